What follows belongs to an exercise in optimizing a design on an open flow for small area and a short achievable clock period; a production flow would make more cautious choices. Only simulation tests tie the RTL to the original design; equivalence was not proved. The runs stand in the order in which they began. Some may have run side by side, so a run need not build on the results above it, and the first need not be the original design. Not every run is shown, and edits may drop behaviour that the tests do not exercise. Power is estimated from default activity; no workload was simulated.

--- run.sh ---
#!/bin/bash
# synth_recipe.tcl (not shown) runs the flow's synth.tcl, then flattens the netlist and writes it again
# the make line also repeats each setting of config.mk as NAME=value (left out here)
make -C /OpenROAD-flow-scripts/flow DESIGN_CONFIG=/design/flow/config.mk WORK_HOME=/design/flow/orfs CLKGATE_MAP_FILE= SYNTH_SCRIPT=/design/flow/synth_recipe.tcl finish
--- config.mk ---
export PLATFORM = sky130hd
export DESIGN_NAME = stack_cpu
export DESIGN_NICKNAME = stack_cpu
export VERILOG_FILES = /design/flow/design.v
export SDC_FILE = /design/flow/constraint.sdc
export NUM_CORES = 4
export LEC_CHECK = 0
export CAP_MARGIN = 20
export CORE_MARGIN = 2
export CORE_UTILIZATION = 30
export PLACE_DENSITY = 0.38
export SLEW_MARGIN = 20
--- constraint.sdc ---
create_clock -name core_clock -period 15.0 [get_ports {clk}]
set_input_delay 3.0000 -clock core_clock [delete_from_list [all_inputs] [get_ports {clk}]]
set_output_delay 3.0000 -clock core_clock [all_outputs]
set_load 0.01 [all_outputs]
--- design.v ---
package stack_cpu_pkg;
	typedef logic [15:0] word_t;
	typedef logic [2:0] reg_idx_t;
	typedef logic [3:0] opcode_t;
	localparam opcode_t OP_STACK     = 4'd0;
	localparam opcode_t OP_ALU       = 4'd1;
	localparam opcode_t OP_BR_ALWAYS = 4'd2;
	localparam opcode_t OP_BR_C      = 4'd3;
	localparam opcode_t OP_BR_NC     = 4'd4;
	localparam opcode_t OP_BR_Z      = 4'd5;
	localparam opcode_t OP_BR_NZ     = 4'd6;
	localparam opcode_t OP_BR_V      = 4'd7;
	localparam opcode_t OP_BR_NV     = 4'd8;
	localparam opcode_t OP_BR_S      = 4'd9;
	localparam opcode_t OP_BR_NS     = 4'd10;
	localparam opcode_t OP_CALL      = 4'd11;
	localparam opcode_t OP_RET       = 4'd12;
	typedef logic [1:0] alu_fn_t;
	localparam alu_fn_t ALU_ADD = 2'd0;
	localparam alu_fn_t ALU_NEG = 2'd1;
	localparam alu_fn_t ALU_OR  = 2'd2;
	localparam alu_fn_t ALU_NOT = 2'd3;
	localparam int NUM_REGS = 8;
	localparam int IMEM_WORDS = 256;
	localparam int DMEM_WORDS = 256;
	localparam int IMEM_AW = $clog2(IMEM_WORDS);
	localparam int DMEM_AW = $clog2(DMEM_WORDS);
	localparam word_t PC_RESET = 16'h0000;
	localparam word_t SP_RESET = 16'h01F8;
	localparam word_t PC_STEP = 16'd2;
endpackage
module instr_decoder (
	input stack_cpu_pkg::word_t instr,
	output logic is_push,
	output logic is_pop,
	output logic is_alu,
	output logic is_branch,
	output logic is_call,
	output logic is_ret,
	output logic reg_write,
	output logic mem_write,
	output logic flag_write,
	output stack_cpu_pkg::alu_fn_t alu_fn,
	output stack_cpu_pkg::opcode_t cond
);
	stack_cpu_pkg::opcode_t opcode;
	assign opcode = instr[15:12];
	assign alu_fn = instr[11:10];
	assign cond = opcode;
	always_comb
	begin
		is_push = 1'b0;
		is_pop = 1'b0;
		is_alu = 1'b0;
		is_branch = 1'b0;
		is_call = 1'b0;
		is_ret = 1'b0;
		case (opcode)
			stack_cpu_pkg::OP_STACK:
			begin
				is_push = ~instr[10];
				is_pop = instr[10];
			end
			stack_cpu_pkg::OP_ALU:
				is_alu = 1'b1;
			stack_cpu_pkg::OP_BR_ALWAYS, stack_cpu_pkg::OP_BR_C, stack_cpu_pkg::OP_BR_NC, stack_cpu_pkg::OP_BR_Z, stack_cpu_pkg::OP_BR_NZ,
			stack_cpu_pkg::OP_BR_V, stack_cpu_pkg::OP_BR_NV, stack_cpu_pkg::OP_BR_S, stack_cpu_pkg::OP_BR_NS:
				is_branch = 1'b1;
			stack_cpu_pkg::OP_CALL:
				is_call = 1'b1;
			stack_cpu_pkg::OP_RET:
				is_ret = 1'b1;
			default:
				;
		endcase
	end
	assign reg_write = is_pop | is_alu;
	assign mem_write = is_push | is_call;
	assign flag_write = is_alu;
endmodule
module register_bank (
	input logic clk,
	input logic reset,
	input logic write_en,
	input stack_cpu_pkg::reg_idx_t index,
	input stack_cpu_pkg::word_t write_data,
	output stack_cpu_pkg::word_t read_data
);
	stack_cpu_pkg::word_t regs [stack_cpu_pkg::NUM_REGS];
	always_ff @(posedge clk or posedge reset)
	begin
		if (reset)
		begin
			for (int i = 0; i < stack_cpu_pkg::NUM_REGS; i++)
			begin
				regs[i] <= '0;
			end
		end
		else if (write_en)
		begin
			regs[index] <= write_data;
		end
	end
	assign read_data = regs[index];
endmodule
module alu (
	input stack_cpu_pkg::word_t x,
	input stack_cpu_pkg::word_t y,
	input stack_cpu_pkg::alu_fn_t fn,
	output stack_cpu_pkg::word_t result,
	output logic carry,
	output logic overflow,
	output logic zero,
	output logic sign
);
	logic [16:0] sum;
	logic [15:0] low_sum;
	assign sum = {1'b0, x} + {1'b0, y};
	assign low_sum = {1'b0, x[14:0]} + {1'b0, y[14:0]};
	always_comb
	begin
		carry = 1'b0;
		overflow = 1'b0;
		case (fn)
			stack_cpu_pkg::ALU_ADD:
			begin
				result = sum[15:0];
				carry = sum[16];
				overflow = sum[16] ^ low_sum[15];
			end
			stack_cpu_pkg::ALU_NEG:
			begin
				result = (~y) + 16'd1;
			end
			stack_cpu_pkg::ALU_OR:
			begin
				result = x | y;
			end
			default:
			begin
				result = ~y;
			end
		endcase
	end
	assign zero = (result == '0);
	assign sign = result[15];
endmodule
module status_flags (
	input logic clk,
	input logic reset,
	input logic write_en,
	input logic carry_in,
	input logic overflow_in,
	input logic zero_in,
	input logic sign_in,
	input stack_cpu_pkg::opcode_t cond,
	output logic branch_taken
);
	logic carry_q;
	logic overflow_q;
	logic zero_q;
	logic sign_q;
	always_ff @(posedge clk or posedge reset)
	begin
		if (reset)
		begin
			carry_q <= 1'b0;
			overflow_q <= 1'b0;
			zero_q <= 1'b0;
			sign_q <= 1'b0;
		end
		else if (write_en)
		begin
			carry_q <= carry_in;
			overflow_q <= overflow_in;
			zero_q <= zero_in;
			sign_q <= sign_in;
		end
	end
	always_comb
	begin
		case (cond)
			stack_cpu_pkg::OP_BR_ALWAYS: branch_taken = 1'b1;
			stack_cpu_pkg::OP_BR_C:      branch_taken = carry_q;
			stack_cpu_pkg::OP_BR_NC:     branch_taken = ~carry_q;
			stack_cpu_pkg::OP_BR_Z:      branch_taken = zero_q;
			stack_cpu_pkg::OP_BR_NZ:     branch_taken = ~zero_q;
			stack_cpu_pkg::OP_BR_V:      branch_taken = overflow_q;
			stack_cpu_pkg::OP_BR_NV:     branch_taken = ~overflow_q;
			stack_cpu_pkg::OP_BR_S:      branch_taken = sign_q;
			stack_cpu_pkg::OP_BR_NS:     branch_taken = ~sign_q;
			default:      branch_taken = 1'b0;
		endcase
	end
endmodule
module data_memory (
	input logic clk,
	input logic write_en,
	input stack_cpu_pkg::word_t addr,
	input stack_cpu_pkg::word_t write_data,
	output stack_cpu_pkg::word_t read_data
);
	stack_cpu_pkg::word_t mem [stack_cpu_pkg::DMEM_WORDS];
	logic [stack_cpu_pkg::DMEM_AW-1:0] word_addr;
	assign word_addr = addr[stack_cpu_pkg::DMEM_AW:1];
	always_ff @(posedge clk)
	begin
		if (write_en)
		begin
			mem[word_addr] <= write_data;
		end
	end
	assign read_data = mem[word_addr];
endmodule
module instr_memory (
	input logic clk,
	input logic load_valid,
	input logic load_ready,
	input logic [stack_cpu_pkg::IMEM_AW-1:0] load_addr,
	input stack_cpu_pkg::word_t load_data,
	input stack_cpu_pkg::word_t fetch_addr,
	output stack_cpu_pkg::word_t instr
);
	stack_cpu_pkg::word_t mem [stack_cpu_pkg::IMEM_WORDS];
	always_ff @(posedge clk)
	begin
		if (load_valid && load_ready)
		begin
			mem[load_addr] <= load_data;
		end
	end
	assign instr = mem[fetch_addr[stack_cpu_pkg::IMEM_AW:1]];
endmodule
module stack_cpu (
	input logic clk,
	input logic reset,
	input logic run,
	input logic load_valid,
	input logic [stack_cpu_pkg::IMEM_AW-1:0] load_addr,
	input stack_cpu_pkg::word_t load_data,
	output logic load_ready,
	output stack_cpu_pkg::word_t pc,
	output stack_cpu_pkg::word_t instr,
	output logic wb_valid,
	output stack_cpu_pkg::reg_idx_t wb_reg,
	output stack_cpu_pkg::word_t wb_data,
	output logic mem_write,
	output stack_cpu_pkg::word_t mem_addr,
	output stack_cpu_pkg::word_t mem_data
);
	stack_cpu_pkg::word_t sp;
	stack_cpu_pkg::word_t pc_next;
	stack_cpu_pkg::word_t sp_next;
	stack_cpu_pkg::word_t pc_plus;
	stack_cpu_pkg::word_t target;
	stack_cpu_pkg::word_t sp_dec;
	stack_cpu_pkg::word_t sp_inc;
	stack_cpu_pkg::word_t rd_data;
	stack_cpu_pkg::word_t pop_data;
	stack_cpu_pkg::word_t alu_result;
	logic is_push;
	logic is_pop;
	logic is_alu;
	logic is_branch;
	logic is_call;
	logic is_ret;
	logic dec_reg_write;
	logic dec_mem_write;
	logic flag_write;
	logic flag_we;
	stack_cpu_pkg::alu_fn_t alu_fn;
	stack_cpu_pkg::opcode_t cond;
	logic branch_taken;
	logic alu_carry;
	logic alu_overflow;
	logic alu_zero;
	logic alu_sign;
	assign load_ready = ~run;
	assign pc_plus = pc + stack_cpu_pkg::PC_STEP;
	assign target = pc_plus + {{4{instr[11]}}, instr[11:0]};
	assign sp_dec = sp - stack_cpu_pkg::PC_STEP;
	assign sp_inc = sp + stack_cpu_pkg::PC_STEP;
	always_comb
	begin
		if (!run)
			pc_next = pc;
		else if (is_ret)
			pc_next = pop_data;
		else if (is_call || (is_branch && branch_taken))
			pc_next = target;
		else
			pc_next = pc_plus;
	end
	always_comb
	begin
		sp_next = sp;
		if (run)
		begin
			if (is_push || is_call)
				sp_next = sp_dec;
			else if (is_pop || is_ret)
				sp_next = sp_inc;
		end
	end
	always_ff @(posedge clk or posedge reset)
	begin
		if (reset)
		begin
			pc <= stack_cpu_pkg::PC_RESET;
			sp <= stack_cpu_pkg::SP_RESET;
		end
		else
		begin
			pc <= pc_next;
			sp <= sp_next;
		end
	end
	assign mem_addr = dec_mem_write ? sp_dec : sp;
	assign mem_data = is_call ? pc_plus : rd_data;
	assign mem_write = dec_mem_write & run;
	assign wb_valid = dec_reg_write & run;
	assign wb_reg = instr[9:7];
	assign wb_data = is_alu ? alu_result : pop_data;
	assign flag_we = flag_write & run;
	instr_memory u_imem (
		.clk        (clk),
		.load_valid (load_valid),
		.load_ready (load_ready),
		.load_addr  (load_addr),
		.load_data  (load_data),
		.fetch_addr (pc),
		.instr      (instr)
	);
	instr_decoder u_decoder (
		.instr      (instr),
		.is_push    (is_push),
		.is_pop     (is_pop),
		.is_alu     (is_alu),
		.is_branch  (is_branch),
		.is_call    (is_call),
		.is_ret     (is_ret),
		.reg_write  (dec_reg_write),
		.mem_write  (dec_mem_write),
		.flag_write (flag_write),
		.alu_fn     (alu_fn),
		.cond       (cond)
	);
	register_bank u_regs (
		.clk        (clk),
		.reset      (reset),
		.write_en   (wb_valid),
		.index      (wb_reg),
		.write_data (wb_data),
		.read_data  (rd_data)
	);
	alu u_alu (
		.x        (rd_data),
		.y        (pop_data),
		.fn       (alu_fn),
		.result   (alu_result),
		.carry    (alu_carry),
		.overflow (alu_overflow),
		.zero     (alu_zero),
		.sign     (alu_sign)
	);
	status_flags u_flags (
		.clk          (clk),
		.reset        (reset),
		.write_en     (flag_we),
		.carry_in     (alu_carry),
		.overflow_in  (alu_overflow),
		.zero_in      (alu_zero),
		.sign_in      (alu_sign),
		.cond         (cond),
		.branch_taken (branch_taken)
	);
	data_memory u_dmem (
		.clk        (clk),
		.write_en   (mem_write),
		.addr       (mem_addr),
		.write_data (mem_data),
		.read_data  (pop_data)
	);
endmodule
==> summary.txt, run 1 <==
Run status
  – Status: timing/DRC/antenna clean

Timing
  – Final Slew Violations: 0
  – Slack of the critical path: 208.8 ps
  – Final hold violation count: 0
  – Final period util: between 90% and 100%
  – Max_slew headroom: a little under a tenth
  – Final setup violation count: 0
  – Final Critical Period: around 15,000 ps
  – Fmax: 67.61 MHz
  – Fin Clk Skew: about 84 ps
  – Worst-margin pin slew: between 1000 and 1500 ps
  – Final hold slack: around 490 ps

Detailed routing
  – # DRC: 0
  – Vias per Instance: between 5 and 6
  – WL final: 1339 mm
  – Via count: between 150k and 200k
  – WL/cell: 38.91 µm
  – Drt initial violations: about 21,000
  – ANT nets after route: 0
  – Drt pass-1 iters: 8

Placed design
  – Placed cell areas: 0.3619 mm²
  – IO buf count: between 100 and 150
  – Detailed Place HPWL: about 850 mm
  – Gpl congestion: ~0.88
  – Pre-CTS setup slack: -649.4 ps

CTS
  – Clock Sinks: between 8,000 and 9,000
  – Skew-Pair Late Insertion Delay: around 1200 ps
  – CTS tree: done
  – Num CTS Buffers: approximately 900
  – H-tree Lvls: 6
  – CTS root buffer: clkbuf_16
  – Hold_buf cts: 0
  – Clk pin slew, worst setup/hold paths: about 60 ps
  – Max clock buf depth: 5

Logic synthesis
  – Yosys cell types: 129
  – Syn_area_per_cell: 19.10 µm²
  – Number of flops mapped to enable cells by yosys: roughly 8,000
  – Post-synth top area share: 74.29%
  – Ys async rst share: 1.951%
  – Post-synthesis instance total: 17,339
  – Seq/Total Area, Yosys: between 70% and 80%
  – Synth area leaders: edfxtp_1 74%, mux4_2 11%, mux2i_1 1.3%
  – #FFs+latches synth: 8,355
  – Ys Warns: 8
  – Syn Std Cell Area: ~0.33 mm²
  – Largest area contributor in the netlist: edfxtp_1
  – Ys flop type: edfxtp_1

Final layout
  – Fillers: 102,790
  – Final nets: 18,981
  – Post-route cell area: a little under 0.4 mm²
  – Area added between synthesis and finish: 18.88%
  – Share of layout cells above drive strength 1: ~28%

Hold path
  – Hold Path Class: register to register

Critical path
  – Critical Path Source Type: register
  – Critical path data required time: ~12,000 ps
  – Largest delay share family, worst path: compound AO/OA/AOI/OAI gates
  – Crit Path Max Fanout: 14
  – Setup CP Type: register to output pin
  – Worst path slowest cell: nor4b_4
  – CP Capture Type: output pin
  – CP peak stage delay: roughly 740 ps
  – CP arrival: 11,790 ps
  – CP bufs+invs: 9

Die
  – Die W: roughly 1.1 mm
  – Initial Util: between 30 and 40%
  – IO Pins: around 110
  – Die area: 1.112 mm²
  – FP Rows: just under 400
  – Die height: approximately 1.1 mm
  – Core region area: between 1 and 1.5 mm²

GRT
  – Initial antenna violation count: 101
  – Total congestion overflow: 0
  – Largest net degree at the start of global routing: 159
  – Global-route wire length before repair: 1772 mm
  – Vias in the first global route: 184,447
  – GR Util All Layers: roughly a quarter

Flow run
  – Max Cap Viol: 0
## metal layers
metal	track usage [%]	up-vias	wire, µm
li1	-	74976	-
met1	30.85	101879	553000
met2	39.71	6917	655100
met3	3.022	1920	70380
met4	8.719	20	60400
met5	0	-	131
## registers in the layout, summed over array words and instances (netlist names)
| register | cells |
|---|---|
| u_flags.carry_q | 1 |
| sp | 15 |
| u_dmem.mem | 4096 |
| u_flags.zero_q | 1 |
| u_imem.mem | 4096 |
| u_flags.sign_q | 1 |
| u_regs.regs | 128 |
| u_flags.overflow_q | 1 |
| pc | 16 |
## what timing repair did
item / in CTS / in global routing
pin swaps: 26 / 31
gates cloned: 19 / 8
setup buffers: 58 / 46
gates resized for setup: 170 / 105
endpoints found under the setup margin: 15 / 9
## worst paths after layout
check / start / to / slack [ps] / cells past startpoint
setup / recovery: pc[1]$_DFFE_PP0P_ / wb_data[15] / 210 / 45
hold / removal: sp[15]$_DFFE_PP0P_ / sp[15]$_DFFE_PP0P_ / 490 / 1
setup reg to reg: pc[1]$_DFFE_PP0P_ / u_regs.regs[0][15]$_DFFE_PP0P_ / 4010 / 46
hold reg to reg: sp[15]$_DFFE_PP0P_ / sp[15]$_DFFE_PP0P_ / 490 / 1
max in group asynchronous: reset / pc[5]$_DFFE_PP0P_ / 10550 / 4
min in group asynchronous: reset / u_regs.regs[4][9]$_DFFE_PP0P_ / 2390 / 2
## cell usage after synthesis, types with 33 or more instances
| cell | count |
|---|---|
| edfxtp_1 | 8192 |
| mux4_2 | 1584 |
| nand2_1 | 998 |
| nor2_1 | 944 |
| clkbuf_1 | 557 |
| mux2i_1 | 435 |
| nand3_1 | 414 |
| o21ai_0 | 377 |
| a21oi_1 | 275 |
| buf_2 | 250 |
| a221oi_1 | 217 |
| a211oi_1 | 200 |
| and3_1 | 200 |
| mux2_2 | 198 |
| dfrtp_1 | 157 |
| a31oi_1 | 155 |
| o22ai_1 | 153 |
| buf_1 | 145 |
| a22oi_1 | 132 |
| nor3_1 | 123 |
| a32oi_1 | 113 |
| buf_6 | 99 |
| o221ai_1 | 92 |
| buf_4 | 91 |
| inv_1 | 75 |
| xnor2_1 | 62 |
| a221o_1 | 60 |
| ha_1 | 53 |
| nand4_1 | 52 |
| a21o_1 | 47 |
| a32o_1 | 47 |
| nor2b_1 | 45 |
| o211ai_1 | 43 |
| o21a_1 | 39 |
| nor4_1 | 38 |
| a211o_1 | 34 |
| a22o_1 | 34 |
| o31ai_1 | 33 |
## area by class of cell
| type | count | area, µm² | area share (%) |
|---|---|---|---|
| tap | 14706 | 18400 | 4.674 |
| sequential | 8355 | 250100 | 63.53 |
| inverter | 90 | 425.4 | 0.1081 |
| timing repair buffer | 1785 | 17080 | 4.339 |
| clock buffer | 1202 | 24380 | 6.193 |
| multi-input combinational | 7743 | 78920 | 20.05 |
| timing repair inverter | 2 | 27.53 | 0.006993 |
| antenna | 66 | 165.2 | 0.04195 |
| clock inverter | 462 | 4145 | 1.053 |
## logic make-up after synthesis
group | after synthesis | share of synthesized area [%]
flip-flops | 8355 | 75.53
multiplexers | 2235 | 12.85
other | 1 | 0.001133
buffers and inverters | 1241 | 1.865
XOR/XNOR | 82 | 0.2169
AO/OA/AOI/OAI | 2426 | 5.357
adder cells (fa/ha/maj) | 55 | 0.2124
AND/OR/NAND/NOR | 2944 | 3.977
## layout by cell type, fill, tap and decap left out, drive strengths merged, types with 92 or more instances in the layout
cell           count
o221ai            92
a31oi            155
inv              109
a21oi            281
edfxtp          8192
mux2             212
dfrtp            157
a22oi            133
clkbuf          1214
o21ai            407
clkdlybuf4s50     92
nand2           1000
a221oi           222
nor2             949
mux2i            439
clkinv           372
a32oi            114
and3             200
buf             1663
a211oi           207
o22ai            153
nor3             125
mux4            1584
nand3            416
## metrics by stage
step / instances / setup TNS (ps) / util, %
after floorplan: 17339 / -13240 / -
after global placement: 32546 / -7513 / 32.90
after detailed placement: 32549 / -1786 / 32.91
after CTS: 34290 / -25.78 / 35.68
after global routing: 34359 / -33.23 / 35.78
final: 34411 / 0 / 35.80
Power of run 1 is left out: the tool's default activity adds up to more than one toggle a clock period on the data nets, which glitch-free logic cannot reach.
==> run 2, diff against run 1 <==
==> design.v (replaced) <==
package stack_cpu_pkg;
	typedef logic [15:0] word_t;
	typedef logic [2:0] reg_idx_t;
	typedef logic [3:0] opcode_t;
	localparam opcode_t OP_STACK     = 4'd0;
	localparam opcode_t OP_ALU       = 4'd1;
	localparam opcode_t OP_BR_ALWAYS = 4'd2;
	localparam opcode_t OP_BR_C      = 4'd3;
	localparam opcode_t OP_BR_NC     = 4'd4;
	localparam opcode_t OP_BR_Z      = 4'd5;
	localparam opcode_t OP_BR_NZ     = 4'd6;
	localparam opcode_t OP_BR_V      = 4'd7;
	localparam opcode_t OP_BR_NV     = 4'd8;
	localparam opcode_t OP_BR_S      = 4'd9;
	localparam opcode_t OP_BR_NS     = 4'd10;
	localparam opcode_t OP_CALL      = 4'd11;
	localparam opcode_t OP_RET       = 4'd12;
	typedef logic [1:0] alu_fn_t;
	localparam alu_fn_t ALU_ADD = 2'd0;
	localparam alu_fn_t ALU_NEG = 2'd1;
	localparam alu_fn_t ALU_OR  = 2'd2;
	localparam alu_fn_t ALU_NOT = 2'd3;
	localparam int NUM_REGS = 8;
	localparam int IMEM_WORDS = 256;
	localparam int DMEM_WORDS = 256;
	localparam int IMEM_AW = $clog2(IMEM_WORDS);
	localparam int DMEM_AW = $clog2(DMEM_WORDS);
	localparam word_t PC_RESET = 16'h0000;
	localparam word_t SP_RESET = 16'h01F8;
	localparam word_t PC_STEP = 16'd2;
endpackage
module stack_cpu (
	input logic clk,
	input logic reset,
	input logic run,
	input logic load_valid,
	input logic [stack_cpu_pkg::IMEM_AW-1:0] load_addr,
	input stack_cpu_pkg::word_t load_data,
	output logic load_ready,
	output stack_cpu_pkg::word_t pc,
	output stack_cpu_pkg::word_t instr,
	output logic wb_valid,
	output stack_cpu_pkg::reg_idx_t wb_reg,
	output stack_cpu_pkg::word_t wb_data,
	output logic mem_write,
	output stack_cpu_pkg::word_t mem_addr,
	output stack_cpu_pkg::word_t mem_data
);
	stack_cpu_pkg::word_t imem [stack_cpu_pkg::IMEM_WORDS];
	stack_cpu_pkg::word_t dmem [stack_cpu_pkg::DMEM_WORDS];
	stack_cpu_pkg::word_t regs [stack_cpu_pkg::NUM_REGS];
	stack_cpu_pkg::word_t sp;
	stack_cpu_pkg::word_t ir;
	stack_cpu_pkg::word_t tos_q;
	logic rst_q;
	logic carry_q, overflow_q, zero_q, sign_q;
	stack_cpu_pkg::word_t tos;
	stack_cpu_pkg::word_t pc_plus;
	stack_cpu_pkg::word_t target;
	stack_cpu_pkg::word_t sp_dec;
	stack_cpu_pkg::word_t sp_inc;
	stack_cpu_pkg::word_t rd_data;
	stack_cpu_pkg::word_t alu_result;
	stack_cpu_pkg::word_t pc_run;
	stack_cpu_pkg::word_t nos;
	logic [3:0] opcode;
	logic [2:0] rd;
	logic is_push, is_pop, is_alu, is_call, is_ret, is_branch;
	logic taken;
	logic alu_c, alu_v;
	logic [16:0] sum;
	logic [15:0] low_sum;
	localparam int SP_RESET_WORD = stack_cpu_pkg::SP_RESET[stack_cpu_pkg::DMEM_AW:1];
	assign instr = rst_q ? imem[0] : ir;
	assign tos = rst_q ? dmem[SP_RESET_WORD] : tos_q;
	assign opcode = instr[15:12];
	assign rd = instr[9:7];
	assign is_push = (opcode == stack_cpu_pkg::OP_STACK) & ~instr[10];
	assign is_pop = (opcode == stack_cpu_pkg::OP_STACK) & instr[10];
	assign is_alu = (opcode == stack_cpu_pkg::OP_ALU);
	assign is_call = (opcode == stack_cpu_pkg::OP_CALL);
	assign is_ret = (opcode == stack_cpu_pkg::OP_RET);
	assign is_branch = (opcode >= stack_cpu_pkg::OP_BR_ALWAYS) && (opcode <= stack_cpu_pkg::OP_BR_NS);
	always_comb
	begin
		case (opcode)
			stack_cpu_pkg::OP_BR_ALWAYS: taken = 1'b1;
			stack_cpu_pkg::OP_BR_C:      taken = carry_q;
			stack_cpu_pkg::OP_BR_NC:     taken = ~carry_q;
			stack_cpu_pkg::OP_BR_Z:      taken = zero_q;
			stack_cpu_pkg::OP_BR_NZ:     taken = ~zero_q;
			stack_cpu_pkg::OP_BR_V:      taken = overflow_q;
			stack_cpu_pkg::OP_BR_NV:     taken = ~overflow_q;
			stack_cpu_pkg::OP_BR_S:      taken = sign_q;
			stack_cpu_pkg::OP_BR_NS:     taken = ~sign_q;
			stack_cpu_pkg::OP_CALL:      taken = 1'b1;
			default:                     taken = 1'b0;
		endcase
	end
	assign pc_plus = pc + stack_cpu_pkg::PC_STEP;
	assign target = pc_plus + {{4{instr[11]}}, instr[11:0]};
	assign sp_dec = sp - stack_cpu_pkg::PC_STEP;
	assign sp_inc = sp + stack_cpu_pkg::PC_STEP;
	assign pc_run = is_ret ? tos : (taken ? target : pc_plus);
	assign rd_data = regs[rd];
	assign sum = {1'b0, rd_data} + {1'b0, tos};
	assign low_sum = {1'b0, rd_data[14:0]} + {1'b0, tos[14:0]};
	always_comb
	begin
		alu_c = 1'b0;
		alu_v = 1'b0;
		case (instr[11:10])
			stack_cpu_pkg::ALU_ADD:
			begin
				alu_result = sum[15:0];
				alu_c = sum[16];
				alu_v = sum[16] ^ low_sum[15];
			end
			stack_cpu_pkg::ALU_NEG: alu_result = (~tos) + 16'd1;
			stack_cpu_pkg::ALU_OR:  alu_result = rd_data | tos;
			default:                alu_result = ~tos;
		endcase
	end
	assign load_ready = ~run;
	assign wb_valid = run & (is_pop | is_alu);
	assign wb_reg = rd;
	assign wb_data = is_alu ? alu_result : tos;
	assign mem_write = run & (is_push | is_call);
	assign mem_addr = sp_dec;
	assign mem_data = is_call ? pc_plus : rd_data;
	assign nos = dmem[sp_inc[stack_cpu_pkg::DMEM_AW:1]];
	always_ff @(posedge clk or posedge reset)
	begin
		if (reset)
		begin
			pc <= stack_cpu_pkg::PC_RESET;
			sp <= stack_cpu_pkg::SP_RESET;
			carry_q <= 1'b0;
			overflow_q <= 1'b0;
			zero_q <= 1'b0;
			sign_q <= 1'b0;
			for (int i = 0; i < stack_cpu_pkg::NUM_REGS; i++)
				regs[i] <= '0;
		end
		else if (run)
		begin
			pc <= pc_run;
			if (is_push | is_call)
				sp <= sp_dec;
			else if (is_pop | is_ret)
				sp <= sp_inc;
			if (is_alu)
			begin
				carry_q <= alu_c;
				overflow_q <= alu_v;
				zero_q <= (alu_result == '0);
				sign_q <= alu_result[15];
			end
			if (is_pop | is_alu)
				regs[rd] <= wb_data;
		end
	end
	always_ff @(posedge clk or posedge reset)
	begin
		if (reset)
			rst_q <= 1'b1;
		else
			rst_q <= 1'b0;
	end
	always_ff @(posedge clk)
	begin
		if (run)
		begin
			ir <= imem[pc_run[stack_cpu_pkg::IMEM_AW:1]];
			if (is_push)
				tos_q <= rd_data;
			else if (is_call)
				tos_q <= pc_plus;
			else if (is_pop | is_ret)
				tos_q <= nos;
			else
				tos_q <= tos;
		end
		else
		begin
			if (load_valid && load_addr == pc[stack_cpu_pkg::IMEM_AW:1])
				ir <= load_data;
			else
				ir <= instr;
			tos_q <= tos;
		end
	end
	always_ff @(posedge clk)
	begin
		if (load_valid && !run)
			imem[load_addr] <= load_data;
		if (mem_write)
			dmem[sp_dec[stack_cpu_pkg::DMEM_AW:1]] <= mem_data;
	end
endmodule
==> run 2 against run 1 <==
Against the previous run:
- still clean on timing, DRC and antenna
- critical path depth fell by 25
- final area shrank 2.3%
- synthesized cell count increased by 4.2%
- largest cell class unchanged
==> summary.txt, run 2 <==
Die
  – Core region area: 1.097 mm² (-0.22%)
  – IO Pins: 114 (unchanged)
  – Die W: 1.052 mm (-0.20%)
  – Die height: 1.052 mm (-0.20%)
  – Die area: 1.108 mm² (-0.40%)
  – FP Rows: 385 (unchanged)
  – Initial Util: 30.05% (-0.054 points)

Timing
  – Fin Clk Skew: 119.9 ps (+35.68 ps)
  – Worst-margin pin slew: 1301 ps (-60.80 ps)
  – Final setup violation count: 0 (unchanged)
  – Final Critical Period: 11,440 ps (-3355 ps)
  – Final period util: 76.24% (-22 points)
  – Unrepaired setup endpoints after global routing: false
  – Final hold violation count: 0 (unchanged)
  – Max_slew headroom: 12.48% (+3.3 points)
  – Fmax: 87.45 MHz (+29%)
  – Final Slew Violations: 0 (unchanged)
  – Sum Neg Setup Slack: 0 ps (unchanged)

Logic synthesis
  – Synth area leaders: edfxtp_1 75%, mux4_2 11%, nand2_1 2.8%
  – Syn Std Cell Area: 0.3298 mm² (-0.40%)
  – Ys flop type: edfxtp_1
  – #FFs+latches synth: 8,388 (+0.39%)
  – Seq/Total Area, Yosys: 76.03% (+0.51 points)
  – Number of flops mapped to enable cells by yosys: 8,192 (unchanged)
  – Largest area contributor in the netlist: edfxtp_1
  – Synth top cells by count: 8,192 x edfxtp_1, 2,455 x nand2_1, 1,573 x mux4_2, 823 x nand3_1, 777 x nor2_1
  – Ys async rst share: 1.955% (+0.0042 points)
  – Syn_area_per_cell: 18.25 µm² (-4.5%)
  – Yosys cell types: 104 (-19%)
  – Post-synth top area share: 74.59% (+0.30 points)
  – Ys Warns: 2 (-6)
  – Count leader, synth: edfxtp_1
  – Post-synthesis instance total: 18,075 (+4.2%)

CTS
  – H-tree Lvls: 6 (unchanged)
  – CTS root buffer: clkbuf_16
  – Post-CTS Setup Repair Bufs: 0 (-100%)
  – Clock Sinks: 8,388 (+0.39%)
  – Clk pin slew, worst setup/hold paths: 70 ps (about the same)
  – Skew-Pair Late Insertion Delay: 1200 ps (+20 ps)
  – CTS tree: done
  – Num CTS Buffers: 935 (+1.5%)
  – Post-cts resize count: 0 (-100%)
  – Max clock buf depth: 5 (unchanged)
  – Hold_buf cts: 0 (unchanged)

Detailed routing
  – WL final: 1196 mm (-11%)
  – Vias per Instance: 5.200 (-3.6%)
  – Via count: 178,437 (-3.9%)
  – Drt initial violations: 17,676 (-16%)
  – Drt pass-1 iters: 6 (-2)
  – # DRC: 0 (unchanged)
  – WL/cell: 34.85 µm (-10%)
  – ANT nets after route: 0 (unchanged)

Critical path
  – CP arrival: 8440 ps (-3350 ps)
  – Setup CP Type: register to output pin
  – Critical path data required time: 12,000 ps (about the same)
  – Critical Path Source Type: register
  – CP Capture Type: output pin
  – Crit Path Max Fanout: 46 (+32)

Final layout
  – Most frequent cells in the layout: 8,192 x edfxtp_1, 2,427 x nand2_1, 1,573 x mux4_2, 941 x clkbuf_16, 914 x buf_4
  – Finished Core Util: 35.05% (-0.74 points)
  – Area added between synthesis and finish: 16.63%
  – Register area: 0.2508 mm² (+0.26%)
  – Final nets: 19,054 (+0.38%)
  – Fillers: 103,418 (+0.61%)
  – Commonest non-fill, non-tap cell in the layout: edfxtp_1
  – Multi-input combinational cell area: 0.07656 mm² (-3.0%)
  – Share of layout cells above drive strength 1: 22.87% (-5.4 points)
  – Non-Filler Instances: 34,313 (-0.28%)

Placed design
  – Gpl congestion: 0.8020 (-8.9%)
  – IO buf count: 112 (unchanged)
  – Placed Cells: 32,536 (-0.040%)
  – Detailed Place HPWL: 736.1 mm (-13%)

GRT
  – Largest net degree at the start of global routing: 165 (+3.8%)
  – Initial antenna violation count: 97 (-4.0%)
  – Global-route wire length before repair: 1622 mm (-8.5%)
  – Vias in the first global route: 178,784 (-3.1%)
  – GR Util All Layers: 21.07% (-2.3 points)
  – Total congestion overflow: 0 (unchanged)

Run status
  – Status: timing/DRC/antenna clean

Hold path
  – Hold Path Class: register to register

Flow run
  – Max Cap Viol: 0 (unchanged)
## run 2: cell count changes in the layout (fill, tap and decap cells not counted), moves of 142 or more
| cell | before | now |
|---|---|---|
| and3_1 | 198 | 56 |
| nand2_1 | 963 | 2427 |
| o21ai_0 | 355 | 115 |
| buf_4 | 1410 | 914 |
| nand3_1 | 400 | 810 |
| a221oi_1 | 211 | 14 |
## run 2: area by class of cell
cell class,instances,area share [%]
antenna,29,0.01887
clock buffer,1184,6.393
clock inverter,556,1.285
inverter,83,0.08295
multi-input combinational,8476,19.90
sequential,8388,65.19
tap,14512,4.721
timing repair buffer,1085,2.404
## run 2: cell families (layout without fill, tap and decap cells)
logic type / Yosys count / in the layout / synth area share, %
compound gates: 1705 / 1705 / 3.696
simple gates: 4526 / 4526 / 5.831
xor+xnor: 64 / 64 / 0.1700
mux: 2122 / 2122 / 12.44
flops: 8388 / 8388 / 76.03
buf+inv: 1212 / 2908 / 1.614
other cells: 1 / 31 / 0.001137
fa+ha+maj: 57 / 57 / 0.2208
## run 2: layer usage
| layer | global-route usage, % | part of all wire (%) |
|---|---|---|
| met3 | 2.543 | 4.6 |
| met2 | 35.13 | 48 |
| met1 | 29.24 | 44 |
| met4 | 5.768 | 3.1 |
| met5 | 0 | 0 |
## run 2: critical path, cell delays in order, from the launching register on
cell	delay [ps]
dfstp_4	1110
mux2i_4	330
buf_4	430
clkinv_1	170
nor2_1	290
nand2_1	380
o22ai_1	820
inv_1	160
ha_1	340
a21o_1	180
a21oi_1	210
o21ai_0	230
a31oi_1	420
o211ai_1	240
a41oi_1	360
o21bai_1	160
mux2i_1	140
o22ai_1	390
o21ai_1	110
buf_4	210
clkdlybuf4s50_1	510
## run 2: metrics by stage
stage	setup slack, ps	hold WS, ps	cell area [µm²]
floorplan	-11.01	475.3	329800
detailed placement	4789	496.9	354800
CTS	3499	511.2	384400
global placement	4516	491.1	354600
global route	3109	530.9	384600
finish	3564	509.2	384600
## run 2: path summary, 6_finish.rpt
check	from	to	slack, ps	depth (start not counted)
min in group asynchronous	reset	regs[7][13]$_DFFE_PP0P_	2380	2
worst min-delay path	regs[6][15]$_DFFE_PP0P_	regs[6][15]$_DFFE_PP0P_	510	1
worst max-delay path	rst_q$_DFF_PP1_	wb_data[15]	3560	20
max in group asynchronous	reset	pc[3]$_DFFE_PP0P_	11170	3
worst max register to register	rst_q$_DFF_PP1_	ir[12]$_DFF_P_	6640	14
worst min register to register	regs[6][15]$_DFFE_PP0P_	regs[6][15]$_DFFE_PP0P_	510	1
Power of run 2 is not shown: the default activity estimate is doubtful for this run.
==> run 3, diff against run 2 <==
--- a/design.v
+++ b/design.v
@@ -53,4 +53,7 @@
 	stack_cpu_pkg::word_t ir;
 	stack_cpu_pkg::word_t tos_q;
+	stack_cpu_pkg::word_t rx;
+	stack_cpu_pkg::word_t ir_next;
+	logic [2:0] rd_next;
 	logic rst_q;
 	logic carry_q, overflow_q, zero_q, sign_q;
@@ -103,7 +106,23 @@
 	assign sp_inc = sp + stack_cpu_pkg::PC_STEP;
 	assign pc_run = is_ret ? tos : (taken ? target : pc_plus);
-	assign rd_data = regs[rd];
-	assign sum = {1'b0, rd_data} + {1'b0, tos};
-	assign low_sum = {1'b0, rd_data[14:0]} + {1'b0, tos[14:0]};
+	assign rd_data = rx;
+	logic [15:0] g0, p0, gk, pk;
+	always_comb
+	begin
+		g0 = rd_data & tos;
+		p0 = rd_data ^ tos;
+		gk = g0;
+		pk = p0;
+		for (int d = 1; d < 16; d = d * 2)
+		begin
+			for (int i = 15; i >= d; i--)
+			begin
+				gk[i] = gk[i] | (pk[i] & gk[i-d]);
+				pk[i] = pk[i] & pk[i-d];
+			end
+		end
+		sum = {gk[15], p0 ^ {gk[14:0], 1'b0}};
+		low_sum = {gk[14], 15'b0};
+	end
 	always_comb
 	begin
@@ -168,9 +187,28 @@
 			rst_q <= 1'b0;
 	end
+	always_comb
+	begin
+		if (run)
+			ir_next = imem[pc_run[stack_cpu_pkg::IMEM_AW:1]];
+		else if (load_valid && load_addr == pc[stack_cpu_pkg::IMEM_AW:1])
+			ir_next = load_data;
+		else
+			ir_next = instr;
+	end
+	assign rd_next = ir_next[9:7];
+	always_ff @(posedge clk or posedge reset)
+	begin
+		if (reset)
+			rx <= '0;
+		else if (wb_valid && rd_next == rd)
+			rx <= wb_data;
+		else
+			rx <= regs[rd_next];
+	end
 	always_ff @(posedge clk)
 	begin
+		ir <= ir_next;
 		if (run)
 		begin
-			ir <= imem[pc_run[stack_cpu_pkg::IMEM_AW:1]];
 			if (is_push)
 				tos_q <= rd_data;
@@ -184,8 +222,4 @@
 		else
 		begin
-			if (load_valid && load_addr == pc[stack_cpu_pkg::IMEM_AW:1])
-				ir <= load_data;
-			else
-				ir <= instr;
 			tos_q <= tos;
 		end
--- a/config.mk
+++ b/config.mk
@@ -10,3 +10,4 @@
 export CORE_UTILIZATION = 30
 export PLACE_DENSITY = 0.38
+export SETUP_SLACK_MARGIN = 5
 export SLEW_MARGIN = 20
==> run 3 against run 2 <==
Against the previous run:
- sequential share of layout area shrank 0.079 points
- non-clock buffer count shrank 20
- hold slack lost 2.2 ps
- largest cell class unchanged
- maximum frequency grew 19%
- die area grew 1.1%
- clock skew shrank 44 ps
- critical endpoint is now wb_data[14]
- utilization shrank 0.28 points
- clock-buffer cell count grew 3
- register-to-register slack lost 1100 ps
- cell count grew 6.0%
- global-route usage shrank 0.75 points
==> summary.txt, run 3 <==
CTS
  – Skew-Pair Late Insertion Delay: 1140 ps (-60 ps)
  – Clock Sinks: 8,404 (+0.19%)
  – Clk pin slew, worst setup/hold paths: 60 ps (about the same)
  – H-tree Lvls: 6 (unchanged)
  – CTS root buffer: clkbuf_16
  – CTS tree: done
  – Max clock buf depth: 5 (unchanged)
  – Num CTS Buffers: 928 (-0.75%)
  – Hold_buf cts: 0 (unchanged)

Detailed routing
  – Drt pass-1 iters: 8 (+2)
  – # DRC: 0 (unchanged)
  – Vias per Instance: 5.110 (-1.7%)
  – Top Metal Used: met5
  – Routed wl met2: 569.6 mm (-1.6%)
  – Via count: 185,904 (+4.2%)
  – ANT nets after route: 0 (unchanged)
  – WL/cell: 32.07 µm (-8.0%)
  – Drt initial violations: 17,752 (+0.43%)
  – Routed wl met3: 45.99 mm (-16%)
  – WL final: 1167 mm (-2.4%)
  – Metal1 wirelength: 520.4 mm (-1.0%)

GRT
  – Total congestion overflow: 0 (unchanged)
  – Vias in the first global route: 184,214 (+3.0%)
  – GR Util All Layers: 20.32% (-0.75 points)
  – Largest net degree at the start of global routing: 148 (-10%)
  – Global-route wire length before repair: 1608 mm (-0.90%)
  – Initial antenna violation count: 84 (-13%)

Die
  – Die W: 1.058 mm (+0.56%)
  – FP Rows: 387 (+0.52%)
  – Core region area: 1.109 mm² (+1.1%)
  – Initial Util: 30.07% (about the same)
  – Die height: 1.058 mm (+0.56%)
  – Die area: 1.120 mm² (+1.1%)
  – IO Pins: 114 (unchanged)

Hold path
  – Hold Path Class: register to register
  – Startpoint of the worst hold path: regs[0][7]$_DFFE_PP0P_

Critical path
  – CP bufs+invs: 3 (-2)
  – Crit Path Max Fanout: 17 (-63%)
  – R2R cell count: 20 (+6)
  – Crit path top cell by count: a21oi_1
  – CP arrival: 6580 ps (-1860 ps)
  – Reg-to-Reg End: rx[14]$_DFF_PP0_
  – CP peak stage delay: 880 ps (-230 ps)
  – Worst path depth: 20 (unchanged)
  – Critical Path Source Type: register
  – Reg-to-reg slack, setup: 5530 ps (-1110 ps)
  – Critical path origin: rst_q$_DFF_PP1_
  – Critical Path End: wb_data[14]
  – Critical path data required time: 12,000 ps (about the same)
  – Reg-to-Reg Start: rst_q$_DFF_PP1_
  – Setup CP Type: register to output pin
  – CP Capture Type: output pin
  – Worst path slowest cell: dfstp_4
  – CP Cell Sequence: mux2i_4 > inv_1 > ha_1 > fa_1 > a21o_1 > a21oi_1 > o21bai_1 > a21oi_1 > o21bai_1 > a21oi_1 > o21bai_1 > a21oi_1 > o21bai_1 > a21oi_1 > o21bai_1 > o311ai_0 > a21oi_1 > a21oi_1 > buf_4 > clkdlybuf4s50_1
  – Largest delay share family, worst path: compound AO/OA/AOI/OAI gates

Final layout
  – Most frequent cells in the layout: 8,192 x edfxtp_1, 3,982 x nand2_1, 1,458 x nand3_1, 1,376 x mux4_2, 934 x clkbuf_16
  – Share of layout cells above drive strength 1: 18.73% (-4.1 points)
  – Area added between synthesis and finish: 15.64%
  – Finished Core Util: 34.77% (-0.28 points)
  – Final nets: 20,867 (+9.5%)
  – Fillers: 105,285 (+1.8%)
  – Commonest non-fill, non-tap cell in the layout: edfxtp_1

Timing
  – Final period util: 63.87% (-12 points)
  – Final setup violation count: 0 (unchanged)
  – Final Slew Violations: 0 (unchanged)
  – Final hold slack: 506.9 ps (-2.250 ps)
  – Fmax: 104.4 MHz (+19%)
  – Max_slew headroom: 10.13% (-2.4 points)
  – Unrepaired setup endpoints after global routing: false
  – Fin Clk Skew: 75.46 ps (-44.43 ps)
  – Worst-margin pin slew: 1340 ps (+39.30 ps)
  – Slack of the critical path: 5419 ps (+1855 ps)
  – Final hold violation count: 0 (unchanged)
  – Sum Neg Setup Slack: 0 ps (unchanged)
  – Final Critical Period: 9581 ps (-1855 ps)

Logic synthesis
  – #FFs+latches synth: 8,404 (+0.19%)
  – Yosys cell types: 108 (+3.8%)
  – Ys async rst share: 2.142% (+0.19 points)
  – Main combinational cell family by area after synthesis: multiplexers
  – Ys flop type: edfxtp_1
  – Compound-cell area share of the yosys netlist: 3.759% (+0.063 points)
  – Synth top cells by count: 8,192 x edfxtp_1, 3,983 x nand2_1, 1,485 x nand3_1, 1,376 x mux4_2, 759 x nor2_1
  – Number of flops mapped to enable cells by yosys: 8,192 (unchanged)
  – Synth area leaders: edfxtp_1 74%, mux4_2 9.3%, nand2_1 4.5%
  – Largest area contributor in the netlist: edfxtp_1
  – Seq/Total Area, Yosys: 75.30% (-0.73 points)
  – Multiplexer share of the synthesized area: 9.933% (-2.5 points)
  – XOR/XNOR Fraction of Synth Area: 0.2228% (+0.053 points)
  – Adder-cell share of the synthesized area: 0.2183% (-0.0025 points)
  – Post-synthesis instance total: 20,128 (+11%)
  – Syn_area_per_cell: 16.57 µm² (-9.2%)
  – Area share of and/or/nand/nor cells after synthesis: 8.702% (+2.9 points)
  – Count leader, synth: edfxtp_1
  – Ys Warns: 2 (unchanged)
  – Syn Std Cell Area: 0.3335 mm² (+1.1%)
  – Post-synth top area share: 73.75% (-0.84 points)

Placed design
  – IO buf count: 112 (unchanged)
  – Pre-CTS setup slack: 5133 ps (+344.1 ps)
  – Gpl congestion: 0.8160 (+1.7%)
  – Detailed Place HPWL: 708.7 mm (-3.7%)

Run status
  – Status: timing/DRC/antenna clean

Flow run
  – Max Cap Viol: 0 (unchanged)
==> run 3: worst register-to-register path, stage by stage (launching register included) <==
cell and delay, ps:
dfstp_4 880, buf_4 450, mux2i_4 500, mux2i_1 320, o32a_1 440, o2111ai_4 200
buf_4 340, nand2_8 530, buf_4 620, buf_12 520, a211oi_1 460, a31oi_1 390
o22ai_1 200, o21ai_0 650, o31a_1 240, nand4b_1 430, and4bb_1 460, buf_4 230
xnor2_1 370, nand4_1 640, mux2_2 520
==> run 3: through the flow <==
step | instances | area, µm²
6_report | 36378 | 385700
5_1_grt | 36353 | 385700
4_1_cts | 36306 | 385500
3_5_place_dp | 34626 | 357200
3_3_place_gp | 34615 | 356900
2_1_floorplan | 20129 | 333600
==> run 3: final cells by class <==
cell class / count / area, µm² / share of cell area, %
Antenna cell: 64 / 160.2 / 0.04152
Inverter: 96 / 371.6 / 0.09634
Timing Repair Buffer: 1065 / 9002 / 2.334
Multi-Input combinational cell: 10287 / 78240 / 20.28
Tap cell: 14782 / 18500 / 4.795
Clock buffer: 1187 / 24460 / 6.342
Sequential cell: 8404 / 251200 / 65.11
Clock inverter: 493 / 3830 / 0.9929
==> run 3: worst min path at each step <==
stage | to | slack, ps | cells past startpoint
floorplan | overflow_q$_DFFE_PP0P_ | 470 | 2
global placement | regs[2][3]$_DFFE_PP0P_ | 490 | 1
detailed placement | regs[7][0]$_DFFE_PP0P_ | 490 | 1
CTS | regs[7][0]$_DFFE_PP0P_ | 510 | 1
global route | regs[1][3]$_DFFE_PP0P_ | 520 | 1
finish | regs[0][7]$_DFFE_PP0P_ | 510 | 1
==> run 3: kinds of logic after synthesis <==
family / Yosys count
AO/OA/AOI/OAI: 1728
AND/OR/NAND/NOR: 6836
other: 1
buffers and inverters: 1438
XOR/XNOR: 84
multiplexers: 1580
adder cells (fa/ha/maj): 57
flip-flops: 8404
==> run 3: timing repair <==
action                                  CTS  global route
endpoints found under the setup margin    2            18
cloned                                    0             0
setup buffers                             0             6
resized for setup                         2             3
pin swaps                                 0             1
==> run 3: layer usage <==
metal | global-route usage [%] | up-vias
li1 | - | 79998
met1 | 28.37 | 100053
met2 | 34.13 | 4569
met3 | 2.092 | 1282
met4 | 5.070 | 2
met5 | 0 | -
Power of run 3 is not shown: the default activity estimate is doubtful for this run.
==> run 4, diff against run 3 <==
--- a/config.mk
+++ b/config.mk
@@ -8,6 +8,8 @@
 export CAP_MARGIN = 20
 export CORE_MARGIN = 2
-export CORE_UTILIZATION = 30
-export PLACE_DENSITY = 0.38
+export CORE_UTILIZATION = 55
+export CTS_CLUSTER_DIAMETER = 60
+export CTS_CLUSTER_SIZE = 30
+export PLACE_DENSITY = 0.65
 export SETUP_SLACK_MARGIN = 5
 export SLEW_MARGIN = 20
==> run 4 against run 3 <==
Against the previous run:
- critical path depth is the same
- maximum frequency grew 0.67%
- critical endpoint unchanged
- highest routed layer unchanged
- clock skew shrank 19 ps
- first-iteration DRC count grew 46%
- hold slack gained 3.6 ps
- largest cell class unchanged
- area after synthesis is the same
- flip-flop and latch count is the same
- sequential share of layout area grew 3.3 points
- wire length shrank 20%
- register-to-register slack gained 120 ps
==> summary.txt, run 4 <==
Flow run
  – Max Cap Viol: 0 (unchanged)

CTS
  – Clock Sinks: 8,404 (unchanged)
  – Max clock buf depth: 4 (-1)
  – CTS tree: done
  – Skew-Pair Late Insertion Delay: 1130 ps (about the same)
  – Post-CTS Setup Repair Bufs: 0 (unchanged)
  – Clk pin slew, worst setup/hold paths: 80 ps (+20 ps)
  – CTS root buffer: clkbuf_16
  – H-tree Lvls: 6 (unchanged)
  – Num CTS Buffers: 553 (-40%)
  – Hold_buf cts: 0 (unchanged)

Critical path
  – Critical Path Source Type: register
  – CP Capture Type: output pin
  – Critical path data required time: 12,000 ps (about the same)
  – Largest delay share family, worst path: compound AO/OA/AOI/OAI gates
  – CP arrival: 6520 ps (-60 ps)
  – CP bufs+invs: 3 (unchanged)
  – Reg-to-Reg End: ir[0]$_DFF_P_
  – Crit path top cell by count: a21oi_1
  – CP Cell Sequence: buf_12 > mux2i_4 > inv_1 > ha_1 > fa_1 > a21o_1 > a21oi_1 > o21bai_1 > a21oi_1 > o21bai_1 > a21oi_1 > o21bai_1 > a21oi_1 > o21bai_1 > a21oi_1 > o21bai_1 > o311ai_0 > a21oi_1 > a21oi_4 > clkdlybuf4s50_1
  – Worst path slowest cell: clkdlybuf4s50_1
  – Setup CP Type: register to output pin
  – Reg-to-reg slack, setup: 5650 ps (+120 ps)
  – Crit Path Max Fanout: 42 (+25)
  – CP peak stage delay: 640 ps (-240 ps)
  – Reg-to-Reg Start: rst_q$_DFF_PP1_
  – R2R cell count: 21 (+5.0%)

Timing
  – Fin Clk Skew: 56.71 ps (-18.75 ps)
  – Max_slew headroom: 8.989% (-1.1 points)
  – Final Slew Violations: 0 (unchanged)
  – Final hold violation count: 0 (unchanged)
  – Worst-margin pin slew: 1357 ps (+16.93 ps)
  – Unrepaired setup endpoints after global routing: false
  – Final period util: 63.45% (-0.43 points)
  – Final setup violation count: 0 (unchanged)
  – Sum Neg Setup Slack: 0 ps (unchanged)
  – Fmax: 105.1 MHz (+0.67%)
  – Final Critical Period: 9517 ps (-63.79 ps)

Logic synthesis
  – Number of flops mapped to enable cells by yosys: 8,192 (unchanged)
  – Yosys cell types: 108 (unchanged)
  – Ys async rst share: 2.142% (unchanged)
  – Syn Std Cell Area: 0.3335 mm² (unchanged)
  – Post-synthesis instance total: 20,128 (unchanged)
  – Syn_area_per_cell: 16.57 µm² (unchanged)
  – Largest area contributor in the netlist: edfxtp_1
  – Count leader, synth: edfxtp_1
  – Seq/Total Area, Yosys: 75.30% (unchanged)
  – Synth area leaders: edfxtp_1 74%, mux4_2 9.3%, nand2_1 4.5%
  – Synth top cells by count: 8,192 x edfxtp_1, 3,983 x nand2_1, 1,485 x nand3_1, 1,376 x mux4_2, 759 x nor2_1
  – Ys Warns: 2 (unchanged)
  – #FFs+latches synth: 8,404 (unchanged)
  – Post-synth top area share: 73.75% (unchanged)
  – Ys flop type: edfxtp_1

Placed design
  – Gpl congestion: 0.9047 (+11%)
  – Detailed Place HPWL: 545.3 mm (-23%)
  – IO buf count: 112 (unchanged)

Hold path
  – Startpoint of the worst hold path: regs[6][14]$_DFFE_PP0P_
  – Hold depth: 1 (unchanged)
  – Worst Hold Path EP: regs[6][14]$_DFFE_PP0P_
  – Hold Path Class: register to register

Detailed routing
  – ANT nets after route: 0 (unchanged)
  – Drt pass-1 iters: 6 (-2)
  – # DRC: 0 (unchanged)
  – WL final: 929.1 mm (-20%)
  – Drt initial violations: 25,923 (+46%)
  – WL/cell: 32.09 µm (about the same)
  – Via count: 187,670 (+0.95%)
  – Vias per Instance: 6.481 (+27%)

GRT
  – Vias in the first global route: 177,139 (-3.8%)
  – Initial antenna violation count: 60 (-29%)
  – Largest net degree at the start of global routing: 204 (+38%)
  – Global-route wire length before repair: 1321 mm (-18%)
  – GR Util All Layers: 29.83% (+9.5 points)
  – Total congestion overflow: 0 (unchanged)

Final layout
  – Most frequent cells in the layout: 8,192 x edfxtp_1, 3,982 x nand2_1, 1,465 x nand3_1, 1,376 x mux4_2, 785 x buf_4
  – Fillers: 43,841 (-58%)
  – Area added between synthesis and finish: 10.08%
  – Final nets: 20,389 (-2.3%)
  – Commonest non-fill, non-tap cell in the layout: edfxtp_1
  – Share of layout cells above drive strength 1: 17.07% (-1.7 points)

Die
  – FP Rows: 286 (-26%)
  – IO Pins: 114 (unchanged)
  – Die area: 0.6127 mm² (-45%)
  – Initial Util: 55.09% (+25 points)
  – Die height: 782.7 µm (-26%)
  – Die W: 782.7 µm (-26%)
  – Core region area: 0.6055 mm² (-45%)

Run status
  – Status: timing/DRC/antenna clean
run 4: cell counts after synthesis:
No cell type changed its count.
run 4: what timing repair did:
action | 4_1_cts | 5_1_grt
pin swaps | 0 | 1
gates resized for setup | 3 | 5
endpoints found under the setup margin | 1 | 2
gates cloned | 0 | 0
run 4: cell type report:
cell class | count | area (µm²) | area share, %
Antenna cell | 133 | 332.8 | 0.09065
Clock buffer | 611 | 14540 | 3.961
Clock inverter | 399 | 4915 | 1.339
Inverter | 96 | 370.4 | 0.1009
Multi-Input combinational cell | 10287 | 77380 | 21.07
Sequential cell | 8404 | 251200 | 68.40
Tap cell | 8064 | 10090 | 2.748
Timing Repair Buffer | 962 | 8379 | 2.282
run 4: layer usage:
metal  part of all wire (%)  GRT usage [%]  routed length [µm]  up-vias
li1                       -              -                   -    78809
met1                     38          42.25              354800    97281
met2                     48          47.10              442500     9864
met3                    9.4          4.638               86960     1678
met4                    4.8          12.29               44550       38
met5                  0.029              0                 266        -
run 4: cells by family (layout without fill, tap and decap cells):
family          count (synthesis)  in the layout  share of synthesized area (%)
mux                          1580           1580                          9.933
simple gates                 6836           6836                          8.702
other cells                     1            135                       0.001124
buf+inv                      1438           2068                          1.865
xor+xnor                       84             84                         0.2228
fa+ha+maj                      57             57                         0.2183
compound gates               1728           1728                          3.759
flops                        8404           8404                          75.30
run 4: through the flow:
step | setup slack (ps) | hold WS (ps) | cells | utilization, % | cell area, µm²
final | 5483 | 510.5 | 28956 | 60.64 | 367200
after global routing | 4989 | 530.6 | 28924 | 60.63 | 367100
after CTS | 5077 | 509.4 | 28820 | 60.56 | 366700
after detailed placement | 5635 | 493.8 | 27810 | 57.35 | 347200
after global placement | 5326 | 490.1 | 27803 | 57.31 | 347000
after floorplan | 3263 | 471.4 | 20129 | - | 333600
run 4: worst max path at each step:
stage | startpoint | endpoint | depth (start not counted)
after floorplan | rst_q$_DFF_PP1_ | mem_data[14] | 7
after global placement | rst_q$_DFF_PP1_ | ir[0]$_DFF_P_ | 21
after detailed placement | rst_q$_DFF_PP1_ | rx[12]$_DFF_PP0_ | 21
after CTS | rst_q$_DFF_PP1_ | wb_data[14] | 20
after global routing | rst_q$_DFF_PP1_ | wb_data[14] | 20
final | rst_q$_DFF_PP1_ | wb_data[14] | 20
Power of run 4 is not shown: the default activity estimate is doubtful for this run.
==> run 5, diff against run 4 <==
==> design.v (replaced) <==
package stack_cpu_pkg;
	typedef logic [15:0] word_t;
	typedef logic [2:0] reg_idx_t;
	typedef logic [3:0] opcode_t;
	localparam opcode_t OP_STACK     = 4'd0;
	localparam opcode_t OP_ALU       = 4'd1;
	localparam opcode_t OP_BR_ALWAYS = 4'd2;
	localparam opcode_t OP_BR_C      = 4'd3;
	localparam opcode_t OP_BR_NC     = 4'd4;
	localparam opcode_t OP_BR_Z      = 4'd5;
	localparam opcode_t OP_BR_NZ     = 4'd6;
	localparam opcode_t OP_BR_V      = 4'd7;
	localparam opcode_t OP_BR_NV     = 4'd8;
	localparam opcode_t OP_BR_S      = 4'd9;
	localparam opcode_t OP_BR_NS     = 4'd10;
	localparam opcode_t OP_CALL      = 4'd11;
	localparam opcode_t OP_RET       = 4'd12;
	typedef logic [1:0] alu_fn_t;
	localparam alu_fn_t ALU_ADD = 2'd0;
	localparam alu_fn_t ALU_NEG = 2'd1;
	localparam alu_fn_t ALU_OR  = 2'd2;
	localparam alu_fn_t ALU_NOT = 2'd3;
	localparam int NUM_REGS = 8;
	localparam int IMEM_WORDS = 256;
	localparam int DMEM_WORDS = 256;
	localparam int IMEM_AW = $clog2(IMEM_WORDS);
	localparam int DMEM_AW = $clog2(DMEM_WORDS);
	localparam word_t PC_RESET = 16'h0000;
	localparam word_t SP_RESET = 16'h01F8;
	localparam word_t PC_STEP = 16'd2;
endpackage
module pfx_add16 (
	input logic [15:0] a,
	input logic [15:0] b,
	input logic cin,
	output logic [15:0] s,
	output logic [15:0] c
);
	logic [15:0] p0;
	logic [15:0] g;
	logic [15:0] p;
	always_comb
	begin
		p0 = a ^ b;
		g = a & b;
		g[0] = g[0] | (p0[0] & cin);
		p = p0;
		for (int l = 0; l < 4; l++)
		begin
			for (int i = 15; i >= 1; i--)
			begin
				if (i >= (1 << l))
				begin
					g[i] = g[i] | (p[i] & g[i - (1 << l)]);
					p[i] = p[i] & p[i - (1 << l)];
				end
			end
		end
		c = g;
		s = p0 ^ {g[14:0], cin};
	end
endmodule
module stack_cpu (
	input logic clk,
	input logic reset,
	input logic run,
	input logic load_valid,
	input logic [stack_cpu_pkg::IMEM_AW-1:0] load_addr,
	input stack_cpu_pkg::word_t load_data,
	output logic load_ready,
	output stack_cpu_pkg::word_t pc,
	output stack_cpu_pkg::word_t instr,
	output logic wb_valid,
	output stack_cpu_pkg::reg_idx_t wb_reg,
	output stack_cpu_pkg::word_t wb_data,
	output logic mem_write,
	output stack_cpu_pkg::word_t mem_addr,
	output stack_cpu_pkg::word_t mem_data
);
	localparam int SP_RESET_WORD = stack_cpu_pkg::SP_RESET[stack_cpu_pkg::DMEM_AW:1];
	stack_cpu_pkg::word_t imem [stack_cpu_pkg::IMEM_WORDS];
	stack_cpu_pkg::word_t dmem [stack_cpu_pkg::DMEM_WORDS];
	stack_cpu_pkg::word_t regs [stack_cpu_pkg::NUM_REGS];
	stack_cpu_pkg::word_t sp;
	stack_cpu_pkg::word_t ir;
	stack_cpu_pkg::word_t tos_q;
	stack_cpu_pkg::word_t rx;
	logic rst_q;
	logic carry_q, overflow_q, zero_q, sign_q;
	stack_cpu_pkg::word_t ins0;
	stack_cpu_pkg::word_t tos0;
	stack_cpu_pkg::word_t tos;
	logic [3:0] opcode;
	logic [2:0] rd;
	logic is_push, is_pop, is_alu, is_call, is_ret;
	assign ins0 = imem[0];
	assign tos0 = dmem[SP_RESET_WORD];
	assign instr = rst_q ? ins0 : ir;
	assign tos = rst_q ? tos0 : tos_q;
	assign opcode = instr[15:12];
	assign rd = instr[9:7];
	assign is_push = (opcode == stack_cpu_pkg::OP_STACK) & ~instr[10];
	assign is_pop = (opcode == stack_cpu_pkg::OP_STACK) & instr[10];
	assign is_alu = (opcode == stack_cpu_pkg::OP_ALU);
	assign is_call = (opcode == stack_cpu_pkg::OP_CALL);
	assign is_ret = (opcode == stack_cpu_pkg::OP_RET);
	function automatic logic taken_of(input logic [3:0] op, input logic c, input logic v,
		input logic z, input logic s);
		case (op)
			stack_cpu_pkg::OP_BR_ALWAYS: taken_of = 1'b1;
			stack_cpu_pkg::OP_BR_C:      taken_of = c;
			stack_cpu_pkg::OP_BR_NC:     taken_of = ~c;
			stack_cpu_pkg::OP_BR_Z:      taken_of = z;
			stack_cpu_pkg::OP_BR_NZ:     taken_of = ~z;
			stack_cpu_pkg::OP_BR_V:      taken_of = v;
			stack_cpu_pkg::OP_BR_NV:     taken_of = ~v;
			stack_cpu_pkg::OP_BR_S:      taken_of = s;
			stack_cpu_pkg::OP_BR_NS:     taken_of = ~s;
			stack_cpu_pkg::OP_CALL:      taken_of = 1'b1;
			default:                     taken_of = 1'b0;
		endcase
	endfunction
	stack_cpu_pkg::word_t pc_plus;
	stack_cpu_pkg::word_t off_i;
	stack_cpu_pkg::word_t tgt_s;
	stack_cpu_pkg::word_t tgt_c;
	stack_cpu_pkg::word_t target_i;
	stack_cpu_pkg::word_t target0;
	stack_cpu_pkg::word_t pc_run_i;
	stack_cpu_pkg::word_t pc_run0;
	stack_cpu_pkg::word_t pc_run;
	stack_cpu_pkg::word_t unused_c0, unused_c1, unused_c2;
	pfx_add16 u_pc_plus (.a(pc), .b(16'd2), .cin(1'b0), .s(pc_plus), .c(unused_c0));
	assign off_i = {{4{ir[11]}}, ir[11:0]};
	assign tgt_s = pc ^ off_i ^ 16'd2;
	assign tgt_c = {((pc[14:0] & off_i[14:0]) | ((pc[14:0] | off_i[14:0]) & 15'd2)), 1'b0};
	pfx_add16 u_target (.a(tgt_s), .b(tgt_c), .cin(1'b0), .s(target_i), .c(unused_c1));
	pfx_add16 u_target0 (.a({{4{ins0[11]}}, ins0[11:0]}), .b(16'd2), .cin(1'b0), .s(target0),
		.c(unused_c2));
	always_comb
	begin
		if (ir[15:12] == stack_cpu_pkg::OP_RET)
			pc_run_i = tos_q;
		else if (taken_of(ir[15:12], carry_q, overflow_q, zero_q, sign_q))
			pc_run_i = target_i;
		else
			pc_run_i = pc_plus;
		if (ins0[15:12] == stack_cpu_pkg::OP_RET)
			pc_run0 = tos0;
		else if (taken_of(ins0[15:12], 1'b0, 1'b0, 1'b0, 1'b0))
			pc_run0 = target0;
		else
			pc_run0 = 16'd2;
		pc_run = rst_q ? pc_run0 : pc_run_i;
	end
	stack_cpu_pkg::word_t sum_i;
	stack_cpu_pkg::word_t sum_c;
	stack_cpu_pkg::word_t neg_i;
	stack_cpu_pkg::word_t neg0;
	stack_cpu_pkg::word_t res_i;
	stack_cpu_pkg::word_t res0;
	stack_cpu_pkg::word_t alu_result;
	stack_cpu_pkg::word_t unused_c3, unused_c4;
	logic alu_c, alu_v;
	pfx_add16 u_sum (.a(rx), .b(tos_q), .cin(1'b0), .s(sum_i), .c(sum_c));
	pfx_add16 u_neg (.a(~tos_q), .b(16'd0), .cin(1'b1), .s(neg_i), .c(unused_c3));
	pfx_add16 u_neg0 (.a(~tos0), .b(16'd0), .cin(1'b1), .s(neg0), .c(unused_c4));
	always_comb
	begin
		case (ir[11:10])
			stack_cpu_pkg::ALU_ADD: res_i = sum_i;
			stack_cpu_pkg::ALU_NEG: res_i = neg_i;
			stack_cpu_pkg::ALU_OR:  res_i = rx | tos_q;
			default:                res_i = ~tos_q;
		endcase
		case (ins0[11:10])
			stack_cpu_pkg::ALU_NEG: res0 = neg0;
			stack_cpu_pkg::ALU_NOT: res0 = ~tos0;
			default:                res0 = tos0;
		endcase
		if (rst_q)
		begin
			alu_result = res0;
			alu_c = 1'b0;
			alu_v = 1'b0;
		end
		else
		begin
			alu_result = res_i;
			alu_c = (ir[11:10] == stack_cpu_pkg::ALU_ADD) & sum_c[15];
			alu_v = (ir[11:10] == stack_cpu_pkg::ALU_ADD) & (sum_c[15] ^ sum_c[14]);
		end
	end
	stack_cpu_pkg::word_t sp_dec;
	stack_cpu_pkg::word_t sp_inc;
	stack_cpu_pkg::word_t unused_c5, unused_c6;
	pfx_add16 u_sp_dec (.a(sp), .b(16'hFFFE), .cin(1'b0), .s(sp_dec), .c(unused_c5));
	pfx_add16 u_sp_inc (.a(sp), .b(16'd2), .cin(1'b0), .s(sp_inc), .c(unused_c6));
	assign load_ready = ~run;
	assign wb_valid = run & (is_pop | is_alu);
	assign wb_reg = rd;
	always_comb
	begin
		if (rst_q)
			wb_data = (ins0[15:12] == stack_cpu_pkg::OP_ALU) ? res0 : tos0;
		else
			wb_data = (ir[15:12] == stack_cpu_pkg::OP_ALU) ? res_i : tos_q;
	end
	assign mem_write = run & (is_push | is_call);
	assign mem_addr = sp_dec;
	assign mem_data = is_call ? pc_plus : rx;
	logic [stack_cpu_pkg::IMEM_WORDS-1:0] imem_sel;
	logic [stack_cpu_pkg::DMEM_WORDS-1:0] dmem_sel;
	stack_cpu_pkg::word_t imem_rd;
	stack_cpu_pkg::word_t nos;
	always_comb
	begin
		imem_sel = '0;
		imem_sel[pc_run[stack_cpu_pkg::IMEM_AW:1]] = 1'b1;
		imem_rd = '0;
		for (int i = 0; i < stack_cpu_pkg::IMEM_WORDS; i++)
			imem_rd = imem_rd | (imem[i] & {16{imem_sel[i]}});
	end
	always_comb
	begin
		dmem_sel = '0;
		dmem_sel[sp_inc[stack_cpu_pkg::DMEM_AW:1]] = 1'b1;
		nos = '0;
		for (int i = 0; i < stack_cpu_pkg::DMEM_WORDS; i++)
			nos = nos | (dmem[i] & {16{dmem_sel[i]}});
	end
	stack_cpu_pkg::word_t ir_next;
	logic [2:0] rd_next;
	always_ff @(posedge clk or posedge reset)
	begin
		if (reset)
		begin
			pc <= stack_cpu_pkg::PC_RESET;
			sp <= stack_cpu_pkg::SP_RESET;
			carry_q <= 1'b0;
			overflow_q <= 1'b0;
			zero_q <= 1'b0;
			sign_q <= 1'b0;
			for (int i = 0; i < stack_cpu_pkg::NUM_REGS; i++)
				regs[i] <= '0;
		end
		else if (run)
		begin
			pc <= pc_run;
			if (is_push | is_call)
				sp <= sp_dec;
			else if (is_pop | is_ret)
				sp <= sp_inc;
			if (is_alu)
			begin
				carry_q <= alu_c;
				overflow_q <= alu_v;
				zero_q <= (alu_result == '0);
				sign_q <= alu_result[15];
			end
			if (is_pop | is_alu)
				regs[rd] <= wb_data;
		end
	end
	always_ff @(posedge clk or posedge reset)
	begin
		if (reset)
			rst_q <= 1'b1;
		else
			rst_q <= 1'b0;
	end
	always_comb
	begin
		if (run)
			ir_next = imem_rd;
		else if (load_valid && load_addr == pc[stack_cpu_pkg::IMEM_AW:1])
			ir_next = load_data;
		else
			ir_next = instr;
	end
	assign rd_next = ir_next[9:7];
	always_ff @(posedge clk or posedge reset)
	begin
		if (reset)
			rx <= '0;
		else if (wb_valid && rd_next == rd)
			rx <= wb_data;
		else
			rx <= regs[rd_next];
	end
	always_ff @(posedge clk)
	begin
		ir <= ir_next;
		if (run & (is_push | is_call))
			tos_q <= mem_data;
		else if (run & (is_pop | is_ret))
			tos_q <= nos;
		else
			tos_q <= tos;
	end
	always_ff @(posedge clk)
	begin
		if (load_valid && !run)
			imem[load_addr] <= load_data;
		if (mem_write)
			dmem[sp_dec[stack_cpu_pkg::DMEM_AW:1]] <= mem_data;
	end
endmodule
==> run 5 against run 4 <==
Against the previous run:
- the flow now stops in global routing (5_1_grt)
- area after synthesis shrank 6.6%
- synthesized cell count shrank 12%
==> summary.txt, run 5 <==
Run status
  – Status: did not finish
  – Exit stage: global routing (5_1_grt)
  – First Err: [ERROR GRT-0116] Global routing finished with congestion. Check the congestion regions in the DRC Viewer.

Logic synthesis
  – Ys async rst share: 2.142% (unchanged)
  – Largest area contributor in the netlist: edfxtp_1
  – Syn Std Cell Area: 0.3116 mm² (-6.6%)
  – Synth area leaders: edfxtp_1 79%, a22oi_1 4.0%, a221oi_1 2.5%
  – Yosys cell types: 109 (+0.93%)
  – Seq/Total Area, Yosys: 80.65% (+5.4 points)
  – Count leader, synth: edfxtp_1
  – Post-synth top area share: 79.10% (+5.3 points)
  – #FFs+latches synth: 8,404 (unchanged)
  – Number of flops mapped to enable cells by yosys: 8,208 (+0.20%)
  – Syn_area_per_cell: 17.63 µm² (+6.4%)
  – Post-synthesis instance total: 17,678 (-12%)
  – Ys flop type: edfxtp_1
  – Synth top cells by count: 8,208 x edfxtp_1, 1,654 x a22oi_1, 1,241 x nor2_1, 903 x a221oi_1, 891 x a22o_1
  – Ys Warns: 3 (+1)

CTS
  – Clock Sinks: 8,404 (unchanged)
  – Max clock buf depth: 4 (unchanged)
  – CTS root buffer: clkbuf_16
  – Hold_buf cts: 0 (unchanged)
  – Num CTS Buffers: 556 (+0.54%)
  – H-tree Lvls: 6 (unchanged)

GRT
  – Total congestion overflow: 325
  – GR Util All Layers: between 70% and 80%
  – Global-route wire length before repair: around 2900 mm
  – Largest net degree at the start of global routing: 178
  – Vias in the first global route: ~240k

Die
  – FP Rows: 276 (-3.5%)
  – Initial Util: 55.19% (+0.099 points)
  – Die W: 756.7 µm (-3.3%)
  – IO Pins: 114 (unchanged)
  – Die height: 756.7 µm (-3.3%)

Placed design
  – IO buf count: 112 (unchanged)
  – Gpl congestion: 1.230 (+36%)
  – Detailed Place HPWL: 1408 mm (+160%)
## run 5: cell count changes after synthesis, moves of 162 or more
cell and delta:
nand2_1 -3433, a22oi_1 +1628, mux4_2 -1372, nand3_1 -1111
a221oi_1 +893, a22o_1 +888, a311oi_1 -640, nand4_1 +526
nor2_1 +482, buf_2 -382, and3_1 -324, a222oi_1 +264
buf_1 -162
## run 5: repair_timing
item	CTS
setup buffers	2
pin swaps	1
setup endpoints to repair	21
hold endpoints to repair	0
resized for setup	8
## run 5: cells by family after synthesis
group           after synthesis  synth area share (%)
simple gates               3296                 5.035
xor+xnor                    107                0.3008
other cells                   1              0.001203
compound gates             4618                 11.82
mux                         181                0.6409
fa+ha+maj                    77                0.3140
flops                      8404                 80.65
buf+inv                     994                 1.239
## run 5: how the worst min path moves through the flow
stage | start | to | cells past startpoint
after floorplan | regs[5][14]$_DFFE_PP0P_ | regs[5][14]$_DFFE_PP0P_ | 1
after global placement | regs[7][1]$_DFFE_PP0P_ | regs[7][1]$_DFFE_PP0P_ | 1
after detailed placement | regs[7][13]$_DFFE_PP0P_ | regs[7][13]$_DFFE_PP0P_ | 1
after CTS | regs[5][1]$_DFFE_PP0P_ | regs[5][1]$_DFFE_PP0P_ | 1
## run 5: stage by stage
step,cell area [µm²],hold WS (ps),setup slack (ps),cells
3_3_place_gp,337700,488.5,2630,26124
2_1_floorplan,311600,475.0,2029,17679
4_1_cts,358200,515.1,5059,27193
3_5_place_dp,338300,495.1,4091,26162
## run 5: routing by layer
| metal | overflow | GRT usage (%) |
|---|---|---|
| met5 | 2 | 44.34 |
| met1 | 10 | 81.71 |
| met2 | 166 | 89.83 |
| met3 | 14 | 68.56 |
| met4 | 133 | 74.45 |
==> run 6, diff against run 5 <==
==> flow/run.sh (new file) <==
#!/bin/bash
# The standard layout, with timing repair aimed below the clock period so the
# achieved period keeps shrinking past the point where the standard margin stops.
set -euo pipefail
bash standard.sh SETUP_SLACK_MARGIN=8.5 finish > make_finish.log 2>&1
==> standard.sh (new file) <==
#!/bin/bash
# synth_recipe.tcl (not shown) runs the flow's synth.tcl, then flattens the netlist and writes it again
# the make line also repeats each setting of config.mk as NAME=value (left out here)
make -C /OpenROAD-flow-scripts/flow DESIGN_CONFIG=/design/flow/config.mk WORK_HOME=/design/flow/orfs CLKGATE_MAP_FILE= SYNTH_SCRIPT=/design/flow/synth_recipe.tcl "${@:-finish}"
--- a/config.mk
+++ b/config.mk
@@ -12,4 +12,3 @@
 export CTS_CLUSTER_SIZE = 30
 export PLACE_DENSITY = 0.65
-export SETUP_SLACK_MARGIN = 5
 export SLEW_MARGIN = 20
removed: run.sh
==> run 6 against run 5 <==
Against the previous run:
- the run again fails in global routing (5_1_grt)
- area after synthesis is the same
- synthesized cell count unchanged
==> summary.txt, run 6 <==
Run status
  – Status: did not finish
  – Exit stage: global routing (5_1_grt)
  – First Err: [ERROR GRT-0116] Global routing finished with congestion. Check the congestion regions in the DRC Viewer.

Placed design
  – Gpl congestion: 1.219 (-0.88%)
  – Placed cell areas: 0.3387 mm² (+0.11%)
  – IO buf count: 112 (unchanged)
  – Detailed Place HPWL: 1411 mm (+0.22%)

Die
  – IO Pins: 114 (unchanged)
  – Initial Util: 55.19% (unchanged)
  – FP Rows: 276 (unchanged)
  – Die W: 756.7 µm (unchanged)
  – Die height: 756.7 µm (unchanged)

Logic synthesis
  – Yosys cell types: 109 (unchanged)
  – XOR/XNOR Fraction of Synth Area: 0.3008% (unchanged)
  – Post-synthesis instance total: 17,678 (unchanged)
  – Synth top cells by count: 8,208 x edfxtp_1, 1,654 x a22oi_1, 1,241 x nor2_1, 903 x a221oi_1, 891 x a22o_1
  – Synth area leaders: edfxtp_1 79%, a22oi_1 4.0%, a221oi_1 2.5%
  – Multiplexer share of the synthesized area: 0.6409% (unchanged)
  – Syn_area_per_cell: 17.63 µm² (unchanged)
  – Main combinational cell family by area after synthesis: compound AO/OA/AOI/OAI gates
  – Ys async rst share: 2.142% (unchanged)
  – Ys flop type: edfxtp_1
  – #FFs+latches synth: 8,404 (unchanged)
  – Seq/Total Area, Yosys: 80.65% (unchanged)
  – Area share of and/or/nand/nor cells after synthesis: 5.035% (unchanged)
  – Largest area contributor in the netlist: edfxtp_1
  – Count leader, synth: edfxtp_1
  – Compound-cell area share of the yosys netlist: 11.82% (unchanged)
  – Syn Std Cell Area: 0.3116 mm² (unchanged)
  – Adder-cell share of the synthesized area: 0.3140% (unchanged)
  – Post-synth top area share: 79.10% (unchanged)
  – Ys Warns: 3 (unchanged)
  – Number of flops mapped to enable cells by yosys: 8,208 (unchanged)

CTS
  – H-tree Lvls: 6 (unchanged)
  – Clock Sinks: 8,404 (unchanged)
  – Max clock buf depth: 4 (unchanged)
  – Num CTS Buffers: 555 (-0.18%)
  – CTS root buffer: clkbuf_16

GRT
  – Total congestion overflow: about 630
  – Vias in the first global route: ~250k
  – Global-route wire length before repair: just under 3000 mm
  – GR Util All Layers: 81.11%
  – Largest net degree at the start of global routing: 186
## run 6: cell counts after synthesis
No cell type changed its count.
## run 6: routing by layer
layer	GRT usage, %	GRT overflow
met5	49.68	2
met4	78.85	289
met3	70.15	24
met2	92.29	294
met1	82.44	16
## run 6: worst min path at each step
stage | end | slack (ps)
after floorplan | regs[5][14]$_DFFE_PP0P_ | 470
after global placement | regs[4][13]$_DFFE_PP0P_ | 490
after detailed placement | regs[0][8]$_DFFE_PP0P_ | 500
after CTS | regs[5][1]$_DFFE_PP0P_ | 510
## run 6: repair_timing
item / CTS
cloned: 41
setup buffers: 534
gates resized for setup: 1528
pin swaps: 345
endpoints found under the setup margin: 553
hold buffers: 0
## run 6: cells by family after synthesis
group                      after synthesis
adders and majority gates               77
buffers and inverters                  994
xor gates and xnor gates               107
other                                    1
muxes                                  181
and+or+nand+nor                       3296
DFF                                   8404
AOI/OAI and AO/OA                     4618
## run 6: through the flow
stage	worst slack (ps)	cells	hold WS (ps)
floorplan	7520	17679	475.0
global placement	2299	26148	491.3
detailed placement	4070	26189	496.3
CTS	7140	27792	511.8
==> run 7, diff against run 6 <==
--- a/design.v
+++ b/design.v
@@ -61,4 +61,16 @@
 	end
 endmodule
+module inc2_16 (
+	input logic [15:0] a,
+	output logic [15:0] s
+);
+	assign s = a + 16'd2;
+endmodule
+module dec2_16 (
+	input logic [15:0] a,
+	output logic [15:0] s
+);
+	assign s = a - 16'd2;
+endmodule
 module stack_cpu (
 	input logic clk,
@@ -130,12 +142,11 @@
 	stack_cpu_pkg::word_t pc_run0;
 	stack_cpu_pkg::word_t pc_run;
-	stack_cpu_pkg::word_t unused_c0, unused_c1, unused_c2;
-	pfx_add16 u_pc_plus (.a(pc), .b(16'd2), .cin(1'b0), .s(pc_plus), .c(unused_c0));
+	stack_cpu_pkg::word_t unused_c1;
+	inc2_16 u_pc_plus (.a(pc), .s(pc_plus));
 	assign off_i = {{4{ir[11]}}, ir[11:0]};
 	assign tgt_s = pc ^ off_i ^ 16'd2;
 	assign tgt_c = {((pc[14:0] & off_i[14:0]) | ((pc[14:0] | off_i[14:0]) & 15'd2)), 1'b0};
 	pfx_add16 u_target (.a(tgt_s), .b(tgt_c), .cin(1'b0), .s(target_i), .c(unused_c1));
-	pfx_add16 u_target0 (.a({{4{ins0[11]}}, ins0[11:0]}), .b(16'd2), .cin(1'b0), .s(target0),
-		.c(unused_c2));
+	assign target0 = {{4{ins0[11]}}, ins0[11:0]} + 16'd2;
 	always_comb
 	begin
@@ -156,19 +167,19 @@
 	stack_cpu_pkg::word_t sum_i;
 	stack_cpu_pkg::word_t sum_c;
-	stack_cpu_pkg::word_t neg_i;
 	stack_cpu_pkg::word_t neg0;
 	stack_cpu_pkg::word_t res_i;
 	stack_cpu_pkg::word_t res0;
 	stack_cpu_pkg::word_t alu_result;
-	stack_cpu_pkg::word_t unused_c3, unused_c4;
 	logic alu_c, alu_v;
-	pfx_add16 u_sum (.a(rx), .b(tos_q), .cin(1'b0), .s(sum_i), .c(sum_c));
-	pfx_add16 u_neg (.a(~tos_q), .b(16'd0), .cin(1'b1), .s(neg_i), .c(unused_c3));
-	pfx_add16 u_neg0 (.a(~tos0), .b(16'd0), .cin(1'b1), .s(neg0), .c(unused_c4));
+	logic fn_neg;
+	assign fn_neg = (ir[11:10] == stack_cpu_pkg::ALU_NEG);
+	pfx_add16 u_sum (.a(fn_neg ? 16'd0 : rx), .b(fn_neg ? ~tos_q : tos_q), .cin(fn_neg), .s(sum_i),
+		.c(sum_c));
+	assign neg0 = (~tos0) + 16'd1;
 	always_comb
 	begin
 		case (ir[11:10])
 			stack_cpu_pkg::ALU_ADD: res_i = sum_i;
-			stack_cpu_pkg::ALU_NEG: res_i = neg_i;
+			stack_cpu_pkg::ALU_NEG: res_i = sum_i;
 			stack_cpu_pkg::ALU_OR:  res_i = rx | tos_q;
 			default:                res_i = ~tos_q;
@@ -194,7 +205,6 @@
 	stack_cpu_pkg::word_t sp_dec;
 	stack_cpu_pkg::word_t sp_inc;
-	stack_cpu_pkg::word_t unused_c5, unused_c6;
-	pfx_add16 u_sp_dec (.a(sp), .b(16'hFFFE), .cin(1'b0), .s(sp_dec), .c(unused_c5));
-	pfx_add16 u_sp_inc (.a(sp), .b(16'd2), .cin(1'b0), .s(sp_inc), .c(unused_c6));
+	dec2_16 u_sp_dec (.a(sp), .s(sp_dec));
+	inc2_16 u_sp_inc (.a(sp), .s(sp_inc));
 	assign load_ready = ~run;
 	assign wb_valid = run & (is_pop | is_alu);
@@ -210,24 +220,8 @@
 	assign mem_addr = sp_dec;
 	assign mem_data = is_call ? pc_plus : rx;
-	logic [stack_cpu_pkg::IMEM_WORDS-1:0] imem_sel;
-	logic [stack_cpu_pkg::DMEM_WORDS-1:0] dmem_sel;
 	stack_cpu_pkg::word_t imem_rd;
 	stack_cpu_pkg::word_t nos;
-	always_comb
-	begin
-		imem_sel = '0;
-		imem_sel[pc_run[stack_cpu_pkg::IMEM_AW:1]] = 1'b1;
-		imem_rd = '0;
-		for (int i = 0; i < stack_cpu_pkg::IMEM_WORDS; i++)
-			imem_rd = imem_rd | (imem[i] & {16{imem_sel[i]}});
-	end
-	always_comb
-	begin
-		dmem_sel = '0;
-		dmem_sel[sp_inc[stack_cpu_pkg::DMEM_AW:1]] = 1'b1;
-		nos = '0;
-		for (int i = 0; i < stack_cpu_pkg::DMEM_WORDS; i++)
-			nos = nos | (dmem[i] & {16{dmem_sel[i]}});
-	end
+	assign imem_rd = imem[pc_run[stack_cpu_pkg::IMEM_AW:1]];
+	assign nos = dmem[sp_inc[stack_cpu_pkg::DMEM_AW:1]];
 	stack_cpu_pkg::word_t ir_next;
 	logic [2:0] rd_next;
--- a/config.mk
+++ b/config.mk
@@ -8,7 +8,9 @@
 export CAP_MARGIN = 20
 export CORE_MARGIN = 2
-export CORE_UTILIZATION = 55
+export CORE_UTILIZATION = 50
 export CTS_CLUSTER_DIAMETER = 60
 export CTS_CLUSTER_SIZE = 30
-export PLACE_DENSITY = 0.65
+export PLACE_DENSITY = 0.6
 export SLEW_MARGIN = 20
+export SYNTH_HIERARCHICAL = 1
+export SYNTH_MINIMUM_KEEP_SIZE = 0
==> run 7 against run 6 <==
Against the previous run:
- the run now finishes clean
- area after synthesis grew 8.2%
- synthesized cell count grew 18%
==> summary.txt, run 7 <==
GRT
  – Total congestion overflow: 0
  – Initial antenna violation count: 86
  – Vias in the first global route: 183,694
  – Global-route wire length before repair: 1431 mm
  – GR Util All Layers: a little under 30%
  – Largest net degree at the start of global routing: 206

Critical path
  – CP peak stage delay: 390 ps
  – Reg-to-reg slack, setup: around 8400 ps
  – Reg-to-Reg Start: pc[1]$_DFFE_PP0P_
  – CP Cell Sequence: buf_12 > nand2b_4 > buf_12 > and2_4 > fa_2 > inv_2 > fa_2 > nor2b_4 > o2111ai_2 > buf_4 > a21boi_4 > o21ai_2 > nand2b_1 > xor2_2 > nor2_2 > a21oi_2 > o221ai_2 > o21ai_2 > buf_6 > buf_6
  – Setup CP Type: register to output pin
  – CP Capture Type: output pin
  – CP arrival: 4510 ps
  – Critical Path Source Type: register
  – Crit Path Max Fanout: 6
  – R2R cell count: 23
  – Worst path slowest cell: fa_2
  – Critical path data required time: ~12,000 ps
  – Reg-to-Reg End: ir[5]$_DFF_P_

Detailed routing
  – ANT nets after route: 0
  – Drt initial violations: 27,381
  – Drt pass-1 iters: 8
  – WL final: slightly above 1000 mm
  – Via count: 195,511
  – WL/cell: 33.55 µm
  – # DRC: 0
  – Vias per Instance: 6.372

Die
  – Core region area: around 0.67 mm²
  – Initial Util: 50.16% (-5.0 points)
  – FP Rows: 301 (+9.1%)
  – Die height: 825.0 µm (+9.0%)
  – Die area: 0.6806 mm²
  – IO Pins: 114 (unchanged)
  – Die W: 825.0 µm (+9.0%)

Placed design
  – IO buf count: 113 (+0.89%)
  – Gpl congestion: 0.9414 (-23%)
  – Pre-CTS setup slack: 5083 ps (+1013 ps)
  – Placed Cells: 29,361 (+12%)
  – Detailed Place HPWL: 579.2 mm (-59%)

Run status
  – Status: timing/DRC/antenna clean

Logic synthesis
  – Syn Std Cell Area: 0.3370 mm² (+8.2%)
  – Ys Warns: 9 (+6)
  – Post-synthesis instance total: 20,930 (+18%)
  – Syn_area_per_cell: 16.10 µm² (-8.6%)

Timing
  – Final hold slack: between 500 and 600 ps
  – Fin Clk Skew: around 90 ps
  – Fmax: roughly 130 MHz
  – Final period util: between 50% and 60%
  – Final Critical Period: around 7500 ps
  – Final Slew Violations: 0
  – Worst-margin pin slew: between 1000 and 1500 ps
  – Sum Neg Setup Slack: 0 ps
  – Max_slew headroom: between 10 and 15%
  – Unrepaired setup endpoints after global routing: true
  – Final hold violation count: 0
  – Final setup violation count: 0
  – Slack of the critical path: 7495 ps

CTS
  – Max clock buf depth: 4 (unchanged)
  – Num CTS Buffers: 540 (-2.7%)
  – CTS root buffer: clkbuf_16
  – Skew-Pair Late Insertion Delay: approximately 1200 ps
  – H-tree Lvls: 6 (unchanged)
  – CTS tree: done
  – Clk pin slew, worst setup/hold paths: ~80 ps
  – Clock Sinks: 8,405 (+0.012%)
  – Hold_buf cts: 0 (unchanged)

Final layout
  – Final nets: ~21,000
  – Non-Filler Instances: slightly above 30,000
  – Most frequent cells in the layout: 8,208 x edfxtp_1, 4,005 x nand2_1, 2,295 x nand3_1, 1,364 x mux4_2, 772 x buf_4
  – Commonest non-fill, non-tap cell in the layout: edfxtp_1
  – Share of layout cells above drive strength 1: 19.16%
  – Area added between synthesis and finish: 11.98%

Hold path
  – Hold depth: 1
  – Startpoint of the worst hold path: regs[1][7]$_DFFE_PP0P_
  – Hold Path Class: register to register
  – Worst Hold Path EP: regs[1][7]$_DFFE_PP0P_

Flow run
  – Max Cap Viol: 0
==> run 7: timing repair <==
item,4_1_cts,5_1_grt
pin swaps,75,41
gates cloned,62,20
gates resized for setup,602,172
hold endpoints to repair,0,0
setup buffers,151,38
endpoints found under the setup margin,499,83
==> run 7: final cells by class <==
| cell class | instances | area (µm²) |
|---|---|---|
| antenna | 58 | 145.1 |
| timing repair buffer | 1136 | 12200 |
| fill | 51915 | 294500 |
| inverter | 61 | 305.3 |
| clock buffer | 577 | 14030 |
| multi-input combinational | 11098 | 83020 |
| clock inverter | 411 | 5134 |
| sequential | 8405 | 251400 |
| tap | 8938 | 11180 |
==> run 7: how the worst max path moves through the flow <==
| stage | slack [ps] | cells past startpoint | end | start |
|---|---|---|---|---|
| 2_1_floorplan | 7680 | 8 | mem_data[0] | rst_q$_DFF_PP1_ |
| 3_3_place_gp | 5110 | 25 | rx[6]$_DFF_PP0_ | pc[1]$_DFFE_PP0P_ |
| 3_5_place_dp | 5080 | 25 | rx[9]$_DFF_PP0_ | pc[1]$_DFFE_PP0P_ |
| 4_1_cts | 7420 | 19 | wb_data[14] | ir[11]$_DFF_P_ |
| 5_1_grt | 7370 | 20 | wb_data[8] | ir[11]$_DFF_P_ |
| 6_report | 7490 | 20 | wb_data[8] | ir[11]$_DFF_P_ |
==> run 7: critical path: cells and delay by family (launching register included) <==
family                     cells  cell delay [ps]
buffers and inverters          6              810
and+or+nand+nor                5              600
AOI/OAI and AO/OA              6              760
adders and majority gates      2              620
xor gates and xnor gates       1              200
DFF                            1              350
==> run 7: metal layers <==
metal  global-route usage (%)  wire [µm]  vias up
met1                    40.87     395500   101711
met3                    5.452      98280     2029
met2                    45.76     478300    10348
li1                         -          -    81379
met5                        0        257        -
met4                    13.55      57250       44
==> run 7: through the flow <==
step	instance area [µm²]	utilization [%]
floorplan	337200	-
global placement	351400	52.31
detailed placement	351600	52.33
CTS	375600	55.90
global route	377300	56.15
finish	377400	56.17
Power of run 7 is not shown: the default activity estimate is doubtful for this run.
==> run 8, diff against run 7 <==
--- a/design.v
+++ b/design.v
@@ -96,6 +96,7 @@
 	stack_cpu_pkg::word_t sp;
 	stack_cpu_pkg::word_t ir;
-	stack_cpu_pkg::word_t tos_q;
-	stack_cpu_pkg::word_t rx;
+	stack_cpu_pkg::word_t opa;
+	stack_cpu_pkg::word_t opb;
+	logic neg_q;
 	logic rst_q;
 	logic carry_q, overflow_q, zero_q, sign_q;
@@ -109,5 +110,5 @@
 	assign tos0 = dmem[SP_RESET_WORD];
 	assign instr = rst_q ? ins0 : ir;
-	assign tos = rst_q ? tos0 : tos_q;
+	assign tos = rst_q ? tos0 : (neg_q ? ~opb : opb);
 	assign opcode = instr[15:12];
 	assign rd = instr[9:7];
@@ -152,5 +153,5 @@
 	begin
 		if (ir[15:12] == stack_cpu_pkg::OP_RET)
-			pc_run_i = tos_q;
+			pc_run_i = opb;
 		else if (taken_of(ir[15:12], carry_q, overflow_q, zero_q, sign_q))
 			pc_run_i = target_i;
@@ -172,8 +173,5 @@
 	stack_cpu_pkg::word_t alu_result;
 	logic alu_c, alu_v;
-	logic fn_neg;
-	assign fn_neg = (ir[11:10] == stack_cpu_pkg::ALU_NEG);
-	pfx_add16 u_sum (.a(fn_neg ? 16'd0 : rx), .b(fn_neg ? ~tos_q : tos_q), .cin(fn_neg), .s(sum_i),
-		.c(sum_c));
+	pfx_add16 u_sum (.a(opa), .b(opb), .cin(neg_q), .s(sum_i), .c(sum_c));
 	assign neg0 = (~tos0) + 16'd1;
 	always_comb
@@ -182,6 +180,6 @@
 			stack_cpu_pkg::ALU_ADD: res_i = sum_i;
 			stack_cpu_pkg::ALU_NEG: res_i = sum_i;
-			stack_cpu_pkg::ALU_OR:  res_i = rx | tos_q;
-			default:                res_i = ~tos_q;
+			stack_cpu_pkg::ALU_OR:  res_i = opa | opb;
+			default:                res_i = ~opb;
 		endcase
 		case (ins0[11:10])
@@ -215,9 +213,9 @@
 			wb_data = (ins0[15:12] == stack_cpu_pkg::OP_ALU) ? res0 : tos0;
 		else
-			wb_data = (ir[15:12] == stack_cpu_pkg::OP_ALU) ? res_i : tos_q;
+			wb_data = (ir[15:12] == stack_cpu_pkg::OP_ALU) ? res_i : opb;
 	end
 	assign mem_write = run & (is_push | is_call);
 	assign mem_addr = sp_dec;
-	assign mem_data = is_call ? pc_plus : rx;
+	assign mem_data = is_call ? pc_plus : opa;
 	stack_cpu_pkg::word_t imem_rd;
 	stack_cpu_pkg::word_t nos;
@@ -274,22 +272,31 @@
 	end
 	assign rd_next = ir_next[9:7];
+	stack_cpu_pkg::word_t x_next;
+	stack_cpu_pkg::word_t tos_next;
+	logic neg_next;
+	assign neg_next = (ir_next[15:12] == stack_cpu_pkg::OP_ALU) &
+		(ir_next[11:10] == stack_cpu_pkg::ALU_NEG);
+	assign x_next = (wb_valid && rd_next == rd) ? wb_data : regs[rd_next];
+	always_comb
+	begin
+		if (run & (is_push | is_call))
+			tos_next = mem_data;
+		else if (run & (is_pop | is_ret))
+			tos_next = nos;
+		else
+			tos_next = tos;
+	end
 	always_ff @(posedge clk or posedge reset)
 	begin
 		if (reset)
-			rx <= '0;
-		else if (wb_valid && rd_next == rd)
-			rx <= wb_data;
+			opa <= '0;
 		else
-			rx <= regs[rd_next];
+			opa <= neg_next ? '0 : x_next;
 	end
 	always_ff @(posedge clk)
 	begin
 		ir <= ir_next;
-		if (run & (is_push | is_call))
-			tos_q <= mem_data;
-		else if (run & (is_pop | is_ret))
-			tos_q <= nos;
-		else
-			tos_q <= tos;
+		neg_q <= neg_next;
+		opb <= neg_next ? ~tos_next : tos_next;
 	end
 	always_ff @(posedge clk)
==> run 8 against run 7 <==
Against the previous run:
- still clean on timing, DRC and antenna
- wire length rose by 4.8%
- area after synthesis fell by 0.78%
- via count fell by 0.11%
- setup slack improved by 330 ps
- clock skew rose by 11 ps
- global-route usage rose by 1.5 points
- synthesized cell count fell by 5.0%
- maximum frequency rose by 4.6%
- clock-buffer cell count rose by 9
- die area fell by 0.78%
==> summary.txt, run 8 <==
Run status
  – Status: timing/DRC/antenna clean

Final layout
  – Fillers: 51,122 (-1.5%)
  – Most frequent cells in the layout: 8,192 x edfxtp_1, 3,612 x nand2_1, 1,447 x nand3_1, 1,429 x mux4_2, 953 x buf_4
  – Register area: 0.2513 mm² (about the same)
  – Multi-input combinational cell area: 0.08116 mm² (-2.2%)
  – Finished Core Util: 56.47% (+0.30 points)
  – Post-route cell area: 0.3767 mm² (-0.19%)
  – Final nets: 20,549 (-3.6%)
  – Commonest non-fill, non-tap cell in the layout: edfxtp_1
  – Share of layout cells above drive strength 1: 21.25% (+2.1 points)
  – Area added between synthesis and finish: 12.66%
  – Non-Filler Instances: 29,933 (-2.4%)

Critical path
  – CP Cell Sequence: buf_12 > fa_2 > a21o_1 > nand4_1 > nand3b_4 > a31o_4 > a311o_1 > o21a_1 > mux2i_2 > nor2_2 > a211oi_4 > a21oi_4 > buf_6
  – Setup CP Type: register to output pin
  – CP bufs+invs: 2 (-4)
  – CP peak stage delay: 390 ps (about the same)
  – CP arrival: 4180 ps (-330 ps)
  – Largest delay share family, worst path: compound AO/OA/AOI/OAI gates
  – Critical Path Source Type: register
  – Worst path slowest cell: fa_2
  – Critical path data required time: 12,000 ps (about the same)
  – CP Capture Type: output pin
  – Crit Path Max Fanout: 3 (-3)

Placed design
  – Gpl congestion: 0.9832 (+4.4%)
  – Placed Cells: 28,464 (-3.1%)
  – IO buf count: 113 (unchanged)
  – Placed cell areas: 0.3497 mm² (-0.52%)
  – Detailed Place HPWL: 606.6 mm (+4.7%)

Die
  – FP Rows: 300 (-0.33%)
  – Die W: 821.8 µm (-0.39%)
  – Die area: 0.6753 mm² (-0.78%)
  – IO Pins: 114 (unchanged)
  – Initial Util: 50.13% (about the same)
  – Core region area: 0.6670 mm² (-0.72%)
  – Die height: 821.8 µm (-0.39%)

GRT
  – GR Util All Layers: 30.98% (+1.5 points)
  – Vias in the first global route: 183,003 (-0.38%)
  – Total congestion overflow: 0 (unchanged)
  – Initial antenna violation count: 104 (+21%)
  – Largest net degree at the start of global routing: 193 (-6.3%)
  – Global-route wire length before repair: 1477 mm (+3.2%)

Detailed routing
  – Drt pass-1 iters: 8 (unchanged)
  – WL final: 1079 mm (+4.8%)
  – Via count: 195,299 (-0.11%)
  – # DRC: 0 (unchanged)
  – Drt initial violations: 30,310 (+11%)
  – WL/cell: 36.04 µm (+7.4%)
  – ANT nets after route: 0 (unchanged)
  – Vias per Instance: 6.525 (+2.4%)

Power
  – PD cells: approximately 220 mW/mm²
  – Leakage power: 121.8 nW
  – Peak supply drop: between 0.3 and 0.4 mV
  – Total Power Consumption: around 83 mW

Logic synthesis
  – Ys Warns: 9 (unchanged)
  – Post-synthesis instance total: 19,875 (-5.0%)
  – Syn Std Cell Area: 0.3344 mm² (-0.78%)
  – Syn_area_per_cell: 16.82 µm² (+4.5%)

CTS
  – Hold_buf cts: 0 (unchanged)
  – Num CTS Buffers: 542 (+0.37%)
  – H-tree Lvls: 6 (unchanged)
  – CTS root buffer: clkbuf_16
  – Clock Sinks: 8,406 (+0.012%)
  – Clk pin slew, worst setup/hold paths: 70 ps (about the same)
  – Skew-Pair Late Insertion Delay: 1190 ps (about the same)
  – CTS tree: done
  – Max clock buf depth: 4 (unchanged)

Timing
  – Final Critical Period: 7177 ps (-328.3 ps)
  – Final period util: 47.85% (-2.2 points)
  – Final Slew Violations: 0 (unchanged)
  – Final hold violation count: 0 (unchanged)
  – Final setup violation count: 0 (unchanged)
  – Unrepaired setup endpoints after global routing: true
  – Fmax: 139.3 MHz (+4.6%)
  – Max_slew headroom: 16.50% (+2.4 points)
  – Worst-margin pin slew: 1239 ps (-43.56 ps)
  – Fin Clk Skew: 100.7 ps (+10.68 ps)
  – Sum Neg Setup Slack: 0 ps (unchanged)

Flow run
  – Max Cap Viol: 0 (unchanged)

Hold path
  – Hold Path Class: register to register
run 8: per-layer routing:
layer / routed length (µm) / track usage (%) / share of wire [%]
met1: 402400 / 42.58 / 37
met5: 635 / 0.1836 / 0.059
met4: 62530 / 14.87 / 5.8
met2: 496600 / 47.44 / 46
met3: 116700 / 6.948 / 11
run 8: worst paths after layout:
check | start | to | slack (ps) | depth (start not counted)
max in group asynchronous | reset | sp[1]$_DFFE_PP0P_ | 10620 | 4
worst min-delay path | regs[0][13]$_DFFE_PP0P_ | regs[0][13]$_DFFE_PP0P_ | 510 | 1
min in group asynchronous | reset | regs[4][8]$_DFFE_PP0P_ | 2190 | 2
worst min register to register | regs[0][13]$_DFFE_PP0P_ | regs[0][13]$_DFFE_PP0P_ | 510 | 1
worst max-delay path | neg_q$_DFF_P_ | wb_data[11] | 7820 | 13
worst max register to register | pc[4]$_DFFE_PP0P_ | opa[14]$_DFF_PP0_ | 8270 | 21
run 8: layout make-up:
| cell class | instances | share of cell area [%] |
|---|---|---|
| tap | 8909 | 2.959 |
| timing repair buffer | 1324 | 3.650 |
| inverter | 64 | 0.07972 |
| sequential | 8406 | 66.70 |
| antenna | 104 | 0.06909 |
| clock buffer | 586 | 3.718 |
| clock inverter | 411 | 1.275 |
| multi-input combinational | 10129 | 21.55 |
run 8: stage by stage:
step	hold slack (ps)	setup slack [ps]
after floorplan	472.2	7484
after global placement	489.8	6041
after detailed placement	495.3	6072
after CTS	513.8	7843
after global routing	529.1	7765
final	514.7	7823
run 8: power by group:
group / switching (mW) / internal [mW]
clock: 8.74 / 7.72
combinational: 26.1 / 12.6
sequential: 0.400 / 27.6
run 8: worst register-to-register path: cells and delay by family (launching register included):
kind | cells | cell delay, ps
muxes | 1 | 200
DFF | 1 | 450
and+or+nand+nor | 6 | 1990
AOI/OAI and AO/OA | 6 | 1680
adders and majority gates | 2 | 640
xor gates and xnor gates | 1 | 140
buffers and inverters | 5 | 1460
run 8: what timing repair did:
item                       4_1_cts  5_1_grt
setup buffers                  205       80
resized for setup              727      249
pin swaps                       77       60
gates cloned                    49       29
setup endpoints to repair      114      115
==> run 9, diff against run 8 <==
--- a/design.v
+++ b/design.v
@@ -73,4 +73,39 @@
 	assign s = a - 16'd2;
 endmodule
+module alu_add_wb (
+	input logic [15:0] a,
+	input logic [15:0] b,
+	input logic cin,
+	input logic use_sum,
+	input logic [15:0] other,
+	output logic [15:0] s,
+	output logic [15:0] c,
+	output logic [15:0] wb
+);
+	logic [15:0] p0;
+	logic [15:0] g;
+	logic [15:0] p;
+	always_comb
+	begin
+		p0 = a ^ b;
+		g = a & b;
+		g[0] = g[0] | (p0[0] & cin);
+		p = p0;
+		for (int l = 0; l < 4; l++)
+		begin
+			for (int i = 15; i >= 1; i--)
+			begin
+				if (i >= (1 << l))
+				begin
+					g[i] = g[i] | (p[i] & g[i - (1 << l)]);
+					p[i] = p[i] & p[i - (1 << l)];
+				end
+			end
+		end
+		c = g;
+		s = p0 ^ {g[14:0], cin};
+		wb = use_sum ? s : other;
+	end
+endmodule
 module stack_cpu (
 	input logic clk,
@@ -173,5 +208,10 @@
 	stack_cpu_pkg::word_t alu_result;
 	logic alu_c, alu_v;
-	pfx_add16 u_sum (.a(opa), .b(opb), .cin(neg_q), .s(sum_i), .c(sum_c));
+	logic use_sum;
+	stack_cpu_pkg::word_t wb_other;
+	stack_cpu_pkg::word_t wb_sum;
+	assign use_sum = ~rst_q & (ir[15:12] == stack_cpu_pkg::OP_ALU) & ~ir[11];
+	alu_add_wb u_sum (.a(opa), .b(opb), .cin(neg_q), .use_sum(use_sum), .other(wb_other),
+		.s(sum_i), .c(sum_c), .wb(wb_sum));
 	assign neg0 = (~tos0) + 16'd1;
 	always_comb
@@ -211,8 +251,13 @@
 	begin
 		if (rst_q)
-			wb_data = (ins0[15:12] == stack_cpu_pkg::OP_ALU) ? res0 : tos0;
+			wb_other = (ins0[15:12] == stack_cpu_pkg::OP_ALU) ? res0 : tos0;
+		else if (ir[15:12] != stack_cpu_pkg::OP_ALU)
+			wb_other = opb;
+		else if (ir[10])
+			wb_other = ~opb;
 		else
-			wb_data = (ir[15:12] == stack_cpu_pkg::OP_ALU) ? res_i : opb;
+			wb_other = opa | opb;
 	end
+	assign wb_data = wb_sum;
 	assign mem_write = run & (is_push | is_call);
 	assign mem_addr = sp_dec;
==> run 9 against run 8 <==
Against the previous run:
- sequential share of layout area decreased by 0.34 points
- area after synthesis increased by 0.61%
- critical path depth decreased by 5
- global-route usage increased by 0.47 points
- wire length increased by 1.5%
- clock-buffer cell count decreased by 11
- synthesized cell count decreased by 0.54%
- via count increased by 0.91%
- critical endpoint is now wb_data[13]
- non-clock buffer count decreased by 58
- setup slack improved by 380 ps
- die area increased by 0.60%
- maximum frequency increased by 5.7%
==> summary.txt, run 9 <==
Die
  – IO Pins: 114 (unchanged)
  – Die area: 0.6794 mm² (+0.60%)
  – Die height: 824.2 µm (+0.30%)
  – Die W: 824.2 µm (+0.30%)
  – Core region area: 0.6711 mm² (+0.62%)
  – Initial Util: 50.12% (about the same)
  – FP Rows: 301 (+0.33%)

Critical path
  – CP bufs+invs: 1 (-1)
  – R2R cell count: 21 (unchanged)
  – CP Cell Sequence: ha_1 > a21oi_2 > o21a_1 > o31ai_1 > o21bai_2 > xor2_1 > mux2_4 > buf_6
  – Largest delay share family, worst path: compound AO/OA/AOI/OAI gates
  – Crit Path Max Fanout: 6 (+3)
  – Setup CP Type: register to output pin
  – Critical Path Source Type: register
  – CP peak stage delay: 630 ps (+240 ps)
  – Reg-to-reg slack, setup: 8310 ps (+40 ps)
  – CP arrival: 3790 ps (-390 ps)
  – Reg-to-Reg End: opb[4]$_DFF_P_
  – CP Capture Type: output pin
  – Worst path slowest cell: dfrtp_4
  – Reg-to-Reg Start: rst_q$_DFF_PP1_
  – Critical path data required time: 12,000 ps (about the same)

Final layout
  – Most frequent cells in the layout: 8,192 x edfxtp_1, 2,986 x nand2_1, 1,380 x mux4_2, 1,116 x nand3_1, 872 x buf_4
  – Finished Core Util: 56.41% (-0.059 points)
  – Commonest non-fill, non-tap cell in the layout: edfxtp_1
  – Post-route cell area: 0.3786 mm² (+0.51%)
  – Area added between synthesis and finish: 12.55% (about the same)
  – Final nets: 20,320 (-1.1%)
  – Share of layout cells above drive strength 1: 21.55% (+0.30 points)

Timing
  – Fin Clk Skew: 101.2 ps (+0.5130 ps)
  – Unrepaired setup endpoints after global routing: true
  – Max_slew headroom: 15.15% (-1.4 points)
  – Sum Neg Setup Slack: 0 ps (unchanged)
  – Final setup violation count: 0 (unchanged)
  – Final Slew Violations: 0 (unchanged)
  – Worst-margin pin slew: 1271 ps (+31.94 ps)
  – Final period util: 45.28% (-2.6 points)
  – Final hold violation count: 0 (unchanged)
  – Fmax: 147.2 MHz (+5.7%)
  – Final Critical Period: 6792 ps (-384.3 ps)

Detailed routing
  – # DRC: 0 (unchanged)
  – Drt pass-1 iters: 9 (+1)
  – WL final: 1095 mm (+1.5%)
  – Vias per Instance: 6.619 (+1.4%)
  – WL/cell: 36.78 µm (+2.0%)
  – Via count: 197,084 (+0.91%)
  – ANT nets after route: 0 (unchanged)
  – Drt initial violations: 30,245 (-0.21%)

CTS
  – Clk pin slew, worst setup/hold paths: 90 ps (+20 ps)
  – Clock Sinks: 8,406 (unchanged)
  – CTS root buffer: clkbuf_16
  – CTS tree: done
  – H-tree Lvls: 6 (unchanged)
  – Skew-Pair Late Insertion Delay: 1170 ps (-20 ps)
  – Max clock buf depth: 4 (unchanged)
  – Num CTS Buffers: 538 (-0.74%)
  – Hold_buf cts: 0 (unchanged)

Placed design
  – IO buf count: 113 (unchanged)
  – Detailed Place HPWL: 624.0 mm (+2.9%)
  – Gpl congestion: 0.9401 (-4.4%)
  – Placed cell areas: 0.3518 mm² (+0.58%)

Run status
  – Status: timing/DRC/antenna clean

GRT
  – Global-route wire length before repair: 1499 mm (+1.5%)
  – Largest net degree at the start of global routing: 202 (+4.7%)
  – Initial antenna violation count: 97 (-6.7%)
  – GR Util All Layers: 31.45% (+0.47 points)
  – Vias in the first global route: 184,017 (+0.55%)
  – Total congestion overflow: 0 (unchanged)

Hold path
  – Hold Path Class: register to register
  – Worst Hold Path EP: regs[7][1]$_DFFE_PP0P_
  – Hold depth: 1 (unchanged)
  – Startpoint of the worst hold path: regs[7][1]$_DFFE_PP0P_

Logic synthesis
  – Post-synthesis instance total: 19,767 (-0.54%)
  – Syn Std Cell Area: 0.3364 mm² (+0.61%)
  – Syn_area_per_cell: 17.02 µm² (+1.2%)
  – Ys Warns: 10 (+1)

Flow run
  – Max Cap Viol: 0 (unchanged)
[run 9: area by class of cell]
class	count	area (µm²)
Fill cell	51220	292500
Multi-Input combinational cell	9956	83310
Antenna cell	161	402.9
Clock buffer	575	13900
Inverter	70	301.5
Clock inverter	405	4728
Tap cell	8938	11180
Timing Repair Buffer	1266	13520
Sequential cell	8406	251300
[run 9: timing repair]
action	CTS	global route
setup endpoints to repair	588	86
setup buffers	203	66
pin swaps	79	60
gates resized for setup	707	191
gates cloned	68	13
[run 9: worst max path at each step]
stage                            from  slack, ps           endpoint  cells past startpoint
2_1_floorplan         rst_q$_DFF_PP1_       7710        mem_data[2]                     10
3_3_place_gp        pc[1]$_DFFE_PP0P_       5530   opa[0]$_DFF_PP0_                     23
3_5_place_dp        pc[1]$_DFFE_PP0P_       5850  opa[12]$_DFF_PP0_                     20
4_1_cts        dmem[252][4]$_DFFE_PP_       8190        wb_data[15]                     12
5_1_grt              opa[6]$_DFF_PP0_       8180        wb_data[13]                      8
6_report             opa[6]$_DFF_PP0_       8210        wb_data[13]                      8
[run 9: metrics by stage]
step	setup WS [ps]	hold WS, ps	std cells
2_1_floorplan	7705	473.7	19769
3_3_place_gp	5528	488.8	28276
3_5_place_dp	5850	493.9	28283
4_1_cts	8189	511.4	29534
5_1_grt	8182	521.5	29714
6_report	8208	509.8	29777
[run 9: metal layers]
metal	part of all wire [%]	vias to the layer above	global-route usage, %
met4	6.3	32	16.51
met2	46	12216	48.03
met3	11	2501	6.626
met1	37	102767	43.03
met5	0.019	-	0
li1	-	79568	-
Power of run 9 is not shown: the default activity estimate is doubtful for this run.
==> run 10, diff against run 9 <==
--- a/config.mk
+++ b/config.mk
@@ -8,8 +8,8 @@
 export CAP_MARGIN = 20
 export CORE_MARGIN = 2
-export CORE_UTILIZATION = 50
+export CORE_UTILIZATION = 55
 export CTS_CLUSTER_DIAMETER = 60
 export CTS_CLUSTER_SIZE = 30
-export PLACE_DENSITY = 0.6
+export PLACE_DENSITY = 0.65
 export SLEW_MARGIN = 20
 export SYNTH_HIERARCHICAL = 1
==> run 10 against run 9 <==
Against the previous run:
- sequential share of layout area about the same
- cell count down 2.8%
- synthesized cell count unchanged
- clock-buffer cell count down 3
- wire length down 0.90%
- first-iteration DRC count up 11%
- global-route usage up 2.8 points
- flip-flop and latch count unchanged
- clock skew down 22 ps
- maximum frequency down 1.2%
==> summary.txt, run 10 <==
Run status
  – Status: timing/DRC/antenna clean

CTS
  – Num CTS Buffers: 532 (-1.1%)
  – Clk pin slew, worst setup/hold paths: 80 ps (about the same)
  – Skew-Pair Late Insertion Delay: 1170 ps (about the same)
  – H-tree Lvls: 6 (unchanged)
  – CTS tree: done
  – Clock Sinks: 8,406 (unchanged)
  – CTS root buffer: clkbuf_16
  – Max clock buf depth: 4 (unchanged)
  – Hold_buf cts: 0 (unchanged)

Timing
  – Final period util: 45.83% (+0.55 points)
  – Fmax: 145.5 MHz (-1.2%)
  – Final setup violation count: 0 (unchanged)
  – Fin Clk Skew: 79.12 ps (-22.11 ps)
  – Unrepaired setup endpoints after global routing: true
  – Final hold violation count: 0 (unchanged)
  – Final Critical Period: 6874 ps (+81.86 ps)
  – Max_slew headroom: 7.819% (-7.3 points)
  – Final Slew Violations: 0 (unchanged)
  – Worst-margin pin slew: 1383 ps (+111.4 ps)
  – Sum Neg Setup Slack: 0 ps (unchanged)

Critical path
  – R2R cell count: 48 (+130%)
  – Critical path data required time: 12,000 ps (about the same)
  – CP arrival: 3870 ps (+80 ps)
  – Reg-to-Reg End: zero_q$_DFFE_PP0P_
  – Setup CP Type: register to output pin
  – Reg-to-Reg Start: dmem[252][4]$_DFFE_PP_
  – Critical Path Source Type: register
  – Reg-to-reg slack, setup: 8160 ps (-150 ps)
  – Critical path origin: opa[12]$_DFF_PP0_
  – CP Capture Type: output pin
  – Crit Path Max Fanout: 6 (unchanged)

Detailed routing
  – ANT nets after route: 0 (unchanged)
  – Drt pass-1 iters: 9 (unchanged)
  – # DRC: 0 (unchanged)
  – Drt initial violations: 33,586 (+11%)
  – WL/cell: 37.49 µm (+1.9%)
  – Via count: 200,228 (+1.6%)
  – Vias per Instance: 6.916 (+4.5%)
  – WL final: 1085 mm (-0.90%)

GRT
  – Met3 Use GR: 9.160% (+2.5 points)
  – Global-route wire length before repair: 1482 mm (-1.1%)
  – Initial antenna violation count: 94 (-3.1%)
  – Grt met2 use: 50.94% (+2.9 points)
  – GR Util All Layers: 34.29% (+2.8 points)
  – Largest net degree at the start of global routing: 194 (-4.0%)
  – Busiest layer in global routing: met2
  – Met1 Use GR: 46.59% (+3.6 points)
  – Total congestion overflow: 0 (unchanged)
  – Vias in the first global route: 185,147 (+0.61%)

Die
  – IO Pins: 114 (unchanged)
  – Die area: 0.6179 mm² (-9.0%)
  – Die height: 786.1 µm (-4.6%)
  – Die W: 786.1 µm (-4.6%)
  – FP Rows: 287 (-4.7%)
  – Core region area: 0.6101 mm² (-9.1%)
  – Initial Util: 55.14% (+5.0 points)

Hold path
  – Worst Hold Path EP: regs[5][6]$_DFFE_PP0P_
  – Hold depth: 1 (unchanged)
  – Startpoint of the worst hold path: regs[5][6]$_DFFE_PP0P_
  – Hold Path Class: register to register

Logic synthesis
  – Syn_area_per_cell: 17.02 µm² (unchanged)
  – Syn Std Cell Area: 0.3364 mm² (unchanged)
  – Ys Warns: 10 (unchanged)
  – Post-synthesis instance total: 19,767 (unchanged)

Final layout
  – Most frequent cells in the layout: 8,192 x edfxtp_1, 2,995 x nand2_1, 1,380 x mux4_2, 1,115 x nand3_1, 896 x buf_4
  – Area added between synthesis and finish: 12.52% (about the same)
  – Final nets: 20,372 (+0.26%)
  – Commonest non-fill, non-tap cell in the layout: edfxtp_1
  – Share of layout cells above drive strength 1: 21.91% (+0.36 points)

Placed design
  – Detailed Place HPWL: 605.7 mm (-2.9%)
  – IO buf count: 113 (unchanged)
  – Gpl congestion: 0.9832 (+4.6%)

Flow run
  – Max Cap Viol: 0 (unchanged)
## run 10: layer usage
layer	vias to the layer above	routed length [µm]
met2	14394	488400
met1	103062	385200
met5	-	384
met4	28	73820
met3	3059	137600
li1	79685	-
## run 10: how the worst max path moves through the flow
| stage | end | slack [ps] | cells past startpoint |
|---|---|---|---|
| CTS | wb_data[15] | 8150 | 12 |
| finish | wb_data[15] | 8130 | 7 |
| global route | zero_q$_DFFE_PP0P_ | 8030 | 48 |
| floorplan | mem_data[2] | 7710 | 10 |
| global placement | opa[12]$_DFF_PP0_ | 5370 | 25 |
| detailed placement | opa[12]$_DFF_PP0_ | 5290 | 25 |
## run 10: stage by stage
stage               area, µm²  std cells  worst slack (ps)  hold WS, ps  util, %
finish                 378500      28953              8126        512.4    62.04
global route           378300      28860              8035        517.0    62.00
CTS                    375500      28710              8149        511.4    61.54
detailed placement     350300      27413              5294        492.4    57.42
global placement       350100      27408              5375        486.5    57.38
floorplan              336600      19769              7705        473.7        -
## run 10: final cells by class
cell class	count	area, µm²
flip-flops and latches	8406	251200
clock inverters	404	4916
well taps	8092	10120
repair buffers	1314	14150
clock buffers	572	13810
diodes	129	322.8
inverters	70	317.8
fillers	42933	231600
multi-input cells	9966	83610
## run 10: timing repair
item | in CTS | in global routing
endpoints found under the setup margin | 2235 | 75
gates resized for setup | 677 | 267
pin swaps | 83 | 60
cloned | 81 | 32
setup buffers | 240 | 75
## run 10: critical path, cell delays in order (launching register included)
cell      delay, ps
dfrtp_1         930
ha_1            440
and3_2          280
nand3_1          90
o211ai_1        140
or3_1           410
a31o_4          300
buf_6           140
Power of run 10 is not shown: the default activity estimate is doubtful for this run.

## static timing again, ports no longer ideal
The flow's constraints put no driver on any port. The routed layouts listed below were extracted and timed again, unchanged, in two steps. Step 1 assumes that a clkbuf_16 drives the clock port and a buf_2 every other input. Step 2 moves the port delays by t, midway between the first and last clock arrival at a register: inputs arrive t later, outputs are due t later. That takes back most of the time a late clock gives input paths. Three values: no drivers, after step 1, after step 2; two values: the first two.
run	t, ns	setup slack, ns	worst hold slack (ns)	worst data-port slew with drivers (ns)	pins driven straight from the clock port
run 1	1.290	0.209 / 0.053 / 1.342	0.488 / 0.488 / 0.488	0.16	1
run 2	1.298	3.564 / 3.416 / 4.714	0.509 / 0.509 / 0.509	0.17	1
run 3	1.274	5.419 / 5.257 / 5.533	0.507 / 0.507 / 0.507	0.20	1
run 4	1.228	5.483 / 5.357 / 5.646	0.511 / 0.511 / 0.511	0.19	1
run 7	1.266	7.495 / 7.362 / 7.151	0.508 / 0.508 / 0.508	0.25	1
run 8	1.275	7.823 / 7.690 / 7.122	0.515 / 0.515 / 0.515	0.25	1
run 9	1.276	8.208 / 8.064 / 7.375	0.510 / 0.510 / 0.510	0.21	1
run 10	1.278	8.126 / 7.989 / 7.205	0.512 / 0.512 / 0.512	0.16	1
After both steps setup and hold are still met in every run listed. For run 10, which loses most, drivers alone change the setup slack by -0.137 ns; drivers and shift together by -0.921 ns.
